Background: an optimization exercise with open tools, aiming at a short achievable clock period and few clock cycles per item. Do not read the settings as production practice. At most, simulation tests tie the RTL to the original design; equivalence was not proved. Runs are listed by start time; runs that overlapped did not see each other's results, and the first one shown may already differ from the original design. Some runs may be left out. An edit can pass the tests and still lose a function that they never use. For runs 6 to 8 and 10, only the layout was checked, not whether the RTL still works.

==> design/flow/design.v <==
package mdrs_pkg;
	localparam int NUM_SEPARATORS = 4;
	localparam int MAX_SEP_LEN    = 8;
	localparam int NUM_SEP_REGS   = 4;
	localparam int SEP_W          = 64;
	localparam int LEN_W          = 4;
	localparam int LENS_W         = 16;
	localparam int IDX_W          = 2;
	localparam int CFG_IDX_W      = 3;
	localparam int FILL_W         = $clog2(MAX_SEP_LEN + 1);
	localparam int POS_W          = (MAX_SEP_LEN > 1) ? $clog2(MAX_SEP_LEN) : 1;
	localparam int SUM_W          = LEN_W + 1;
	localparam logic [7:0] CH_UPPER_A = 8'h41;
	localparam logic [7:0] CH_UPPER_Z = 8'h5A;
	localparam logic [7:0] CH_LOWER_A = 8'h61;
	localparam logic [7:0] CH_LOWER_Z = 8'h7A;
	localparam logic [7:0] CASE_OFS   = 8'h20;
	localparam logic [SEP_W-1:0]  RST_SEP_0     = 64'd10;
	localparam logic [SEP_W-1:0]  RST_SEP_1     = 64'd2573;
	localparam logic [SEP_W-1:0]  RST_SEP_2     = 64'd0;
	localparam logic [SEP_W-1:0]  RST_SEP_3     = 64'd0;
	localparam logic [LENS_W-1:0] RST_LENGTHS   = 16'd33;
	localparam logic              RST_CASE      = 1'b1;
	localparam logic              RST_ESC_EN    = 1'b0;
	localparam logic [7:0]        RST_ESC_BYTE  = 8'd92;
	typedef enum logic [CFG_IDX_W-1:0] {
		REG_SEP_0    = 3'd0,
		REG_SEP_1    = 3'd1,
		REG_SEP_2    = 3'd2,
		REG_SEP_3    = 3'd3,
		REG_LENGTHS  = 3'd4,
		REG_CASE     = 3'd5,
		REG_ESC_EN   = 3'd6,
		REG_ESC_BYTE = 3'd7
	} cfg_reg_t;
	typedef struct packed {
		logic [NUM_SEP_REGS-1:0][SEP_W-1:0] sep;
		logic [LENS_W-1:0]                  lengths;
		logic                               case_sensitive;
		logic                               escape_enable;
		logic [7:0]                         escape_byte;
	} cfg_t;
	typedef struct packed {
		logic                              load;
		logic [MAX_SEP_LEN-1:0][7:0]       hist;
		logic [POS_W-1:0]                  pos;
		logic [FILL_W-1:0]                 cnt;
		logic                              term;
		logic                              matched;
		logic [IDX_W-1:0]                  idx;
	} drain_ld_t;
	function automatic logic bytes_equal(input logic [7:0] d, input logic [7:0] s, input logic cs);
		logic hit;
		begin
		hit = (d == s);
		if (!cs && s >= CH_UPPER_A && s <= CH_UPPER_Z) begin
			hit = hit || (d == s + CASE_OFS);
		end
		if (!cs && s >= CH_LOWER_A && s <= CH_LOWER_Z) begin
			hit = hit || (d == s - CASE_OFS);
		end
		bytes_equal = hit;
		end
	endfunction
endpackage
module mdrs_cfg (
	input  logic        clk,
	input  logic        arst_n,
	input  logic                 wr_valid,
	output logic                 wr_ready,
	input  logic [mdrs_pkg::CFG_IDX_W-1:0] wr_index,
	input  logic [mdrs_pkg::SEP_W-1:0] wr_data,
	output mdrs_pkg::cfg_t               regs
);
	mdrs_pkg::cfg_t cfg_q;
	assign wr_ready = 1'b1;
	assign regs     = cfg_q;
	always_ff @(posedge clk or negedge arst_n) begin
		if (!arst_n) begin
			cfg_q.sep[0]          <= mdrs_pkg::RST_SEP_0;
			cfg_q.sep[1]          <= mdrs_pkg::RST_SEP_1;
			cfg_q.sep[2]          <= mdrs_pkg::RST_SEP_2;
			cfg_q.sep[3]          <= mdrs_pkg::RST_SEP_3;
			cfg_q.lengths         <= mdrs_pkg::RST_LENGTHS;
			cfg_q.case_sensitive  <= mdrs_pkg::RST_CASE;
			cfg_q.escape_enable   <= mdrs_pkg::RST_ESC_EN;
			cfg_q.escape_byte     <= mdrs_pkg::RST_ESC_BYTE;
		end else if (wr_valid && wr_ready) begin
			case (wr_index)
				mdrs_pkg::REG_SEP_0:    cfg_q.sep[0]         <= wr_data;
				mdrs_pkg::REG_SEP_1:    cfg_q.sep[1]         <= wr_data;
				mdrs_pkg::REG_SEP_2:    cfg_q.sep[2]         <= wr_data;
				mdrs_pkg::REG_SEP_3:    cfg_q.sep[3]         <= wr_data;
				mdrs_pkg::REG_LENGTHS:  cfg_q.lengths        <= wr_data[mdrs_pkg::LENS_W-1:0];
				mdrs_pkg::REG_CASE:     cfg_q.case_sensitive <= wr_data[0];
				mdrs_pkg::REG_ESC_EN:   cfg_q.escape_enable  <= wr_data[0];
				mdrs_pkg::REG_ESC_BYTE: cfg_q.escape_byte    <= wr_data[7:0];
				default: begin
				end
			endcase
		end
	end
endmodule
module mdrs_core (
	input  logic        clk,
	input  logic        arst_n,
	input  logic        in_valid,
	output logic        in_ready,
	input  logic [7:0]  in_data_byte,
	input  logic        in_end_of_input,
	input  mdrs_pkg::cfg_t      regs,
	input  logic        drain_free,
	output mdrs_pkg::drain_ld_t   dl
);
	logic                        valid_s1;
	logic [7:0]                  byte_s1;
	logic                        eoi_s1;
	logic [mdrs_pkg::MAX_SEP_LEN-1:0][7:0] hist_q;
	logic [mdrs_pkg::FILL_W-1:0]           fill_q;
	logic [mdrs_pkg::FILL_W-1:0]           run_q;
	logic                        esc_q;
	logic [mdrs_pkg::MAX_SEP_LEN-1:0][7:0] hist_n;
	logic [mdrs_pkg::MAX_SEP_LEN-1:0][7:0] hist_d;
	logic [mdrs_pkg::FILL_W-1:0]           fill_d;
	logic [mdrs_pkg::FILL_W-1:0]           run_d;
	logic                        esc_d;
	logic                        step_fire;
	logic                        full;
	logic [mdrs_pkg::FILL_W-1:0]           fill_push;
	logic [mdrs_pkg::FILL_W-1:0]           run_push;
	logic [mdrs_pkg::FILL_W-1:0]           fill_m1;
	logic [mdrs_pkg::NUM_SEPARATORS-1:0][mdrs_pkg::LEN_W-1:0] len;
	logic [mdrs_pkg::NUM_SEPARATORS-1:0]   hit;
	logic [mdrs_pkg::LEN_W-1:0]            best_len;
	logic [mdrs_pkg::IDX_W-1:0]            best_k;
	logic [mdrs_pkg::SUM_W-1:0]            n_match;
	logic                        is_escape;
	assign step_fire   = valid_s1 && drain_free;
	assign in_ready = !valid_s1 || step_fire;
	always_ff @(posedge clk or negedge arst_n) begin
		if (!arst_n) begin
			valid_s1 <= 1'b0;
		end else if (in_valid && in_ready) begin
			valid_s1 <= 1'b1;
		end else if (step_fire) begin
			valid_s1 <= 1'b0;
		end
	end
	always_ff @(posedge clk) begin
		if (in_valid && in_ready) begin
			byte_s1 <= in_data_byte;
			eoi_s1  <= in_end_of_input;
		end
	end
	assign full      = (fill_q == mdrs_pkg::FILL_W'(mdrs_pkg::MAX_SEP_LEN));
	assign fill_push = full ? fill_q : fill_q + mdrs_pkg::FILL_W'(1);
	assign run_push  = (run_q == mdrs_pkg::FILL_W'(mdrs_pkg::MAX_SEP_LEN)) ? run_q : run_q + mdrs_pkg::FILL_W'(1);
	assign fill_m1   = fill_q - mdrs_pkg::FILL_W'(1);
	assign is_escape = regs.escape_enable && (byte_s1 == regs.escape_byte);
	always_comb begin
		hist_n[0] = byte_s1;
		for (int j = 1; j < mdrs_pkg::MAX_SEP_LEN; j++) begin
			hist_n[j] = hist_q[j-1];
		end
	end
	always_comb begin
		for (int k = 0; k < mdrs_pkg::NUM_SEPARATORS; k++) begin
			len[k] = regs.lengths[mdrs_pkg::LEN_W*k +: mdrs_pkg::LEN_W];
			hit[k] = (len[k] != '0) && (len[k] <= mdrs_pkg::LEN_W'(mdrs_pkg::MAX_SEP_LEN)) &&
				(len[k] <= mdrs_pkg::LEN_W'(run_push)) && (len[k] <= mdrs_pkg::LEN_W'(fill_push));
			for (int j = 0; j < mdrs_pkg::MAX_SEP_LEN; j++) begin
				if (mdrs_pkg::LEN_W'(j) < len[k] && !mdrs_pkg::bytes_equal(hist_n[j],
						8'(regs.sep[k] >> (8 * (int'(len[k]) - j - 1))),
						regs.case_sensitive)) begin
					hit[k] = 1'b0;
				end
			end
		end
	end
	always_comb begin
		best_len = '0;
		best_k   = '0;
		for (int k = 0; k < mdrs_pkg::NUM_SEPARATORS; k++) begin
			if (hit[k] && len[k] > best_len) begin
				best_len = len[k];
				best_k   = mdrs_pkg::IDX_W'(k);
			end
		end
	end
	assign n_match = mdrs_pkg::SUM_W'(fill_q) + mdrs_pkg::SUM_W'(1) - mdrs_pkg::SUM_W'(best_len);
	always_comb begin
		hist_d     = hist_q;
		fill_d     = fill_q;
		run_d      = run_q;
		esc_d      = esc_q;
		dl.load    = step_fire;
		dl.hist    = hist_q;
		dl.pos     = fill_m1[mdrs_pkg::POS_W-1:0];
		dl.cnt     = '0;
		dl.term    = 1'b0;
		dl.matched = 1'b0;
		dl.idx     = '0;
		if (eoi_s1) begin
			dl.cnt  = fill_q;
			dl.term = 1'b1;
			fill_d  = '0;
			run_d   = '0;
			esc_d   = 1'b0;
		end else if (esc_q) begin
			hist_d = hist_n;
			fill_d = fill_push;
			run_d  = '0;
			esc_d  = 1'b0;
			dl.cnt = full ? mdrs_pkg::FILL_W'(1) : '0;
		end else if (is_escape) begin
			esc_d = 1'b1;
		end else if (best_len != '0) begin
			dl.cnt     = n_match[mdrs_pkg::FILL_W-1:0];
			dl.term    = 1'b1;
			dl.matched = 1'b1;
			dl.idx     = best_k;
			fill_d     = '0;
			run_d      = '0;
		end else begin
			hist_d = hist_n;
			fill_d = fill_push;
			run_d  = run_push;
			dl.cnt = full ? mdrs_pkg::FILL_W'(1) : '0;
		end
	end
	always_ff @(posedge clk or negedge arst_n) begin
		if (!arst_n) begin
			fill_q <= '0;
			run_q  <= '0;
			esc_q  <= 1'b0;
		end else if (step_fire) begin
			fill_q <= fill_d;
			run_q  <= run_d;
			esc_q  <= esc_d;
		end
	end
	always_ff @(posedge clk) begin
		if (step_fire) begin
			hist_q <= hist_d;
		end
	end
endmodule
module mdrs_emit (
	input  logic        clk,
	input  logic        arst_n,
	input  mdrs_pkg::drain_ld_t   dl,
	output logic        drain_free,
	output logic             res_valid,
	input  logic             res_ready,
	output logic [7:0]       res_out_byte,
	output logic             res_is_data,
	output logic             res_matched,
	output logic [mdrs_pkg::IDX_W-1:0] res_separator_index,
	output logic             res_last
);
	logic [mdrs_pkg::MAX_SEP_LEN-1:0][7:0] d_hist_q;
	logic [mdrs_pkg::POS_W-1:0]            d_pos_q;
	logic [mdrs_pkg::FILL_W-1:0]           d_cnt_q;
	logic                        d_term_q;
	logic                        d_matched_q;
	logic [mdrs_pkg::IDX_W-1:0]            d_idx_q;
	logic                        o_valid_q;
	logic [7:0]                  o_byte_q;
	logic                        o_is_data_q;
	logic                        o_matched_q;
	logic [mdrs_pkg::IDX_W-1:0]            o_idx_q;
	logic                        o_last_q;
	logic                        pend;
	logic                        o_free;
	logic                        mv;
	logic                        mv_data;
	logic                        mv_last;
	assign pend       = (d_cnt_q != '0) || d_term_q;
	assign o_free     = !o_valid_q || res_ready;
	assign mv         = pend && o_free;
	assign mv_data    = (d_cnt_q != '0);
	assign mv_last    = mv_data ? (d_cnt_q == mdrs_pkg::FILL_W'(1) && !d_term_q) : 1'b1;
	assign drain_free = !pend || (mv && mv_last);
	always_ff @(posedge clk or negedge arst_n) begin
		if (!arst_n) begin
			d_cnt_q   <= '0;
			d_term_q  <= 1'b0;
			d_pos_q   <= '0;
			o_valid_q <= 1'b0;
		end else begin
			if (dl.load) begin
				d_cnt_q  <= dl.cnt;
				d_term_q <= dl.term;
				d_pos_q  <= dl.pos;
			end else if (mv) begin
				if (mv_data) begin
					d_cnt_q <= d_cnt_q - mdrs_pkg::FILL_W'(1);
					d_pos_q <= d_pos_q - mdrs_pkg::POS_W'(1);
				end else begin
					d_term_q <= 1'b0;
				end
			end
			if (mv) begin
				o_valid_q <= 1'b1;
			end else if (res_ready) begin
				o_valid_q <= 1'b0;
			end
		end
	end
	always_ff @(posedge clk) begin
		if (dl.load) begin
			d_hist_q    <= dl.hist;
			d_matched_q <= dl.matched;
			d_idx_q     <= dl.idx;
		end
		if (mv) begin
			o_byte_q    <= mv_data ? d_hist_q[d_pos_q] : 8'd0;
			o_is_data_q <= mv_data;
			o_matched_q <= mv_data ? 1'b0 : d_matched_q;
			o_idx_q     <= mv_data ? '0 : d_idx_q;
			o_last_q    <= mv_last;
		end
	end
	assign res_valid           = o_valid_q;
	assign res_out_byte        = o_byte_q;
	assign res_is_data         = o_is_data_q;
	assign res_matched         = o_matched_q;
	assign res_separator_index = o_idx_q;
	assign res_last            = o_last_q;
endmodule
module multi_delimiter_record_splitter_top (
	input  logic                 clk,
	input  logic                 arst_n,
	input  logic                 data_in_valid,
	output logic                 data_in_ready,
	input  logic [7:0]           data_in_data_byte,
	input  logic                 data_in_end_of_input,
	output logic                 data_out_valid,
	input  logic                 data_out_ready,
	output logic [7:0]           data_out_out_byte,
	output logic                 data_out_is_data,
	output logic                 data_out_matched,
	output logic [mdrs_pkg::IDX_W-1:0] data_out_separator_index,
	output logic                 data_out_last,
	input  logic                 cfg_valid,
	output logic                 cfg_ready,
	input  logic [mdrs_pkg::CFG_IDX_W-1:0] cfg_index,
	input  logic [mdrs_pkg::SEP_W-1:0] cfg_data
);
	mdrs_pkg::cfg_t      regs;
	mdrs_pkg::drain_ld_t dl;
	logic      drain_free;
	mdrs_cfg u_cfg (
		.clk      (clk),
		.arst_n   (arst_n),
		.wr_valid (cfg_valid),
		.wr_ready (cfg_ready),
		.wr_index (cfg_index),
		.wr_data  (cfg_data),
		.regs     (regs)
	);
	mdrs_core u_core (
		.clk             (clk),
		.arst_n          (arst_n),
		.in_valid        (data_in_valid),
		.in_ready        (data_in_ready),
		.in_data_byte    (data_in_data_byte),
		.in_end_of_input (data_in_end_of_input),
		.regs            (regs),
		.drain_free      (drain_free),
		.dl              (dl)
	);
	mdrs_emit u_emit (
		.clk                 (clk),
		.arst_n              (arst_n),
		.dl                  (dl),
		.drain_free          (drain_free),
		.res_valid           (data_out_valid),
		.res_ready           (data_out_ready),
		.res_out_byte        (data_out_out_byte),
		.res_is_data         (data_out_is_data),
		.res_matched         (data_out_matched),
		.res_separator_index (data_out_separator_index),
		.res_last            (data_out_last)
	);
endmodule
==> design/flow/run.sh <==
#!/bin/bash
# synth_recipe.tcl (not shown) runs the flow's synth.tcl, then flattens the netlist and writes it again
# the make line also repeats each setting of config.mk as NAME=value (left out here)
make -C /OpenROAD-flow-scripts/flow DESIGN_CONFIG=/design/flow/config.mk WORK_HOME=/design/flow/orfs CLKGATE_MAP_FILE= SYNTH_SCRIPT=/design/flow/synth_recipe.tcl finish
==> design/flow/config.mk <==
export PLATFORM = sky130hd
export DESIGN_NAME = multi_delimiter_record_splitter_top
export DESIGN_NICKNAME = multi_delimiter_record_splitter_top
export VERILOG_FILES = /design/flow/design.v
export SDC_FILE = /design/flow/constraint.sdc
export NUM_CORES = 4
export LEC_CHECK = 0
export CAP_MARGIN = 20
export CORE_MARGIN = 2
export CORE_UTILIZATION = 40
export SLEW_MARGIN = 20
==> design/flow/constraint.sdc <==
create_clock -name core_clock -period 16.0 [get_ports {clk}]
set_input_delay 3.2000 -clock core_clock [delete_from_list [all_inputs] [get_ports {clk}]]
set_output_delay 3.2000 -clock core_clock [all_outputs]
set_load 0.01 [all_outputs]
==> impl_metrics.yaml, run 1 <==
drt:
  drt_first_pass_iters: 7
  via_count: 46000
  drtAntennaViolNets: 0
  wl_per_cell_um: 31.4
  drt_iter0_markers: 6778
  drt_wl_total_um: 214000
  drc: 0
  via_per_inst: 6.77
cts:
  clk_pin_slew_ps: 80
  root_buffer: "clkbuf_16"
  cts.sinks: 454
  clk_path_buf_depth: 3
  hold_buffers: 0
  cts_tree: "built"
  ctsHtreeMaxLevel: 2
  insertion_delay_ps: 700
  cts_buffers: 55
min_path:
  hold_path_depth: 0
  min_path_type: "register to register"
  hold_start: "u_core.hist_q[59]$_DFFE_PP_"
  hold_end: "u_emit.d_hist_q[59]$_DFFE_PP_"
floorplan:
  core-area_um2: 126000
  io_pins: 97
  die_w_um: 360
  die_h_um: 360
  dieArea_um2: 130000
  initial_core_util: 0.403
  num_rows: 130
global_routing:
  grt_pass1_wl_um: 302000
  grt_usage: 0.318
  grt_pass1_vias: 41300
  antenna_found_initial: 29
  overflow: 0
  grt_max_degree: 135
timing:
  finalCritPeriodShare: 0.944
  tightestPinTransition_ps: 1170
  slew_headroom: 0.217
  fin_ws_ps: 903
  setup_viol: 0
  drv_slew: 0
  fmax_mhz: 66.2
  tns_ps: 0
  finalClockSkew_ps: 47.2
  hold_violations: 0
  fin_crit_ps: 15100
critical_path:
  r2r_cells: 68
  path_class: "register to register"
  start_kind: "register"
  crit_arrival_ps: 15670
  timing.critical_path.mode_cell: "ha_1"
  timing.rr.start: "u_cfg.cfg_q[11]$_DFFE_PN0P_"
  end_kind: "register"
  r2r-end: "u_emit.d_cnt_q[3]$_DFFE_PN0P_"
  r2r_slack_ps: 900
  critPathMaxFanout: 12
  crit_buf_inv: 11
  critPathMaxStageDelay_ps: 680
  required_ps: 16570
  cp_top_family: "simple AND/OR/NAND/NOR gates"
  critical_path.slowest_cell: "or4b_2"
yosys:
  synth_top_area_frac: 0.142
  postSynthAreaPerCell_um2: 9.90
  synth_area_um2: 50700
  synth_cells: 5121
  yosysWarnings: 3
  yosysUniqueCellTypes: 122
  synth.most_common_cell: "nand2_1"
  synth_edf_count: 153
  synth_commonest_cells: "414 x nand2_1, 358 x ha_1, 356 x mux2_2"
  synth_top_flop_cell: "dfrtp_1"
  synth-async-reset-ratio: 0.663
  synth-seq-cells: 454
  synthTopCellsByArea: "dfrtp_1 14%, mux4_2 13%, edfxtp_1 9.1%, ha_1 8.8%, mux2_2 7.9%"
  synth_seq_area_share: 0.240
  synth_top_cell_by_area: "dfrtp_1"
place:
  post-place-ws_ps: -51.4
  hpwl_um: 161000
  place.gp.congestion: 1.06
  io_buffers: 95
finish:
  nets: 5534
  fill_cells: 12000
  drive_gt1_frac: 0.204
  final_util: 0.442
  area_growth_pct: 9.69
flow_run:
  max_cap_viol_count: 0
run_status:
  outcome: "no timing/DRC/antenna violations"
how the worst max path moves through the flow:
stage	cells after the start	endpoint	startpoint	slack, ps
after global placement	64	u_emit.d_cnt_q[3]$_DFFE_PN0P_	u_cfg.cfg_q[10]$_DFFE_PN1P_	100
after detailed placement	64	u_emit.d_cnt_q[3]$_DFFE_PN0P_	u_cfg.cfg_q[10]$_DFFE_PN1P_	-50
after global routing	67	u_emit.d_cnt_q[3]$_DFFE_PN0P_	u_cfg.cfg_q[12]$_DFFE_PN0P_	-40
after floorplan	71	u_emit.d_cnt_q[3]$_DFFE_PN0P_	u_cfg.cfg_q[10]$_DFFE_PN1P_	40
after CTS	64	u_emit.d_cnt_q[3]$_DFFE_PN0P_	u_cfg.cfg_q[12]$_DFFE_PN0P_	3
final	68	u_emit.d_cnt_q[3]$_DFFE_PN0P_	u_cfg.cfg_q[11]$_DFFE_PN0P_	900
layout make-up:
type                    instances  area, um^2  share of cell area
clock buffers                  68        1490              0.0267
well taps                    1650        2060              0.0371
repair buffers                250        2170              0.0390
diodes                         12        30.0            0.000540
inverters                     203         769              0.0138
clock inverters                34         429             0.00772
multi-input cells            4126       36500               0.656
flip-flops and latches        454       12200               0.219
repair_timing:
| item | 4_1_cts | 5_1_grt |
|---|---|---|
| setup buffers | 0 | 10 |
| endpoints found under the setup margin | 1 | 80 |
| hold endpoints to repair | 0 | 0 |
| resized for setup | 1 | 27 |
| pin swaps | 0 | 2 |
sequential cells by signal, summed over array words and instances (netlist names), 2 cells and up:
register and cells:
u_cfg.cfg_q 282, u_core.hist_q 64, u_emit.o_idx_q 2, u_core.fill_q 4, u_core.run_q 4, u_core.byte_s1 8, u_emit.d_cnt_q 4, u_emit.o_byte_q 8
u_emit.d_hist_q 64, u_emit.d_idx_q 2, u_emit.d_pos_q 3
layout by cell type (no fill, tap or decap), types with 149 or more instances in the layout:
cell type,instances
nand3_1,205
buf_4,149
inv_1,194
edfxtp_1,153
mux4_2,298
mux2_2,356
mux2i_1,235
nand2_1,414
o21ai_0,163
dfrtp_1,281
xnor2_1,215
nor2_1,220
ha_1,350
stage by stage:
| stage | hold slack, ps | std cells | instance area (um^2) |
|---|---|---|---|
| 2_1_floorplan | 400 | 5121 | 50700 |
| 3_3_place_gp | 401 | 6672 | 53400 |
| 3_5_place_dp | 406 | 6672 | 53400 |
| 4_1_cts | 415 | 6774 | 55300 |
| 5_1_grt | 421 | 6791 | 55600 |
| 6_report | 418 | 6797 | 55600 |
logic make-up after synthesis:
| family | share of synthesized area |
|---|---|
| other | 0.0000740 |
| flip-flops | 0.240 |
| multiplexers | 0.262 |
| adder cells (fa/ha/maj) | 0.0904 |
| buffers and inverters | 0.0457 |
| XOR/XNOR | 0.0685 |
| AND/OR/NAND/NOR | 0.166 |
| AO/OA/AOI/OAI | 0.128 |
layer usage:
metal  global-route usage  part of all wire  wire length [um]  vias up
met5                    0           0.00059               126        -
met4                0.178             0.068             14600       18
met3                0.101              0.13             28400      564
met2                0.449              0.41             87000     2915
met1                0.428              0.39             83500    22900
li1                     -                 -                 -    19600
Testbench counts, summed over its fixed seeds: cycles 50,306, items 38,935.
Power of run 1 is not shown: the default activity estimate is doubtful for this run.
==> run 2: changes to the inputs <==
==> design/flow/design.v (replaced) <==
package mdrs_pkg;
	localparam int NUM_SEPARATORS = 4;
	localparam int MAX_SEP_LEN    = 8;
	localparam int SEP_W          = 64;
	localparam int LEN_W          = 4;
	localparam int LENS_W         = 16;
	localparam int IDX_W          = 2;
	localparam int CFG_IDX_W      = 3;
	localparam int BUF_N          = 32;
	localparam int PTR_W          = $clog2(BUF_N);
	localparam int RDY_LIMIT      = BUF_N - 8;
	localparam logic [SEP_W-1:0]  RST_SEP_0     = 64'd10;
	localparam logic [SEP_W-1:0]  RST_SEP_1     = 64'd2573;
	localparam logic [SEP_W-1:0]  RST_SEP_2     = 64'd0;
	localparam logic [SEP_W-1:0]  RST_SEP_3     = 64'd0;
	localparam logic [LENS_W-1:0] RST_LENGTHS   = 16'd33;
	localparam logic              RST_CASE      = 1'b1;
	localparam logic              RST_ESC_EN    = 1'b0;
	localparam logic [7:0]        RST_ESC_BYTE  = 8'd92;
endpackage
module mdrs_cfg (
	input  logic        clk,
	input  logic        arst_n,
	input  logic                 wr_valid,
	output logic                 wr_ready,
	input  logic [2:0]           wr_index,
	input  logic [63:0]          wr_data,
	output logic [3:0][7:0][7:0] sep_b,      
	output logic [3:0][7:0][7:0] alt_b,      
	output logic [3:0][7:0]      lmask,      
	output logic [3:0][3:0]      beats,      
	output logic [3:0][4:0]      back,       
	output logic                 esc_en,
	output logic [7:0]           esc_byte
);
	logic [3:0][63:0] sep_q;
	logic [15:0]      len_q;
	logic             case_q;
	logic             esc_en_q;
	logic [7:0]       esc_q;
	assign wr_ready = 1'b1;
	assign esc_en   = esc_en_q;
	assign esc_byte = esc_q;
	always_ff @(posedge clk or negedge arst_n) begin
		if (!arst_n) begin
			sep_q[0] <= mdrs_pkg::RST_SEP_0;
			sep_q[1] <= mdrs_pkg::RST_SEP_1;
			sep_q[2] <= mdrs_pkg::RST_SEP_2;
			sep_q[3] <= mdrs_pkg::RST_SEP_3;
			len_q    <= mdrs_pkg::RST_LENGTHS;
			case_q   <= mdrs_pkg::RST_CASE;
			esc_en_q <= mdrs_pkg::RST_ESC_EN;
			esc_q    <= mdrs_pkg::RST_ESC_BYTE;
		end else if (wr_valid) begin
			case (wr_index)
				3'd0: sep_q[0] <= wr_data;
				3'd1: sep_q[1] <= wr_data;
				3'd2: sep_q[2] <= wr_data;
				3'd3: sep_q[3] <= wr_data;
				3'd4: len_q    <= wr_data[15:0];
				3'd5: case_q   <= wr_data[0];
				3'd6: esc_en_q <= wr_data[0];
				default: esc_q <= wr_data[7:0];
			endcase
		end
	end
	logic [3:0][7:0][7:0] alt_d;
	logic [3:0][7:0]      lmask_d;
	logic [3:0][3:0]      beats_d;
	logic [3:0][4:0]      back_d;
	logic [3:0][3:0]      len;
	logic [3:0]           en;
	always_comb begin
		for (int k = 0; k < 4; k++) begin
			len[k] = len_q[4*k +: 4];
			en[k]  = (len[k] != 4'd0) && (len[k] <= 4'd8);
			for (int j = 0; j < 8; j++) begin
				alt_d[k][j] = sep_q[k][8*j +: 8];
				if (!case_q && ((sep_q[k][8*j +: 8] >= 8'h41 && sep_q[k][8*j +: 8] <= 8'h5A) ||
						(sep_q[k][8*j +: 8] >= 8'h61 && sep_q[k][8*j +: 8] <= 8'h7A)))
					alt_d[k][j] = sep_q[k][8*j +: 8] ^ 8'h20;
				lmask_d[k][j] = en[k] && (len[k] == 4'(j + 1));
			end
			back_d[k] = 5'd1 - 5'(len[k]);
		end
		for (int j = 0; j < 4; j++) begin
			for (int k = 0; k < 4; k++) begin
				beats_d[j][k] = (j != k) && en[j] &&
					((len[j] > len[k]) || (len[j] == len[k] && j < k));
			end
		end
	end
	always_ff @(posedge clk) begin
		for (int k = 0; k < 4; k++)
			sep_b[k] <= sep_q[k];
		alt_b <= alt_d;
		lmask <= lmask_d;
		beats <= beats_d;
		back  <= back_d;
	end
endmodule
module mdrs_core (
	input  logic        clk,
	input  logic        arst_n,
	input  logic        in_valid,
	input  logic        in_ready,
	input  logic [7:0]  in_data_byte,
	input  logic        in_end_of_input,
	input  logic [3:0][7:0][7:0] sep_b,
	input  logic [3:0][7:0][7:0] alt_b,
	input  logic [3:0][7:0]      lmask,
	input  logic [3:0][3:0]      beats,
	input  logic [3:0][4:0]      back,
	input  logic                 esc_en,
	input  logic [7:0]           esc_byte,
	output logic        s_valid,      
	output logic        s_push,       
	output logic        s_match,      
	output logic        s_eoi,        
	output logic [7:0]  s_byte,
	output logic [1:0]  s_idx,
	output logic [4:0]  s_back        
);
	logic       a0, r0, e0;
	logic [7:0] b0;
	logic       take0;
	always_ff @(posedge clk or negedge arst_n) begin
		if (!arst_n) begin
			a0 <= 1'b0;
			r0 <= 1'b0;
		end else begin
			a0 <= in_valid;
			r0 <= in_ready;
		end
	end
	always_ff @(posedge clk) begin
		b0 <= in_data_byte;
		e0 <= in_end_of_input;
	end
	assign take0 = a0 && r0;
	logic                 v1, e1, x1;
	logic [7:0]           b1;
	logic [3:0][7:0]      eq1;
	logic [3:0][7:0]      eq_d;
	always_comb begin
		for (int k = 0; k < 4; k++)
			for (int j = 0; j < 8; j++)
				eq_d[k][j] = (b0 == sep_b[k][j]) || (b0 == alt_b[k][j]);
	end
	always_ff @(posedge clk or negedge arst_n) begin
		if (!arst_n) begin
			v1 <= 1'b0;
		end else begin
			v1 <= take0;
		end
	end
	always_ff @(posedge clk) begin
		b1  <= b0;
		e1  <= e0;
		x1  <= esc_en && (b0 == esc_byte);
		eq1 <= eq_d;
	end
	logic [3:0][7:0] pm_q;       
	logic            esc_q;
	logic [3:0][7:0] pn;
	logic [3:0]      m;
	logic [3:0]      w;
	logic            any;
	logic            normal;
	logic            lit;
	logic [1:0]      widx;
	logic [4:0]      wback;
	always_comb begin
		for (int k = 0; k < 4; k++) begin
			pn[k] = {pm_q[k][6:0], 1'b1} & eq1[k];
			m[k]  = |(pn[k] & lmask[k]);
		end
		for (int k = 0; k < 4; k++) begin
			w[k] = m[k];
			for (int j = 0; j < 4; j++)
				if (m[j] && beats[j][k]) w[k] = 1'b0;
		end
		any   = |m;
		widx  = {w[3] | w[2], w[3] | w[1]};
		wback = ({5{w[0]}} & back[0]) | ({5{w[1]}} & back[1]) |
			({5{w[2]}} & back[2]) | ({5{w[3]}} & back[3]);
		normal = !e1 && !esc_q && !x1;
		lit    = !e1 && esc_q;
	end
	always_ff @(posedge clk or negedge arst_n) begin
		if (!arst_n) begin
			pm_q    <= '0;
			esc_q   <= 1'b0;
			s_valid <= 1'b0;
		end else begin
			if (v1) begin
				pm_q  <= (normal && !any) ? pn : '0;
				esc_q <= !e1 && !esc_q && x1;
			end
			s_valid <= v1 && (e1 || esc_q || !x1);
		end
	end
	always_ff @(posedge clk) begin
		s_push  <= lit || (normal && !any);
		s_match <= normal && any;
		s_eoi   <= e1;
		s_byte  <= b1;
		s_idx   <= widx;
		s_back  <= (normal && any) ? wback : 5'd0;
	end
endmodule
module mdrs_emit (
	input  logic        clk,
	input  logic        arst_n,
	input  logic        s_valid,
	input  logic        s_push,
	input  logic        s_match,
	input  logic        s_eoi,
	input  logic [7:0]  s_byte,
	input  logic [1:0]  s_idx,
	input  logic [4:0]  s_back,
	output logic        in_ready,
	output logic             res_valid,
	input  logic             res_ready,
	output logic [7:0]       res_out_byte,
	output logic             res_is_data,
	output logic             res_matched,
	output logic [1:0]       res_separator_index,
	output logic             res_last
);
	localparam int N  = mdrs_pkg::BUF_N;
	localparam int PW = mdrs_pkg::PTR_W;
	logic [N-1:0][7:0] bq_byte;
	logic [N-1:0]      bq_data;
	logic [N-1:0]      bq_matched;
	logic [N-1:0][1:0] bq_idx;
	logic [N-1:0]      bq_last;
	logic [PW-1:0] wr_q, cm_q, rd_q;
	logic [3:0]    fill_q;
	logic          full;
	logic [PW-1:0] pos;
	logic          ovf;
	assign full = fill_q[3];
	assign pos  = wr_q + s_back;
	assign ovf  = s_valid && s_push && full;
	always_ff @(posedge clk or negedge arst_n) begin
		if (!arst_n) begin
			wr_q   <= '0;
			cm_q   <= '0;
			fill_q <= '0;
		end else if (s_valid) begin
			wr_q <= pos + PW'(1);
			if (s_push) begin
				if (full) cm_q <= cm_q + PW'(1);
				else      fill_q <= fill_q + 4'd1;
			end else begin
				cm_q   <= pos + PW'(1);
				fill_q <= '0;
			end
		end
	end
	always_ff @(posedge clk) begin
		for (int i = 0; i < N; i++) begin
			if (s_valid && pos == PW'(i)) begin
				bq_byte[i]    <= s_push ? s_byte : 8'd0;
				bq_data[i]    <= s_push;
				bq_matched[i] <= s_match;
				bq_idx[i]     <= s_match ? s_idx : 2'd0;
				bq_last[i]    <= !s_push;
			end else if (ovf && cm_q == PW'(i)) begin
				bq_last[i]    <= 1'b1;
			end
		end
	end
	logic          o_valid_q;
	logic [7:0]    o_byte_q;
	logic          o_data_q;
	logic          o_matched_q;
	logic [1:0]    o_idx_q;
	logic          o_last_q;
	logic          avail;
	logic          ld;
	assign avail = (rd_q != cm_q);
	assign ld    = !o_valid_q || res_ready;
	always_ff @(posedge clk or negedge arst_n) begin
		if (!arst_n) begin
			o_valid_q <= 1'b0;
			rd_q      <= '0;
		end else if (ld) begin
			o_valid_q <= avail;
			if (avail) rd_q <= rd_q + PW'(1);
		end
	end
	always_ff @(posedge clk) begin
		if (ld && avail) begin
			o_byte_q    <= bq_byte[rd_q];
			o_data_q    <= bq_data[rd_q];
			o_matched_q <= bq_matched[rd_q];
			o_idx_q     <= bq_idx[rd_q];
			o_last_q    <= bq_last[rd_q];
		end
	end
	logic [PW-1:0] occ;
	logic          rdy_q;
	assign occ = wr_q - rd_q;
	always_ff @(posedge clk or negedge arst_n) begin
		if (!arst_n) begin
			rdy_q <= 1'b0;
		end else begin
			rdy_q <= (occ <= PW'(mdrs_pkg::RDY_LIMIT));
		end
	end
	assign in_ready            = rdy_q;
	assign res_valid           = o_valid_q;
	assign res_out_byte        = o_byte_q;
	assign res_is_data         = o_data_q;
	assign res_matched         = o_matched_q;
	assign res_separator_index = o_idx_q;
	assign res_last            = o_last_q;
endmodule
module multi_delimiter_record_splitter_top (
	input  logic                 clk,
	input  logic                 arst_n,
	input  logic                 data_in_valid,
	output logic                 data_in_ready,
	input  logic [7:0]           data_in_data_byte,
	input  logic                 data_in_end_of_input,
	output logic                 data_out_valid,
	input  logic                 data_out_ready,
	output logic [7:0]           data_out_out_byte,
	output logic                 data_out_is_data,
	output logic                 data_out_matched,
	output logic [mdrs_pkg::IDX_W-1:0] data_out_separator_index,
	output logic                 data_out_last,
	input  logic                 cfg_valid,
	output logic                 cfg_ready,
	input  logic [mdrs_pkg::CFG_IDX_W-1:0] cfg_index,
	input  logic [mdrs_pkg::SEP_W-1:0] cfg_data
);
	logic [3:0][7:0][7:0] sep_b;
	logic [3:0][7:0][7:0] alt_b;
	logic [3:0][7:0]      lmask;
	logic [3:0][3:0]      beats;
	logic [3:0][4:0]      back;
	logic                 esc_en;
	logic [7:0]           esc_byte;
	logic       s_valid, s_push, s_match, s_eoi;
	logic [7:0] s_byte;
	logic [1:0] s_idx;
	logic [4:0] s_back;
	mdrs_cfg u_cfg (
		.clk      (clk),
		.arst_n   (arst_n),
		.wr_valid (cfg_valid),
		.wr_ready (cfg_ready),
		.wr_index (cfg_index),
		.wr_data  (cfg_data),
		.sep_b    (sep_b),
		.alt_b    (alt_b),
		.lmask    (lmask),
		.beats    (beats),
		.back     (back),
		.esc_en   (esc_en),
		.esc_byte (esc_byte)
	);
	mdrs_core u_core (
		.clk             (clk),
		.arst_n          (arst_n),
		.in_valid        (data_in_valid),
		.in_ready        (data_in_ready),
		.in_data_byte    (data_in_data_byte),
		.in_end_of_input (data_in_end_of_input),
		.sep_b           (sep_b),
		.alt_b           (alt_b),
		.lmask           (lmask),
		.beats           (beats),
		.back            (back),
		.esc_en          (esc_en),
		.esc_byte        (esc_byte),
		.s_valid         (s_valid),
		.s_push          (s_push),
		.s_match         (s_match),
		.s_eoi           (s_eoi),
		.s_byte          (s_byte),
		.s_idx           (s_idx),
		.s_back          (s_back)
	);
	mdrs_emit u_emit (
		.clk                 (clk),
		.arst_n              (arst_n),
		.s_valid             (s_valid),
		.s_push              (s_push),
		.s_match             (s_match),
		.s_eoi               (s_eoi),
		.s_byte              (s_byte),
		.s_idx               (s_idx),
		.s_back              (s_back),
		.in_ready            (data_in_ready),
		.res_valid           (data_out_valid),
		.res_ready           (data_out_ready),
		.res_out_byte        (data_out_out_byte),
		.res_is_data         (data_out_is_data),
		.res_matched         (data_out_matched),
		.res_separator_index (data_out_separator_index),
		.res_last            (data_out_last)
	);
endmodule
==> run 2 against run 1 <==
Compared with the run above: still clean on timing, DRC and antenna; via count decreased by 47%; sequential share of layout area increased by 36 points; cell count decreased by 30%; synthesized cell count decreased by 41%; setup slack improved by 9800 ps; wire length decreased by 53%; design area decreased by 7.2%; critical endpoint is now u_cfg.sep_q[174]$_DFFE_PN0P_.
==> impl_metrics.yaml, run 2 <==
floorplan:
  dieArea_um2: 115000
  core-area_um2: 111000
  initial_core_util: 0.404
  die_h_um: 339
  io_pins: 97
  die_w_um: 339
  num_rows: 122
run_status:
  outcome: "no timing/DRC/antenna violations"
critical_path:
  path_class: "input pin to register"
  required_ps: 16590
  critPathMaxFanout: 48
  r2r_cells: 6
  crit_arrival_ps: 5890
  r2r_slack_ps: 12420
  start_kind: "input pin"
  timing.rr.start: "u_emit.wr_q[1]$_DFFE_PN0P_"
  r2r-end: "u_emit.bq_idx[39]$_DFFE_PP_"
  end_kind: "register"
yosys:
  synth_top_area_frac: 0.287
  synth-seq-cells: 1185
  synth.most_common_cell: "edfxtp_1"
  synth_top_cell_by_area: "edfxtp_1"
  synth_seq_area_share: 0.663
  synth-async-reset-ratio: 0.284
  synth_top_flop_cell: "edfxtp_1"
  synthTopCellsByArea: "edfxtp_1 29%, dfxtp_1 19%, dfrtp_1 18%, mux2_1 6.7%, mux4_2 5.6%"
  synth_area_um2: 44800
  yosysWarnings: 3
  synth_cells: 3003
  postSynthAreaPerCell_um2: 14.9
  synth_commonest_cells: "429 x edfxtp_1, 420 x dfxtp_1, 322 x dfrtp_1"
  yosysUniqueCellTypes: 65
  synth_edf_count: 429
place:
  io_buffers: 95
  place.gp.congestion: 0.833
  hpwl_um: 61700
global_routing:
  overflow: 0
  grt_pass1_wl_um: 154000
  grt_max_degree: 85
  antenna_found_initial: 1
  grt_pass1_vias: 24700
  grt_usage: 0.174
cts:
  insertion_delay_ps: 720
  post_cts_buffers: 0
  clk_path_buf_depth: 3
  cts.sinks: 1185
  clk_pin_slew_ps: 60
  hold_buffers: 0
  cts_buffers: 121
  ctsHtreeMaxLevel: 3
  cts_tree: "built"
  root_buffer: "clkbuf_16"
  cts_resized: 0
timing:
  fmax_mhz: 188
  setup_viol: 0
  drv_slew: 0
  finalCritPeriodShare: 0.332
  hold_violations: 0
  tns_ps: 0
  finalClockSkew_ps: 65.6
  fin_crit_ps: 5310
  rsz0062_at_grt: "no"
  tightestPinTransition_ps: 1140
  slew_headroom: 0.230
  whs_ps: 328
drt:
  drtAntennaViolNets: 0
  drt_iter0_markers: 1570
  drt_wl_total_um: 99800
  wl_per_cell_um: 21.1
  drc: 0
  drt_first_pass_iters: 7
  via_count: 24400
  via_per_inst: 5.18
finish:
  top_regs: "u_cfg.sep_q (256), u_emit.bq_byte (256), u_cfg.alt_b (255)"
  drive_gt1_frac: 0.129
  diodes: 0
  area_growth_pct: 15.1
  mostFrequentLayoutCells: "429 x edfxtp_1, 410 x dfxtp_1, 320 x dfrtp_1"
  nets: 3266
  layout_commonest_cell: "edfxtp_1"
min_path:
  hold_end: "u_core.s_byte[1]$_DFF_P_"
  min_path_type: "register to register"
  hold_path_depth: 0
  hold_start: "u_core.b1[1]$_DFF_P_"
flow_run:
  max_cap_viol_count: 0
[run 2: stage by stage]
step / cells / utilization / area, um^2 / setup WS [ps]
floorplan: 3003 / - / 44800 / 11290
global placement: 4494 / 0.427 / 47400 / 9960
detailed placement: 4494 / 0.427 / 47400 / 9930
CTS: 4723 / 0.465 / 51600 / 10700
global route: 4724 / 0.465 / 51600 / 10550
finish: 4724 / 0.465 / 51600 / 10690
[run 2: cells by family after synthesis]
family | synth area share
buffers and inverters | 0.0184
DFF | 0.663
and+or+nand+nor | 0.0709
AOI/OAI and AO/OA | 0.0389
xor gates and xnor gates | 0.0555
other | 0.0000837
adders and majority gates | 0.0155
muxes | 0.138
[run 2: how the worst max path moves through the flow]
stage | start | to | slack, ps | cells past startpoint
floorplan | cfg_index[2] | u_cfg.sep_q[196]$_DFFE_PN0P_ | 11290 | 5
global placement | cfg_index[2] | u_cfg.sep_q[172]$_DFFE_PN0P_ | 9960 | 4
detailed placement | cfg_index[2] | u_cfg.sep_q[174]$_DFFE_PN0P_ | 9930 | 4
CTS | cfg_index[2] | u_cfg.sep_q[187]$_DFFE_PN0P_ | 10700 | 4
global route | cfg_index[1] | u_cfg.sep_q[97]$_DFFE_PN0P_ | 10550 | 5
finish | cfg_index[2] | u_cfg.sep_q[174]$_DFFE_PN0P_ | 10690 | 4
[run 2: per-layer routing]
layer / vias up / global-route usage / part of all wire
met2: 442 / 0.295 / 0.49
met5: - / 0 / 0
li1: 11400 / - / -
met4: 0 / 0.0400 / 0.017
met1: 12500 / 0.236 / 0.45
met3: 125 / 0.0273 / 0.040
[run 2: worst max-delay path, cell delays in order]
cell             delay [ps]
clkdlybuf4s50_1         600
nor3_4                  930
buf_4                   690
mux2_1                  380
[run 2: area by class of cell]
type	instances	area, um^2
Sequential cell	1185	29700
Clock buffer	181	3540
Multi-Input combinational cell	1623	14400
Clock inverter	48	603
Fill cell	9684	59400
Timing Repair Buffer	133	1240
Inverter	66	248
Tap cell	1488	1860
Testbench counts for the RTL of run 2, summed over its fixed seeds: cycles 39,285, items 38,935.
Power of run 2 is not shown: the default activity estimate is doubtful for this run.
==> run 3: changes to the inputs <==
--- a/design/flow/design.v
+++ b/design/flow/design.v
@@ -6,9 +6,8 @@
 	localparam int LENS_W         = 16;
 	localparam int IDX_W          = 2;
 	localparam int CFG_IDX_W      = 3;
-	localparam int BUF_N          = 32;
+	localparam int BUF_N          = 16;
 	localparam int PTR_W          = $clog2(BUF_N);
-	localparam int RDY_LIMIT      = BUF_N - 8;
 	localparam logic [SEP_W-1:0]  RST_SEP_0     = 64'd10;
 	localparam logic [SEP_W-1:0]  RST_SEP_1     = 64'd2573;
 	localparam logic [SEP_W-1:0]  RST_SEP_2     = 64'd0;
@@ -20,16 +19,16 @@
 endpackage
 module mdrs_cfg (
 	input  logic        clk,
-	input  logic        arst_n,
+	input  logic        rst_q,       
 	input  logic                 wr_valid,
 	output logic                 wr_ready,
 	input  logic [2:0]           wr_index,
 	input  logic [63:0]          wr_data,
 	output logic [3:0][7:0][7:0] sep_b,      
-	output logic [3:0][7:0][7:0] alt_b,      
+	output logic [3:0][7:0]      ci_b,       
 	output logic [3:0][7:0]      lmask,      
 	output logic [3:0][3:0]      beats,      
-	output logic [3:0][4:0]      back,       
+	output logic [3:0][mdrs_pkg::PTR_W-1:0] back,       
 	output logic                 esc_en,
 	output logic [7:0]           esc_byte
 );
@@ -41,8 +40,17 @@
 	assign wr_ready = 1'b1;
 	assign esc_en   = esc_en_q;
 	assign esc_byte = esc_q;
-	always_ff @(posedge clk or negedge arst_n) begin
-		if (!arst_n) begin
+	assign sep_b    = sep_q;
+	logic        cv_q;
+	logic [2:0]  cx_q;
+	logic [63:0] cd_q;
+	always_ff @(posedge clk) begin
+		cv_q <= rst_q && wr_valid;
+		cx_q <= wr_index;
+		cd_q <= wr_data;
+	end
+	always_ff @(posedge clk) begin
+		if (!rst_q) begin
 			sep_q[0] <= mdrs_pkg::RST_SEP_0;
 			sep_q[1] <= mdrs_pkg::RST_SEP_1;
 			sep_q[2] <= mdrs_pkg::RST_SEP_2;
@@ -51,23 +59,23 @@
 			case_q   <= mdrs_pkg::RST_CASE;
 			esc_en_q <= mdrs_pkg::RST_ESC_EN;
 			esc_q    <= mdrs_pkg::RST_ESC_BYTE;
-		end else if (wr_valid) begin
-			case (wr_index)
-				3'd0: sep_q[0] <= wr_data;
-				3'd1: sep_q[1] <= wr_data;
-				3'd2: sep_q[2] <= wr_data;
-				3'd3: sep_q[3] <= wr_data;
-				3'd4: len_q    <= wr_data[15:0];
-				3'd5: case_q   <= wr_data[0];
-				3'd6: esc_en_q <= wr_data[0];
-				default: esc_q <= wr_data[7:0];
+		end else if (cv_q) begin
+			case (cx_q)
+				3'd0: sep_q[0] <= cd_q;
+				3'd1: sep_q[1] <= cd_q;
+				3'd2: sep_q[2] <= cd_q;
+				3'd3: sep_q[3] <= cd_q;
+				3'd4: len_q    <= cd_q[15:0];
+				3'd5: case_q   <= cd_q[0];
+				3'd6: esc_en_q <= cd_q[0];
+				default: esc_q <= cd_q[7:0];
 			endcase
 		end
 	end
-	logic [3:0][7:0][7:0] alt_d;
+	logic [3:0][7:0]      ci_d;
 	logic [3:0][7:0]      lmask_d;
 	logic [3:0][3:0]      beats_d;
-	logic [3:0][4:0]      back_d;
+	logic [3:0][mdrs_pkg::PTR_W-1:0] back_d;
 	logic [3:0][3:0]      len;
 	logic [3:0]           en;
 	always_comb begin
@@ -75,13 +83,11 @@
 			len[k] = len_q[4*k +: 4];
 			en[k]  = (len[k] != 4'd0) && (len[k] <= 4'd8);
 			for (int j = 0; j < 8; j++) begin
-				alt_d[k][j] = sep_q[k][8*j +: 8];
-				if (!case_q && ((sep_q[k][8*j +: 8] >= 8'h41 && sep_q[k][8*j +: 8] <= 8'h5A) ||
-						(sep_q[k][8*j +: 8] >= 8'h61 && sep_q[k][8*j +: 8] <= 8'h7A)))
-					alt_d[k][j] = sep_q[k][8*j +: 8] ^ 8'h20;
+				ci_d[k][j] = !case_q && ((sep_q[k][8*j +: 8] >= 8'h41 && sep_q[k][8*j +: 8] <= 8'h5A) ||
+						(sep_q[k][8*j +: 8] >= 8'h61 && sep_q[k][8*j +: 8] <= 8'h7A));
 				lmask_d[k][j] = en[k] && (len[k] == 4'(j + 1));
 			end
-			back_d[k] = 5'd1 - 5'(len[k]);
+			back_d[k] = mdrs_pkg::PTR_W'(1) - mdrs_pkg::PTR_W'(len[k]);
 		end
 		for (int j = 0; j < 4; j++) begin
 			for (int k = 0; k < 4; k++) begin
@@ -91,9 +97,7 @@
 		end
 	end
 	always_ff @(posedge clk) begin
-		for (int k = 0; k < 4; k++)
-			sep_b[k] <= sep_q[k];
-		alt_b <= alt_d;
+		ci_b  <= ci_d;
 		lmask <= lmask_d;
 		beats <= beats_d;
 		back  <= back_d;
@@ -101,16 +105,16 @@
 endmodule
 module mdrs_core (
 	input  logic        clk,
-	input  logic        arst_n,
+	input  logic        rst_q,
 	input  logic        in_valid,
 	input  logic        in_ready,
 	input  logic [7:0]  in_data_byte,
 	input  logic        in_end_of_input,
 	input  logic [3:0][7:0][7:0] sep_b,
-	input  logic [3:0][7:0][7:0] alt_b,
+	input  logic [3:0][7:0]      ci_b,
 	input  logic [3:0][7:0]      lmask,
 	input  logic [3:0][3:0]      beats,
-	input  logic [3:0][4:0]      back,
+	input  logic [3:0][mdrs_pkg::PTR_W-1:0] back,
 	input  logic                 esc_en,
 	input  logic [7:0]           esc_byte,
 	output logic        s_valid,      
@@ -119,25 +123,21 @@
 	output logic        s_eoi,        
 	output logic [7:0]  s_byte,
 	output logic [1:0]  s_idx,
-	output logic [4:0]  s_back        
+	output logic [mdrs_pkg::PTR_W-1:0] s_back,       
+	output logic        p0,           
+	output logic        p1            
 );
 	logic       a0, r0, e0;
 	logic [7:0] b0;
 	logic       take0;
-	always_ff @(posedge clk or negedge arst_n) begin
-		if (!arst_n) begin
-			a0 <= 1'b0;
-			r0 <= 1'b0;
-		end else begin
-			a0 <= in_valid;
-			r0 <= in_ready;
-		end
-	end
 	always_ff @(posedge clk) begin
+		a0 <= in_valid;
+		r0 <= rst_q && in_ready;
 		b0 <= in_data_byte;
 		e0 <= in_end_of_input;
 	end
 	assign take0 = a0 && r0;
+	assign p0    = take0;
 	logic                 v1, e1, x1;
 	logic [7:0]           b1;
 	logic [3:0][7:0]      eq1;
@@ -145,15 +145,13 @@
 	always_comb begin
 		for (int k = 0; k < 4; k++)
 			for (int j = 0; j < 8; j++)
-				eq_d[k][j] = (b0 == sep_b[k][j]) || (b0 == alt_b[k][j]);
+				eq_d[k][j] = (b0[7:6] == sep_b[k][j][7:6]) && (b0[4:0] == sep_b[k][j][4:0]) &&
+					((b0[5] == sep_b[k][j][5]) || ci_b[k][j]);
 	end
-	always_ff @(posedge clk or negedge arst_n) begin
-		if (!arst_n) begin
-			v1 <= 1'b0;
-		end else begin
-			v1 <= take0;
-		end
+	always_ff @(posedge clk) begin
+		v1 <= rst_q && take0;
 	end
+	assign p1 = v1;
 	always_ff @(posedge clk) begin
 		b1  <= b0;
 		e1  <= e0;
@@ -169,7 +167,7 @@
 	logic            normal;
 	logic            lit;
 	logic [1:0]      widx;
-	logic [4:0]      wback;
+	logic [mdrs_pkg::PTR_W-1:0] wback;
 	always_comb begin
 		for (int k = 0; k < 4; k++) begin
 			pn[k] = {pm_q[k][6:0], 1'b1} & eq1[k];
@@ -182,13 +180,13 @@
 		end
 		any   = |m;
 		widx  = {w[3] | w[2], w[3] | w[1]};
-		wback = ({5{w[0]}} & back[0]) | ({5{w[1]}} & back[1]) |
-			({5{w[2]}} & back[2]) | ({5{w[3]}} & back[3]);
+		wback = ({mdrs_pkg::PTR_W{w[0]}} & back[0]) | ({mdrs_pkg::PTR_W{w[1]}} & back[1]) |
+			({mdrs_pkg::PTR_W{w[2]}} & back[2]) | ({mdrs_pkg::PTR_W{w[3]}} & back[3]);
 		normal = !e1 && !esc_q && !x1;
 		lit    = !e1 && esc_q;
 	end
-	always_ff @(posedge clk or negedge arst_n) begin
-		if (!arst_n) begin
+	always_ff @(posedge clk) begin
+		if (!rst_q) begin
 			pm_q    <= '0;
 			esc_q   <= 1'b0;
 			s_valid <= 1'b0;
@@ -206,19 +204,22 @@
 		s_eoi   <= e1;
 		s_byte  <= b1;
 		s_idx   <= widx;
-		s_back  <= (normal && any) ? wback : 5'd0;
+		s_back  <= (normal && any) ? wback : '0;
 	end
 endmodule
 module mdrs_emit (
 	input  logic        clk,
 	input  logic        arst_n,
+	output logic        rst_q,        
 	input  logic        s_valid,
 	input  logic        s_push,
 	input  logic        s_match,
 	input  logic        s_eoi,
 	input  logic [7:0]  s_byte,
 	input  logic [1:0]  s_idx,
-	input  logic [4:0]  s_back,
+	input  logic [mdrs_pkg::PTR_W-1:0] s_back,
+	input  logic        p0,
+	input  logic        p1,
 	output logic        in_ready,
 	output logic             res_valid,
 	input  logic             res_ready,
@@ -230,12 +231,11 @@
 );
 	localparam int N  = mdrs_pkg::BUF_N;
 	localparam int PW = mdrs_pkg::PTR_W;
-	logic [N-1:0][7:0] bq_byte;
-	logic [N-1:0]      bq_data;
-	logic [N-1:0]      bq_matched;
-	logic [N-1:0][1:0] bq_idx;
-	logic [N-1:0]      bq_last;
-	logic [PW-1:0] wr_q, cm_q, rd_q;
+	always_ff @(posedge clk or negedge arst_n) begin
+		if (!arst_n) rst_q <= 1'b0;
+		else         rst_q <= 1'b1;
+	end
+	logic [PW-1:0] wr_q, cm_q;
 	logic [3:0]    fill_q;
 	logic          full;
 	logic [PW-1:0] pos;
@@ -243,8 +243,8 @@
 	assign full = fill_q[3];
 	assign pos  = wr_q + s_back;
 	assign ovf  = s_valid && s_push && full;
-	always_ff @(posedge clk or negedge arst_n) begin
-		if (!arst_n) begin
+	always_ff @(posedge clk) begin
+		if (!rst_q) begin
 			wr_q   <= '0;
 			cm_q   <= '0;
 			fill_q <= '0;
@@ -259,17 +259,41 @@
 			end
 		end
 	end
+	logic [N-1:0]  w_en;        
+	logic [N-1:0]  l_en;        
+	logic [7:0]    w_byte;
+	logic          w_data;
+	logic          w_matched;
+	logic [1:0]    w_idx;
+	logic          w_last;
+	logic [PW-1:0] cm_v;        
 	always_ff @(posedge clk) begin
 		for (int i = 0; i < N; i++) begin
-			if (s_valid && pos == PW'(i)) begin
-				bq_byte[i]    <= s_push ? s_byte : 8'd0;
-				bq_data[i]    <= s_push;
-				bq_matched[i] <= s_match;
-				bq_idx[i]     <= s_match ? s_idx : 2'd0;
-				bq_last[i]    <= !s_push;
-			end else if (ovf && cm_q == PW'(i)) begin
-				bq_last[i]    <= 1'b1;
+			w_en[i] <= rst_q && s_valid && (pos == PW'(i));
+			l_en[i] <= rst_q && ovf && (cm_q == PW'(i));
+		end
+		cm_v <= rst_q ? cm_q : '0;
+		w_byte    <= s_push ? s_byte : 8'd0;
+		w_data    <= s_push;
+		w_matched <= s_match;
+		w_idx     <= s_match ? s_idx : 2'd0;
+		w_last    <= !s_push;
+	end
+	logic [N-1:0][7:0] bq_byte;
+	logic [N-1:0]      bq_data;
+	logic [N-1:0]      bq_matched;
+	logic [N-1:0][1:0] bq_idx;
+	logic [N-1:0]      bq_last;
+	always_ff @(posedge clk) begin
+		for (int i = 0; i < N; i++) begin
+			if (w_en[i]) begin
+				bq_byte[i]    <= w_byte;
+				bq_data[i]    <= w_data;
+				bq_matched[i] <= w_matched;
+				bq_idx[i]     <= w_idx;
 			end
+			if (w_en[i])      bq_last[i] <= w_last;
+			else if (l_en[i]) bq_last[i] <= 1'b1;
 		end
 	end
 	logic          o_valid_q;
@@ -278,17 +302,23 @@
 	logic          o_matched_q;
 	logic [1:0]    o_idx_q;
 	logic          o_last_q;
+	logic [PW-1:0] rd_q;
 	logic          avail;
 	logic          ld;
-	assign avail = (rd_q != cm_q);
+	assign avail = (rd_q != cm_v);
 	assign ld    = !o_valid_q || res_ready;
 	always_ff @(posedge clk or negedge arst_n) begin
 		if (!arst_n) begin
 			o_valid_q <= 1'b0;
-			rd_q      <= '0;
 		end else if (ld) begin
 			o_valid_q <= avail;
-			if (avail) rd_q <= rd_q + PW'(1);
+		end
+	end
+	always_ff @(posedge clk) begin
+		if (!rst_q) begin
+			rd_q <= '0;
+		end else if (ld && avail) begin
+			rd_q <= rd_q + PW'(1);
 		end
 	end
 	always_ff @(posedge clk) begin
@@ -307,7 +337,8 @@
 		if (!arst_n) begin
 			rdy_q <= 1'b0;
 		end else begin
-			rdy_q <= (occ <= PW'(mdrs_pkg::RDY_LIMIT));
+			rdy_q <= rst_q && (({1'b0, occ} + (PW+1)'(s_valid) + (PW+1)'(p1) + (PW+1)'(p0) +
+				(PW+1)'(rdy_q)) <= (PW+1)'(N - 2));
 		end
 	end
 	assign in_ready            = rdy_q;
@@ -338,25 +369,27 @@
 	input  logic [mdrs_pkg::SEP_W-1:0] cfg_data
 );
 	logic [3:0][7:0][7:0] sep_b;
-	logic [3:0][7:0][7:0] alt_b;
+	logic [3:0][7:0]      ci_b;
 	logic [3:0][7:0]      lmask;
 	logic [3:0][3:0]      beats;
-	logic [3:0][4:0]      back;
+	logic [3:0][mdrs_pkg::PTR_W-1:0] back;
 	logic                 esc_en;
 	logic [7:0]           esc_byte;
 	logic       s_valid, s_push, s_match, s_eoi;
 	logic [7:0] s_byte;
 	logic [1:0] s_idx;
-	logic [4:0] s_back;
+	logic [mdrs_pkg::PTR_W-1:0] s_back;
+	logic       p0, p1;
+	logic       rst_q;
 	mdrs_cfg u_cfg (
 		.clk      (clk),
-		.arst_n   (arst_n),
+		.rst_q    (rst_q),
 		.wr_valid (cfg_valid),
 		.wr_ready (cfg_ready),
 		.wr_index (cfg_index),
 		.wr_data  (cfg_data),
 		.sep_b    (sep_b),
-		.alt_b    (alt_b),
+		.ci_b     (ci_b),
 		.lmask    (lmask),
 		.beats    (beats),
 		.back     (back),
@@ -365,13 +398,13 @@
 	);
 	mdrs_core u_core (
 		.clk             (clk),
-		.arst_n          (arst_n),
+		.rst_q           (rst_q),
 		.in_valid        (data_in_valid),
 		.in_ready        (data_in_ready),
 		.in_data_byte    (data_in_data_byte),
 		.in_end_of_input (data_in_end_of_input),
 		.sep_b           (sep_b),
-		.alt_b           (alt_b),
+		.ci_b            (ci_b),
 		.lmask           (lmask),
 		.beats           (beats),
 		.back            (back),
@@ -383,11 +416,14 @@
 		.s_eoi           (s_eoi),
 		.s_byte          (s_byte),
 		.s_idx           (s_idx),
-		.s_back          (s_back)
+		.s_back          (s_back),
+		.p0              (p0),
+		.p1              (p1)
 	);
 	mdrs_emit u_emit (
 		.clk                 (clk),
 		.arst_n              (arst_n),
+		.rst_q               (rst_q),
 		.s_valid             (s_valid),
 		.s_push              (s_push),
 		.s_match             (s_match),
@@ -395,6 +431,8 @@
 		.s_byte              (s_byte),
 		.s_idx               (s_idx),
 		.s_back              (s_back),
+		.p0                  (p0),
+		.p1                  (p1),
 		.in_ready            (data_in_ready),
 		.res_valid           (data_out_valid),
 		.res_ready           (data_out_ready),
==> run 3 against run 2 <==
Compared with the run above: synthesized cell count fell by 1.3%; core utilization rose by 0.34 points; global-route usage rose by 2.2 points; sequential share of layout area fell by 7.6 points; critical path type is now register to primary output; critical endpoint is now data_out_valid; highest routed layer unchanged.
==> impl_metrics.yaml, run 3 <==
drt:
  drtAntennaViolNets: 0
  via_count: 21700
  wl_per_cell_um: 19.8
  drc: 0
  via_per_inst: 5.24
  drt_wl_total_um: 82100
  drt_first_pass_iters: 6
  drt_iter0_markers: 1231
finish:
  final_util: 0.468
  area_growth_pct: 15.7
  multi_input_area_um2: 13100
  drive_gt1_frac: 0.0942
  diodes: 0
  layout_commonest_cell: "nand2_1"
  mostFrequentLayoutCells: "609 x nand2_1, 597 x dfxtp_1, 266 x a21boi_0"
  final-seq-area_um2: 18900
  fill_cells: 7298
  top_regs: "u_cfg.sep_q (256), u_emit.bq_byte (128), u_cfg.cd_q (64)"
  nets: 3146
  largest_reg_flops: 256
  top_register: "u_cfg.sep_q"
  stdcell_area_um2: 37800
floorplan:
  core-area_um2: 80700
  num_rows: 104
  die_h_um: 290
  dieArea_um2: 83900
  die_w_um: 290
  initial_core_util: 0.405
  io_pins: 97
timing:
  tns_ps: 0
  slew_headroom: 0.283
  finalCritPeriodShare: 0.302
  fin_ws_ps: 11180
  fmax_mhz: 207
  setup_viol: 0
  rsz0062_at_grt: "no"
  hold_violations: 0
  fin_crit_ps: 4820
  tightestPinTransition_ps: 1070
  drv_slew: 0
  finalClockSkew_ps: 70.5
yosys:
  synth_top_cell_by_area: "dfxtp_1"
  postSynthAreaPerCell_um2: 11.0
  synth_top_area_frac: 0.372
  synth-seq-cells: 831
  synth_edf_count: 221
  synthTopCellsByArea: "dfxtp_1 37%, edfxtp_1 20%, nand2_1 7.0%, xor2_1 6.3%, a21boi_0 6.1%"
  synth_top_flop_cell: "dfxtp_1"
  synth_seq_area_share: 0.578
  yosysWarnings: 3
  yosysUniqueCellTypes: 58
  synth-async-reset-ratio: 0.00361
  synth.most_common_cell: "nand2_1"
  synth_commonest_cells: "612 x nand2_1, 607 x dfxtp_1, 266 x a21boi_0"
  synth_area_um2: 32700
  synth_cells: 2964
place:
  place_area_um2: 34500
  io_buffers: 95
  post-place-ws_ps: 10700
  hpwl_um: 51300
  place.gp.congestion: 0.876
critical_path:
  start_kind: "register"
  r2r_slack_ps: 13110
  required_ps: 12800
  critPathMaxFanout: 3
  crit_arrival_ps: 1620
  critPathMaxStageDelay_ps: 570
  end_kind: "primary output"
  path_cells: "clkdlybuf4s50_1"
  cp_top_family: "buffers and inverters"
  path_class: "register to primary output"
  critical_path.slowest_cell: "clkdlybuf4s50_1"
  r2r_cells: 5
  r2r-end: "u_core.eq1[20]$_DFF_P_"
  crit_buf_inv: 1
  timing.rr.start: "u_core.b0[4]$_DFF_P_"
global_routing:
  overflow: 0
  antenna_found_initial: 3
  grt_usage: 0.196
  grt_pass1_vias: 21800
  grt_max_degree: 101
  grt_pass1_wl_um: 127000
cts:
  cts_buffers: 89
  hold_buffers: 0
  cts_tree: "built"
  clk_pin_slew_ps: 60
  cts.sinks: 831
  clk_path_buf_depth: 3
  insertion_delay_ps: 660
  post_cts_buffers: 0
  root_buffer: "clkbuf_16"
  cts_resized: 0
  ctsHtreeMaxLevel: 3
flow_run:
  max_cap_viol_count: 0
run_status:
  outcome: "no timing/DRC/antenna violations"
min_path:
  hold_end: "u_core.s_byte[2]$_DFF_P_"
  min_path_type: "register to register"
  hold_path_depth: 0
  hold_start: "u_core.b1[2]$_DFF_P_"
run 3: cell types whose count changed in the layout (fill, tap and decap cells not counted), moves of 187 or more:
cell	previous run	this run
dfrtp_1	320	2
nand2_1	176	609
a21boi_0	6	266
dfxtp_1	410	597
edfxtp_1	429	221
mux2_1	266	0
run 3: worst reg2reg max path: cells and delay by family, from the launching register on:
family,cells,cell delay (ps)
compound gates,1,120
flops,1,880
simple gates,2,960
buf+inv,1,590
xor+xnor,1,140
run 3: logic make-up (layout without fill, tap and decap cells):
group	after synthesis	count (layout)	share of synthesized area
multiplexers	70	70	0.0464
other	1	2	0.000115
flip-flops	831	831	0.578
AND/OR/NAND/NOR	1030	1030	0.144
XOR/XNOR	283	283	0.0759
AO/OA/AOI/OAI	502	502	0.111
adder cells (fa/ha/maj)	50	50	0.0203
buffers and inverters	197	322	0.0240
run 3: how the worst max path moves through the flow:
stage / from / to / slack (ps) / depth (start not counted)
2_1_floorplan: data_out_ready / u_emit.rd_q[3]$_SDFFE_PN0P_ / 11250 / 5
3_3_place_gp: data_out_ready / u_emit.rd_q[3]$_SDFFE_PN0P_ / 10700 / 6
3_5_place_dp: data_out_ready / u_emit.rd_q[3]$_SDFFE_PN0P_ / 10700 / 6
4_1_cts: u_emit.o_valid_q$_DFFE_PN0N_ / data_out_valid / 11170 / 1
5_1_grt: u_emit.o_valid_q$_DFFE_PN0N_ / data_out_valid / 11120 / 1
6_report: u_emit.o_valid_q$_DFFE_PN0N_ / data_out_valid / 11180 / 1
run 3: area by class of cell:
class	count	area share
Clock buffer	115	0.0645
Inverter	37	0.00368
Tap cell	1060	0.0351
Sequential cell	831	0.500
Clock inverter	51	0.0205
Multi-Input combinational cell	1937	0.346
Timing Repair Buffer	119	0.0305
run 3: routing by layer:
metal | global-route usage | vias up | part of all wire
met4 | 0.0658 | 0 | 0.030
met5 | 0 | - | 0
li1 | - | 10400 | -
met1 | 0.250 | 10700 | 0.44
met3 | 0.0316 | 154 | 0.045
met2 | 0.337 | 490 | 0.49
run 3: per-stage QoR:
stage / instances / hold slack, ps
floorplan: 2965 / 310
global placement: 3983 / 310
detailed placement: 3983 / 312
CTS: 4149 / 325
global route: 4150 / 331
finish: 4150 / 324
Testbench counts for the RTL of run 3, summed over its fixed seeds: cycles 39,325, items 38,935.
Power of run 3 is not shown: the default activity estimate is doubtful for this run.
==> run 4: changes to the inputs <==
==> design/flow/flow/run.sh (new file) <==
#!/bin/bash
# Standard layout, run as-is; keeps a copy of what the tools print.
bash standard.sh > standard.log 2>&1
==> design/flow/standard.sh (new file) <==
#!/bin/bash
# synth_recipe.tcl (not shown) runs the flow's synth.tcl, then flattens the netlist and writes it again
# the make line also repeats each setting of config.mk as NAME=value (left out here)
make -C /OpenROAD-flow-scripts/flow DESIGN_CONFIG=/design/flow/config.mk WORK_HOME=/design/flow/orfs CLKGATE_MAP_FILE= SYNTH_SCRIPT=/design/flow/synth_recipe.tcl "${@:-finish}"
removed: design/flow/run.sh
==> run 4 against run 3 <==
Compared with the run above: still clean; die area stayed put; design area stayed put; core utilization stayed put; wire length stayed put; setup slack stayed put; critical path depth stayed put; sequential cell count stayed put; clock-buffer cell count stayed put; via count stayed put; register-to-register slack hardly changed; hold slack stayed put.
==> impl_metrics.yaml, run 4 <==
critical_path:
  path_cells: "clkdlybuf4s50_1"
  end_kind: "primary output"
  path_class: "register to primary output"
  critPathMaxStageDelay_ps: 570
  required_ps: 12800
  critPathMaxFanout: 3
  cp_top_family: "buffers and inverters"
  start_kind: "register"
  critical_path.slowest_cell: "clkdlybuf4s50_1"
  crit_buf_inv: 1
  crit_arrival_ps: 1620
drt:
  via_count: 21700
  drt_wl_total_um: 82100
  drt_iter0_markers: 1231
  via_per_inst: 5.24
  drt_first_pass_iters: 6
  drtAntennaViolNets: 0
  wl_per_cell_um: 19.8
  drc: 0
yosys:
  synth-async-reset-ratio: 0.00361
  synth_seq_area_share: 0.578
  synth.most_common_cell: "nand2_1"
  synth_edf_count: 221
  postSynthAreaPerCell_um2: 11.0
  synth_commonest_cells: "612 x nand2_1, 607 x dfxtp_1, 266 x a21boi_0"
  synth-seq-cells: 831
  synth_top_cell_by_area: "dfxtp_1"
  synth_cells: 2964
  synth_area_um2: 32700
  yosysWarnings: 3
  synthTopCellsByArea: "dfxtp_1 37%, edfxtp_1 20%, nand2_1 7.0%, xor2_1 6.3%, a21boi_0 6.1%"
  synth_top_flop_cell: "dfxtp_1"
  yosysUniqueCellTypes: 58
  synth_top_area_frac: 0.372
finish:
  largest_reg_flops: 256
  layout_commonest_cell: "nand2_1"
  area_growth_pct: 15.7
  diodes: 0
  top_register: "u_cfg.sep_q"
  multi_input_area_um2: 13100
  top_regs: "u_cfg.sep_q (256), u_emit.bq_byte (128), u_cfg.cd_q (64)"
  final-seq-area_um2: 18900
  final_util: 0.468
  mostFrequentLayoutCells: "609 x nand2_1, 597 x dfxtp_1, 266 x a21boi_0"
  nets: 3146
  fill_cells: 7298
  stdcell_area_um2: 37800
  drive_gt1_frac: 0.0942
timing:
  fmax_mhz: 207
  tns_ps: 0
  setup_viol: 0
  fin_crit_ps: 4820
  tightestPinTransition_ps: 1070
  rsz0062_at_grt: "no"
  finalClockSkew_ps: 70.5
  whs_ps: 324
  hold_violations: 0
  drv_slew: 0
  slew_headroom: 0.283
  finalCritPeriodShare: 0.302
cts:
  cts_tree: "built"
  cts_buffers: 89
  cts_resized: 0
  post_cts_buffers: 0
  cts.sinks: 831
  clk_path_buf_depth: 3
  insertion_delay_ps: 660
  hold_buffers: 0
  root_buffer: "clkbuf_16"
  ctsHtreeMaxLevel: 3
  clk_pin_slew_ps: 60
floorplan:
  num_rows: 104
  dieArea_um2: 83900
  initial_core_util: 0.405
  die_w_um: 290
  io_pins: 97
  die_h_um: 290
  core-area_um2: 80700
global_routing:
  overflow: 0
  grt_usage: 0.196
  grt_max_degree: 101
  grt_pass1_vias: 21800
  antenna_found_initial: 3
  grt_pass1_wl_um: 127000
min_path:
  min_path_type: "register to register"
place:
  hpwl_um: 51300
  place.gp.congestion: 0.876
  place_area_um2: 34500
  io_buffers: 95
run_status:
  outcome: "no timing/DRC/antenna violations"
flow_run:
  max_cap_viol_count: 0
run 4: cell counts in the layout (fill, tap and decap cells not counted):
No cell type changed its count.
run 4: path summary, 6_finish.rpt:
check / endpoint / startpoint / cells past startpoint / slack, ps
worst min-delay path: u_core.s_byte[2]$_DFF_P_ / u_core.b1[2]$_DFF_P_ / 0 / 320
max in group asynchronous: u_emit.rst_q$_DFF_PN0_ / arst_n / 1 / 13070
worst max register to register: u_core.eq1[20]$_DFF_P_ / u_core.b0[4]$_DFF_P_ / 5 / 13110
min in group asynchronous: u_emit.rst_q$_DFF_PN0_ / arst_n / 1 / 2750
worst max-delay path: data_out_valid / u_emit.o_valid_q$_DFFE_PN0N_ / 1 / 11180
worst min register to register: u_core.s_byte[2]$_DFF_P_ / u_core.b1[2]$_DFF_P_ / 0 / 320
run 4: worst reg2reg max path, cell delays in order (launching register included):
cell and delay, ps:
dfxtp_2 880, buf_4 590, xor2_1 140, nor4_1 300, o21ai_0 120, nor4_1 660
run 4: kinds of logic after synthesis:
logic type / share of synthesized area
fa+ha+maj: 0.0203
mux: 0.0464
simple gates: 0.144
compound gates: 0.111
other cells: 0.000115
flops: 0.578
buf+inv: 0.0240
xor+xnor: 0.0759
run 4: stage by stage:
| step | std cells | setup slack [ps] |
|---|---|---|
| after floorplan | 2965 | 11250 |
| after global placement | 3983 | 10700 |
| after detailed placement | 3983 | 10700 |
| after CTS | 4149 | 11170 |
| after global routing | 4150 | 11120 |
| final | 4150 | 11180 |
run 4: layout make-up:
| class | count | share of cell area |
|---|---|---|
| Multi-Input combinational cell | 1937 | 0.346 |
| Tap cell | 1060 | 0.0351 |
| Clock inverter | 51 | 0.0205 |
| Inverter | 37 | 0.00368 |
| Sequential cell | 831 | 0.500 |
| Clock buffer | 115 | 0.0645 |
| Timing Repair Buffer | 119 | 0.0305 |
run 4: routing by layer:
metal / vias to the layer above / track usage / share of wire
met4: 0 / 0.0658 / 0.030
met1: 10700 / 0.250 / 0.44
met5: - / 0 / 0
met2: 490 / 0.337 / 0.49
li1: 10400 / - / -
met3: 154 / 0.0316 / 0.045
Power of run 4 is not shown: the default activity estimate is doubtful for this run.
==> run 5: changes to the inputs <==
==> design/flow/flow/run.sh (replaced) <==
#!/bin/bash
# The standard layout, with the timing repair steps (after floorplan, CTS and
# global route) aiming for extra setup slack beyond the design's clock period.
# The constraints (SDC) are the design's, unchanged.
bash standard.sh SETUP_SLACK_MARGIN=12 finish > standard.log 2>&1
--- a/design/flow/config.mk
+++ b/design/flow/config.mk
@@ -5,7 +5,10 @@
 export SDC_FILE = /design/flow/constraint.sdc
 export NUM_CORES = 4
 export LEC_CHECK = 0
+export ABC_CLOCK_PERIOD_IN_PS = 3500
 export CAP_MARGIN = 20
 export CORE_MARGIN = 2
-export CORE_UTILIZATION = 40
+export CORE_UTILIZATION = 65
+export CTS_CLUSTER_DIAMETER = 120
+export CTS_CLUSTER_SIZE = 30
 export SLEW_MARGIN = 20
==> run 5 against run 4 <==
Compared with the run above: still clean; sequential share of layout area increased by 4.1 points; first-iteration DRC count increased by 18%; synthesized cell count unchanged; synthesized area unchanged; sequential cell count unchanged; fmax increased by 10%; non-clock buffer count increased by 8; core utilization increased by 23 points; hold slack improved by 15 ps; die area decreased by 38%; highest routed layer unchanged.
==> impl_metrics.yaml, run 5 <==
floorplan:
  die_h_um: 228
  io_pins: 97
  initial_core_util: 0.655
  num_rows: 82
  core-area_um2: 49900
  die_w_um: 228
  dieArea_um2: 52100
min_path:
  hold_start: "u_core.b1[2]$_DFF_P_"
  min_path_type: "register to register"
  hold_path_depth: 0
cts:
  ctsHtreeMaxLevel: 1
  root_buffer: "clkbuf_16"
  cts.sinks: 831
  cts_buffers: 31
  cts_tree: "built"
  clk_path_buf_depth: 3
  clk_pin_slew_ps: 110
  hold_buffers: 0
  insertion_delay_ps: 640
yosys:
  yosysUniqueCellTypes: 58
  synth_comb_area_leader: "simple AND/OR/NAND/NOR gates"
  synth_cells: 2964
  yosys.area_share.adder: 0.0203
  synth_seq_area_share: 0.578
  postSynthAreaPerCell_um2: 11.0
  synth_edf_count: 221
  synth_commonest_cells: "612 x nand2_1, 607 x dfxtp_1, 266 x a21boi_0"
  synth_xor_area_frac: 0.0759
  synth_top_flop_cell: "dfxtp_1"
  synth-seq-cells: 831
  synth_top_cell_by_area: "dfxtp_1"
  synth_compound_area_frac: 0.111
  yosysWarnings: 3
  synth-async-reset-ratio: 0.00361
  yosys.area_share.simple: 0.144
  synth.most_common_cell: "nand2_1"
  synth_area_um2: 32700
  synthTopCellsByArea: "dfxtp_1 37%, edfxtp_1 20%, nand2_1 7.0%, xor2_1 6.3%, a21boi_0 6.1%"
  synth_mux_area_frac: 0.0464
  synth_top_area_frac: 0.372
global_routing:
  overflow: 0
  grt_usage: 0.292
  grt_max_degree: 130
  antenna_found_initial: 0
  grt_pass1_vias: 21200
  grt_pass1_wl_um: 119000
drt:
  wl_per_cell_um: 20.9
  drt_first_pass_iters: 6
  drtAntennaViolNets: 0
  wl_met3_um: 3010
  drt_wl_total_um: 76300
  routed.top_layer: "met4"
  drc: 0
  drt_iter0_markers: 1448
  via_per_inst: 5.83
  wl_met2_um: 38500
  wl_met1_um: 31900
  via_count: 21300
finish:
  layout_commonest_cell: "nand2_1"
  largest_reg_flops: 256
  stdcell_count: 3650
  diodes: 0
  top_register: "u_cfg.sep_q"
  area_growth_pct: 6.93
  mostFrequentLayoutCells: "609 x nand2_1, 597 x dfxtp_1, 266 x a21boi_0"
  multi_input_area_um2: 13100
  nets: 3096
  top_regs: "u_cfg.sep_q (256), u_emit.bq_byte (128), u_cfg.cd_q (64)"
  fill_cells: 3785
  drive_gt1_frac: 0.0678
  final-seq-area_um2: 18900
timing:
  slew_headroom: 0.258
  finalCritPeriodShare: 0.274
  drv_slew: 0
  fmax_mhz: 228
  hold_violations: 0
  rsz0062_at_grt: "yes"
  fin_crit_ps: 4380
  tns_ps: 0
  fin_ws_ps: 11620
  tightestPinTransition_ps: 1110
  finalClockSkew_ps: 30.4
  setup_viol: 0
critical_path:
  crit_arrival_ps: 1180
  path_cells: "buf_2"
  required_ps: 12800
  start_kind: "register"
  critical_path.slowest_cell: "edfxtp_1"
  end_kind: "primary output"
  path_class: "register to primary output"
  crit_buf_inv: 1
  critPathMaxFanout: 1
  r2r_cells: 4
  timing.rr.start: "u_emit.rst_q$_DFF_PN0_"
  cp_top_family: "flip-flops"
  worstSetupPathDepth: 1
  critPathMaxStageDelay_ps: 390
  cp-startpoint: "u_emit.o_byte_q[5]$_DFFE_PP_"
flow_run:
  max_cap_viol_count: 0
place:
  io_buffers: 95
  place.gp.congestion: 0.830
  post-place-ws_ps: 10920
  placedCellCount: 3597
  hpwl_um: 47900
run_status:
  outcome: "no timing/DRC/antenna violations"
## run 5: final timing paths
check,to,slack (ps)
setup / recovery,data_out_out_byte[5],11620
hold / removal,u_core.s_byte[2]$_DFF_P_,340
setup reg to reg,u_cfg.sep_q[230]$_SDFFE_PN0P_,12810
hold reg to reg,u_core.s_byte[2]$_DFF_P_,340
max in group asynchronous,u_emit.rst_q$_DFF_PN0_,13010
min in group asynchronous,u_emit.rst_q$_DFF_PN0_,2780
## run 5: layout make-up
class	count	area share
multi-input combinational	1937	0.374
tap	672	0.0241
timing repair buffer	127	0.0327
inverter	37	0.00434
clock inverter	2	0.000573
clock buffer	44	0.0236
sequential	831	0.541
## run 5: stage by stage
stage / hold slack, ps / instance area, um^2 / utilization
after floorplan: 310 / 32700 / -
after global placement: 312 / 34100 / 0.683
after detailed placement: 312 / 34100 / 0.683
after CTS: 339 / 34900 / 0.699
after global routing: 344 / 34900 / 0.700
final: 339 / 34900 / 0.700
## run 5: logic make-up (layout without fill, tap and decap cells)
kind of cell / count (synthesis) / after routing
AO/OA/AOI/OAI: 502 / 502
XOR/XNOR: 283 / 283
adder cells (fa/ha/maj): 50 / 50
buffers and inverters: 197 / 210
flip-flops: 831 / 831
multiplexers: 70 / 70
other: 1 / 2
AND/OR/NAND/NOR: 1030 / 1030
## run 5: routing by layer
layer | track usage | vias to the layer above
met4 | 0.104 | 0
met3 | 0.0279 | 147
li1 | - | 10200
met2 | 0.522 | 480
met1 | 0.372 | 10400
met5 | 0 | -
## run 5: repair_timing
item | 4_1_cts | 5_1_grt
setup buffers | 5 | 1
endpoints found under the setup margin | 32 | 15
gates resized for setup | 61 | 1
pin swaps | 1 | 0
gates cloned | 0 | 0
Power of run 5 is not shown: the default activity estimate is doubtful for this run.
==> run 6: changes to the inputs <==
--- a/design/flow/design.v
+++ b/design/flow/design.v
@@ -6,7 +6,7 @@
 	localparam int LENS_W         = 16;
 	localparam int IDX_W          = 2;
 	localparam int CFG_IDX_W      = 3;
-	localparam int BUF_N          = 16;
+	localparam int BUF_N          = 32;
 	localparam int PTR_W          = $clog2(BUF_N);
 	localparam logic [SEP_W-1:0]  RST_SEP_0     = 64'd10;
 	localparam logic [SEP_W-1:0]  RST_SEP_1     = 64'd2573;
@@ -303,32 +303,38 @@
 	logic [1:0]    o_idx_q;
 	logic          o_last_q;
 	logic [PW-1:0] rd_q;
-	logic          avail;
-	logic          ld;
-	assign avail = (rd_q != cm_v);
-	assign ld    = !o_valid_q || res_ready;
+	logic [PW-1:0] rd1_q;       
+	logic [PW-1:0] rd2_q;       
+	logic          taken;
+	logic [12:0]   ent_0;       
+	logic [12:0]   ent_1;       
+	logic          vld_0;       
+	logic          vld_1;       
+	assign taken = o_valid_q && res_ready;
+	assign ent_0 = {bq_byte[rd_q], bq_data[rd_q], bq_matched[rd_q], bq_idx[rd_q], bq_last[rd_q]};
+	assign ent_1 = {bq_byte[rd1_q], bq_data[rd1_q], bq_matched[rd1_q], bq_idx[rd1_q], bq_last[rd1_q]};
+	assign vld_0 = (rd_q != cm_v);
+	assign vld_1 = (rd1_q != cm_v);
 	always_ff @(posedge clk or negedge arst_n) begin
 		if (!arst_n) begin
 			o_valid_q <= 1'b0;
-		end else if (ld) begin
-			o_valid_q <= avail;
+		end else begin
+			o_valid_q <= taken ? vld_1 : vld_0;
 		end
 	end
 	always_ff @(posedge clk) begin
 		if (!rst_q) begin
-			rd_q <= '0;
-		end else if (ld && avail) begin
-			rd_q <= rd_q + PW'(1);
+			rd_q  <= '0;
+			rd1_q <= PW'(1);
+			rd2_q <= PW'(2);
+		end else if (taken) begin
+			rd_q  <= rd1_q;
+			rd1_q <= rd2_q;
+			rd2_q <= rd2_q + PW'(1);
 		end
 	end
 	always_ff @(posedge clk) begin
-		if (ld && avail) begin
-			o_byte_q    <= bq_byte[rd_q];
-			o_data_q    <= bq_data[rd_q];
-			o_matched_q <= bq_matched[rd_q];
-			o_idx_q     <= bq_idx[rd_q];
-			o_last_q    <= bq_last[rd_q];
-		end
+		{o_byte_q, o_data_q, o_matched_q, o_idx_q, o_last_q} <= taken ? ent_1 : ent_0;
 	end
 	logic [PW-1:0] occ;
 	logic          rdy_q;
--- a/design/flow/config.mk
+++ b/design/flow/config.mk
@@ -8,7 +8,5 @@
 export ABC_CLOCK_PERIOD_IN_PS = 3500
 export CAP_MARGIN = 20
 export CORE_MARGIN = 2
-export CORE_UTILIZATION = 65
-export CTS_CLUSTER_DIAMETER = 120
-export CTS_CLUSTER_SIZE = 30
+export CORE_UTILIZATION = 40
 export SLEW_MARGIN = 20
==> run 6 against run 5 <==
Compared with the run above: still clean on timing, DRC and antenna; wire length increased by 57%; non-clock buffer count increased by 95; hold slack got worse by 14 ps; first-iteration DRC count increased by 74%; critical path depth unchanged; global-route usage decreased by 8.1 points.
==> impl_metrics.yaml, run 6 <==
critical_path:
  path_cells: "buf_6"
  worstSetupPathDepth: 1
  crit_buf_inv: 1
  critPathMaxStageDelay_ps: 430
  critical_path.slowest_cell: "dfrtp_2"
  r2r-end: "u_cfg.sep_q[104]$_SDFFE_PN0P_"
  crit_arrival_ps: 1230
  r2r_cells: 3
  cp-startpoint: "u_emit.o_valid_q$_DFF_PN0_"
  path_class: "register to primary output"
  timing.rr.start: "u_emit.rst_q$_DFF_PN0_"
  end_kind: "primary output"
  critPathMaxFanout: 2
  cp_top_family: "flip-flops"
  required_ps: 12800
  start_kind: "register"
  critPathCapture: "data_out_valid"
  r2r_slack_ps: 12990
drt:
  drt_wl_total_um: 120000
  via_count: 29800
  drt_iter0_markers: 2521
  drt_first_pass_iters: 5
  drtAntennaViolNets: 0
  via_per_inst: 5.34
  drc: 0
  wl_per_cell_um: 21.5
finish:
  layout_commonest_cell: "nand2_1"
  nets: 4212
  fill_cells: 9536
  final-seq-area_um2: 26000
  mostFrequentLayoutCells: "855 x nand2_1, 646 x dfxtp_1, 416 x edfxtp_1"
  multi_input_area_um2: 16600
  top_regs: "u_cfg.sep_q (256), u_emit.bq_byte (256)"
  area_growth_pct: 19.6
  drive_gt1_frac: 0.126
global_routing:
  met1_usage: 0.287
  met2_usage: 0.349
  met3_usage: 0.0277
  grt_busiest_layer: "met2"
  grt_pass1_vias: 28800
  antenna_found_initial: 0
  overflow: 0
  grt_usage: 0.211
  grt_max_degree: 107
  grt_pass1_wl_um: 179000
cts:
  ctsHtreeMaxLevel: 3
  clk_path_buf_depth: 3
  root_buffer: "clkbuf_16"
  hold_buffers: 0
  cts_buffers: 112
  cts_tree: "built"
  cts.sinks: 1090
  clk_pin_slew_ps: 60
  insertion_delay_ps: 720
run_status:
  outcome: "no timing/DRC/antenna violations"
min_path:
  hold_path_depth: 0
  min_path_type: "register to register"
yosys:
  synth_area_um2: 42900
  synthTopCellsByArea: "dfxtp_1 31%, edfxtp_1 29%, nand2_1 7.6%, a21boi_0 4.8%, xor2_1 4.7%"
  synth_top_cell_by_area: "dfxtp_1"
  synth-seq-cells: 1090
  synth_seq_area_share: 0.606
  synth_edf_count: 416
  synth-async-reset-ratio: 0.00275
  synth_commonest_cells: "866 x nand2_1, 671 x dfxtp_1, 416 x edfxtp_1"
  yosysUniqueCellTypes: 70
  synth_top_area_frac: 0.313
  yosysWarnings: 3
  postSynthAreaPerCell_um2: 10.9
  synth_top_flop_cell: "dfxtp_1"
  synth_cells: 3939
  synth.most_common_cell: "nand2_1"
floorplan:
  die_h_um: 332
  dieArea_um2: 110000
  io_pins: 97
  initial_core_util: 0.402
  num_rows: 120
  core-area_um2: 107000
  die_w_um: 332
timing:
  tns_ps: 0
  setup_viol: 0
  hold_violations: 0
  slew_headroom: 0.179
  rsz0062_at_grt: "yes"
  finalClockSkew_ps: 53.3
  drv_slew: 0
  finalCritPeriodShare: 0.277
  fin_ws_ps: 11570
  tightestPinTransition_ps: 1230
  fin_crit_ps: 4430
  fmax_mhz: 226
flow_run:
  max_cap_viol_count: 0
place:
  hpwl_um: 69000
  post-place-ws_ps: 8350
  io_buffers: 95
  place.gp.congestion: 0.815
==> run 6: cell count changes in the layout (fill, tap and decap cells not counted), sizes merged, moves of 32 or more <==
cell    before  now
nand2      612  869
edfxtp     221  416
clkbuf      44  161
buf         47  134
nand3       45  110
dfxtp      607  671
and2        27   74
inv         38   79
mux4        65   25
a31oi       29   63
nor2        78  110
nor2b       49   17
o22ai        1   33
==> run 6: area by class of cell <==
type | instances | area share
Antenna cell | 1 | 0.0000488
Clock buffer | 154 | 0.0608
Clock inverter | 56 | 0.0167
Inverter | 75 | 0.00549
Multi-Input combinational cell | 2570 | 0.324
Sequential cell | 1090 | 0.508
Tap cell | 1403 | 0.0342
Timing Repair Buffer | 222 | 0.0512
==> run 6: worst register-to-register path, cell delays in order (launching register included) <==
cell and delay [ps]:
dfrtp_4 930, buf_4 800, buf_4 860, a21boi_0 360
==> run 6: how the worst min path moves through the flow <==
stage / from / end / slack [ps]
floorplan: u_core.e0$_DFF_P_ / u_core.e1$_DFF_P_ / 310
global placement: u_core.b1[6]$_DFF_P_ / u_core.s_byte[6]$_DFF_P_ / 310
detailed placement: u_core.b1[6]$_DFF_P_ / u_core.s_byte[6]$_DFF_P_ / 310
CTS: u_core.b1[6]$_DFF_P_ / u_core.s_byte[6]$_DFF_P_ / 330
global route: u_core.b1[6]$_DFF_P_ / u_core.s_byte[6]$_DFF_P_ / 330
finish: u_core.b1[6]$_DFF_P_ / u_core.s_byte[6]$_DFF_P_ / 330
==> run 6: repair_timing <==
action                     in CTS  in global routing
setup endpoints to repair      44                 29
setup buffers                  35                 27
gates resized for setup       242                 47
cloned                         15                  9
pin swaps                      31                 32
==> run 6: stage by stage <==
step                      hold slack (ps)  area (um^2)  utilization  cells
after floorplan                       310        43100            -   3940
after global placement                312        45300        0.424   5274
after detailed placement              313        45300        0.424   5274
after CTS                             326        50600        0.474   5534
after global routing                  334        51300        0.481   5570
final                                 325        51300        0.481   5571
==> run 6: logic make-up (layout without fill, tap and decap cells) <==
logic type	after synthesis	count (layout)	share of synthesized area
other	1	3	0.0000874
AOI/OAI and AO/OA	679	680	0.114
xor gates and xnor gates	284	284	0.0580
adders and majority gates	60	60	0.0184
muxes	62	62	0.0218
buffers and inverters	285	507	0.0266
and+or+nand+nor	1478	1482	0.155
DFF	1090	1090	0.606
==> run 6: metal layers <==
metal  up-vias  wire length (um)  share of wire
met1     14500             52500           0.44
met5         -                 0              0
met2       933             56300           0.47
met4         0              4010          0.033
met3       215              7100          0.059
li1      14100                 -              -
Power of run 6 is not shown: the default activity estimate is doubtful for this run.
==> run 7: changes to the inputs <==
--- a/design/flow/design.v
+++ b/design/flow/design.v
@@ -305,21 +305,32 @@
 	logic [PW-1:0] rd_q;
 	logic [PW-1:0] rd1_q;       
 	logic [PW-1:0] rd2_q;       
+	logic [PW-1:0] rd3_q;       
+	logic [12:0]   r0_q, r1_q, r2_q;
+	logic          t_q;
+	logic [PW-1:0] c_q;
 	logic          taken;
-	logic [12:0]   ent_0;       
-	logic [12:0]   ent_1;       
-	logic          vld_0;       
-	logic          vld_1;       
-	assign taken = o_valid_q && res_ready;
-	assign ent_0 = {bq_byte[rd_q], bq_data[rd_q], bq_matched[rd_q], bq_idx[rd_q], bq_last[rd_q]};
-	assign ent_1 = {bq_byte[rd1_q], bq_data[rd1_q], bq_matched[rd1_q], bq_idx[rd1_q], bq_last[rd1_q]};
-	assign vld_0 = (rd_q != cm_v);
-	assign vld_1 = (rd1_q != cm_v);
+	logic [12:0]   ent_lo;      
+	logic [12:0]   ent_hi;      
+	logic          vld_lo;
+	logic          vld_hi;
+	assign taken  = o_valid_q && res_ready;
+	assign ent_lo = t_q ? r1_q : r0_q;
+	assign ent_hi = t_q ? r2_q : r1_q;
+	assign vld_lo = (rd_q != c_q);
+	assign vld_hi = (rd1_q != c_q);
+	always_ff @(posedge clk) begin
+		r0_q <= {bq_byte[rd_q], bq_data[rd_q], bq_matched[rd_q], bq_idx[rd_q], bq_last[rd_q]};
+		r1_q <= {bq_byte[rd1_q], bq_data[rd1_q], bq_matched[rd1_q], bq_idx[rd1_q], bq_last[rd1_q]};
+		r2_q <= {bq_byte[rd2_q], bq_data[rd2_q], bq_matched[rd2_q], bq_idx[rd2_q], bq_last[rd2_q]};
+		c_q  <= rst_q ? cm_v : '0;
+		t_q  <= rst_q && taken;
+	end
 	always_ff @(posedge clk or negedge arst_n) begin
 		if (!arst_n) begin
 			o_valid_q <= 1'b0;
 		end else begin
-			o_valid_q <= taken ? vld_1 : vld_0;
+			o_valid_q <= taken ? vld_hi : vld_lo;
 		end
 	end
 	always_ff @(posedge clk) begin
@@ -327,14 +338,16 @@
 			rd_q  <= '0;
 			rd1_q <= PW'(1);
 			rd2_q <= PW'(2);
+			rd3_q <= PW'(3);
 		end else if (taken) begin
 			rd_q  <= rd1_q;
 			rd1_q <= rd2_q;
-			rd2_q <= rd2_q + PW'(1);
+			rd2_q <= rd3_q;
+			rd3_q <= rd3_q + PW'(1);
 		end
 	end
 	always_ff @(posedge clk) begin
-		{o_byte_q, o_data_q, o_matched_q, o_idx_q, o_last_q} <= taken ? ent_1 : ent_0;
+		{o_byte_q, o_data_q, o_matched_q, o_idx_q, o_last_q} <= taken ? ent_hi : ent_lo;
 	end
 	logic [PW-1:0] occ;
 	logic          rdy_q;
==> run 7 against run 6 <==
Compared with the run above: core utilization fell by 2.5 points; hold slack about the same; sequential share of layout area down 3.4 points; cell count is 4.2% higher; clock skew is 13 ps lower; still clean on timing, DRC and antenna; sequential cell count rose by 50; clock-buffer cell count is 7 lower; wire length grew 13%; non-clock buffer count fell by 76; critical endpoint unchanged; synthesized area up 18%; die area is 17% higher; synthesized cell count grew 2.6%.
==> impl_metrics.yaml, run 7 <==
run_status:
  outcome: "no timing/DRC/antenna violations"
place:
  io_buffers: 95
  hpwl_um: 82300
  place_area_um2: 52800
  place.gp.congestion: 0.840
  post-place-ws_ps: 10510
timing:
  drv_slew: 0
  fmax_mhz: 221
  setup_viol: 0
  finalCritPeriodShare: 0.282
  tns_ps: 0
  rsz0062_at_grt: "yes"
  fin_ws_ps: 11480
  slew_headroom: 0.182
  hold_violations: 0
  tightestPinTransition_ps: 1230
  finalClockSkew_ps: 40.1
  fin_crit_ps: 4520
critical_path:
  crit_buf_inv: 1
  critPathMaxFanout: 2
  path_class: "register to primary output"
  cp_top_family: "flip-flops"
  critPathMaxStageDelay_ps: 450
  required_ps: 12800
  path_cells: "buf_6"
  worstSetupPathDepth: 1
  start_kind: "register"
  r2r_slack_ps: 12470
  crit_arrival_ps: 1320
  r2r_cells: 4
  critical_path.slowest_cell: "dfrtp_2"
  end_kind: "primary output"
min_path:
  hold_path_depth: 0
  min_path_type: "register to register"
drt:
  via_per_inst: 5.56
  drc: 0
  drt_first_pass_iters: 5
  via_count: 32300
  wl_per_cell_um: 23.4
  drtAntennaViolNets: 0
  drt_wl_total_um: 136000
  drt_iter0_markers: 3018
finish:
  top_regs: "u_cfg.sep_q (256), u_emit.bq_byte (256)"
  diodes: 0
  nets: 4188
  mostFrequentLayoutCells: "729 x nand2_1, 671 x dfxtp_1, 416 x edfxtp_1"
  layout_commonest_cell: "nand2_1"
  area_growth_pct: 13.2
  stdcell_area_um2: 57100
  drive_gt1_frac: 0.196
  fill_cells: 11200
  multi_input_area_um2: 22200
  final-seq-area_um2: 27100
yosys:
  synth_seq_area_share: 0.535
  yosysUniqueCellTypes: 56
  synth_top_area_frac: 0.286
  synth_cells: 4043
  synth_edf_count: 416
  yosysWarnings: 3
  synth-seq-cells: 1140
  postSynthAreaPerCell_um2: 12.5
  synth_area_um2: 50500
  synth.most_common_cell: "nand2_1"
  synth_top_cell_by_area: "dfxtp_1"
  synth_top_flop_cell: "dfxtp_1"
  synth-async-reset-ratio: 0.00263
  synthTopCellsByArea: "dfxtp_1 29%, edfxtp_1 25%, mux4_2 17%, nand2_1 5.5%, xor2_1 4.1%"
  synth_commonest_cells: "734 x nand2_1, 721 x dfxtp_1, 416 x edfxtp_1"
cts:
  cts_buffers: 118
  hold_buffers: 0
  insertion_delay_ps: 740
  clk_pin_slew_ps: 70
  cts.sinks: 1140
  clk_path_buf_depth: 3
  root_buffer: "clkbuf_16"
  cts_tree: "built"
  ctsHtreeMaxLevel: 3
global_routing:
  grt_pass1_vias: 31900
  met2_usage: 0.350
  grt_max_degree: 114
  grt_pass1_wl_um: 204000
  met3_usage: 0.0333
  antenna_found_initial: 0
  overflow: 0
  grt_busiest_layer: "met2"
  met1_usage: 0.273
  grt_usage: 0.208
floorplan:
  io_pins: 97
  core-area_um2: 125000
  die_h_um: 359
  initial_core_util: 0.403
  dieArea_um2: 129000
  die_w_um: 359
  num_rows: 130
flow_run:
  max_cap_viol_count: 0
==> run 7: cells by family (layout without fill, tap and decap cells) <==
family / count (synthesis) / count (layout) / share of synthesized area
AND/OR/NAND/NOR: 1275 / 1276 / 0.115
other: 1 / 2 / 0.0000743
buffers and inverters: 328 / 436 / 0.0275
multiplexers: 438 / 438 / 0.184
flip-flops: 1140 / 1140 / 0.535
XOR/XNOR: 286 / 286 / 0.0496
AO/OA/AOI/OAI: 515 / 515 / 0.0724
adder cells (fa/ha/maj): 60 / 60 / 0.0156
==> run 7: routing by layer <==
| layer | routed length [um] | up-vias | part of all wire |
|---|---|---|---|
| met5 | 0 | - | 0 |
| met1 | 57000 | 16200 | 0.42 |
| met4 | 4570 | 0 | 0.034 |
| met2 | 66500 | 1021 | 0.49 |
| met3 | 7970 | 254 | 0.059 |
| li1 | - | 14800 | - |
==> run 7: worst paths after layout <==
kind | from | end
max reg2reg | u_emit.rst_q$_DFF_PN0_ | u_cfg.sep_q[175]$_SDFFE_PN0P_
min reg2reg | u_core.b1[0]$_DFF_P_ | u_core.s_byte[0]$_DFF_P_
min in group asynchronous | arst_n | u_emit.o_valid_q$_DFF_PN0_
min | u_core.b1[0]$_DFF_P_ | u_core.s_byte[0]$_DFF_P_
max in group asynchronous | arst_n | u_emit.rst_q$_DFF_PN0_
max | u_emit.o_valid_q$_DFF_PN0_ | data_out_valid
==> run 7: what timing repair did <==
action                                  4_1_cts  5_1_grt
cloned                                        1        0
endpoints found under the setup margin       58      112
pin swaps                                     1        0
gates resized for setup                      91        8
setup buffers                                 3        0
==> run 7: per-stage QoR <==
stage	utilization	std cells	hold WS, ps
after floorplan	-	4044	310
after global placement	0.421	5573	310
after global routing	0.456	5803	332
after detailed placement	0.421	5573	312
final	0.456	5803	325
after CTS	0.455	5803	328
==> run 7: layout make-up <==
| class | count | area share |
|---|---|---|
| Sequential cell | 1140 | 0.474 |
| Multi-Input combinational cell | 2577 | 0.388 |
| Clock buffer | 147 | 0.0577 |
| Clock inverter | 79 | 0.0166 |
| Timing Repair Buffer | 146 | 0.0236 |
| Tap cell | 1650 | 0.0361 |
| Inverter | 64 | 0.00420 |
Power of run 7 is not shown: the default activity estimate is doubtful for this run.
==> run 8: changes to the inputs <==
--- a/design/flow/config.mk
+++ b/design/flow/config.mk
@@ -8,5 +8,8 @@
 export ABC_CLOCK_PERIOD_IN_PS = 3500
 export CAP_MARGIN = 20
 export CORE_MARGIN = 2
-export CORE_UTILIZATION = 40
+export CORE_UTILIZATION = 60
+export CTS_CLUSTER_DIAMETER = 80
+export CTS_CLUSTER_SIZE = 24
+export PLACE_DENSITY = 0.7
 export SLEW_MARGIN = 20
==> run 8 against run 7 <==
Compared with the run above: design area fell by 5.8%; fmax grew 1.4%; setup slack better by 62 ps; via count down 1.5%; sequential share of layout area increased by 2.9 points; first-iteration DRC count decreased by 3.3%; non-clock buffer count rose by 4; register-to-register slack improved by 280 ps; clock skew down 11 ps; clock-buffer cell count decreased by 67; cell count is 12% lower; sequential cell count stayed put; critical path type unchanged; largest cell class unchanged.
==> impl_metrics.yaml, run 8 <==
global_routing:
  grt_usage: 0.298
  met3_usage: 0.0338
  met1_usage: 0.384
  overflow: 0
  grt_max_degree: 133
  grt_busiest_layer: "met2"
  grt_pass1_wl_um: 193000
  grt_pass1_vias: 31100
  antenna_found_initial: 0
  met2_usage: 0.511
critical_path:
  start_kind: "register"
  path_cells: "buf_6"
  cp_top_family: "flip-flops"
  path_class: "register to primary output"
  end_kind: "primary output"
  critPathMaxFanout: 2
  critPathMaxStageDelay_ps: 460
  required_ps: 12800
  critical_path.slowest_cell: "dfrtp_2"
  crit_buf_inv: 1
  crit_arrival_ps: 1260
timing:
  fin_crit_ps: 4460
  slew_headroom: 0.200
  rsz0062_at_grt: "yes"
  fin_ws_ps: 11540
  finalCritPeriodShare: 0.279
  tightestPinTransition_ps: 1200
  fmax_mhz: 224
  tns_ps: 0
  finalClockSkew_ps: 28.8
  hold_violations: 0
  setup_viol: 0
  drv_slew: 0
yosys:
  synth_edf_count: 416
  synth_top_area_frac: 0.286
  synth_seq_area_share: 0.535
  synth.most_common_cell: "nand2_1"
  synth_top_cell_by_area: "dfxtp_1"
  synth_area_um2: 50500
  synthTopCellsByArea: "dfxtp_1 29%, edfxtp_1 25%, mux4_2 17%, nand2_1 5.5%, xor2_1 4.1%"
  yosysUniqueCellTypes: 56
  synth-async-reset-ratio: 0.00263
  synth-seq-cells: 1140
  synth_top_flop_cell: "dfxtp_1"
  synth_cells: 4043
  yosysWarnings: 3
  synth_commonest_cells: "734 x nand2_1, 721 x dfxtp_1, 416 x edfxtp_1"
  postSynthAreaPerCell_um2: 12.5
place:
  io_buffers: 95
  place_area_um2: 52100
  hpwl_um: 79600
  post-place-ws_ps: 10680
  place.gp.congestion: 0.901
finish:
  nets: 4129
  layout_commonest_cell: "nand2_1"
  area_growth_pct: 6.66
  drive_gt1_frac: 0.164
  diodes: 0
  final_util: 0.645
  mostFrequentLayoutCells: "731 x nand2_1, 681 x dfxtp_1, 416 x edfxtp_1"
  stdcell_area_um2: 53800
  top_regs: "u_cfg.sep_q (256), u_emit.bq_byte (256)"
floorplan:
  initial_core_util: 0.605
  die_w_um: 294
  core-area_um2: 83400
  io_pins: 97
  die_h_um: 294
  dieArea_um2: 86500
  num_rows: 106
min_path:
  min_path_type: "register to register"
cts:
  cts.sinks: 1140
  clk_pin_slew_ps: 100
  cts_buffers: 55
  root_buffer: "clkbuf_16"
  clk_path_buf_depth: 3
  hold_buffers: 0
  ctsHtreeMaxLevel: 2
  insertion_delay_ps: 670
  cts_tree: "built"
drt:
  via_per_inst: 6.23
  via_count: 31800
  drt_wl_total_um: 128000
  drtAntennaViolNets: 0
  drt_iter0_markers: 2918
  drc: 0
  drt_first_pass_iters: 5
  wl_per_cell_um: 25.1
run_status:
  outcome: "no timing/DRC/antenna violations"
flow_run:
  max_cap_viol_count: 0
## run 8: cell counts after synthesis
No cell type changed its count.
## run 8: cells by family (layout without fill, tap and decap cells)
kind of cell,Yosys count,count (layout),share of synthesized area
other,1,2,0.0000743
adders and majority gates,60,60,0.0156
muxes,438,438,0.184
xor gates and xnor gates,286,286,0.0496
DFF,1140,1140,0.535
buffers and inverters,328,304,0.0275
and+or+nand+nor,1275,1276,0.115
AOI/OAI and AO/OA,515,515,0.0724
## run 8: final timing paths
| check | startpoint | end | slack [ps] | cells past startpoint |
|---|---|---|---|---|
| worst max-delay path | u_emit.o_valid_q$_DFF_PN0_ | data_out_valid | 11540 | 1 |
| worst min-delay path | u_core.b1[5]$_DFF_P_ | u_core.s_byte[5]$_DFF_P_ | 340 | 0 |
| worst max register to register | u_emit.rd_q[1]$_SDFFE_PN0P_ | u_emit.r0_q[3]$_DFF_P_ | 12750 | 4 |
| worst min register to register | u_core.b1[5]$_DFF_P_ | u_core.s_byte[5]$_DFF_P_ | 340 | 0 |
| max in group asynchronous | arst_n | u_emit.rst_q$_DFF_PN0_ | 12760 | 1 |
| min in group asynchronous | arst_n | u_emit.o_valid_q$_DFF_PN0_ | 2860 | 1 |
## run 8: layer usage
layer  up-vias  share of wire
met5         -              0
met1     15800           0.39
met4         0          0.049
met2      1161           0.50
li1      14600              -
met3       277          0.062
## run 8: final cells by class
type,instances,area [um^2]
fill,6268,29600
tap,1080,1350
multi-input combinational,2577,22100
clock buffer,80,1560
clock inverter,10,88.8
sequential,1140,27100
inverter,64,240
timing repair buffer,150,1380
## run 8: worst reg2reg max path, cell delays in order, from the launching register on
cell	delay, ps
dfxtp_4	930
buf_4	830
mux4_2	550
mux4_2	530
mux2_2	300
## run 8: stage by stage
step / std cells / hold WS [ps]
3_5_place_dp: 5002 / 312
5_1_grt: 5101 / 347
4_1_cts: 5097 / 340
6_report: 5101 / 336
2_1_floorplan: 4044 / 310
3_3_place_gp: 5002 / 311
## run 8: what timing repair did
item / CTS / global route
setup buffers: 4 / 1
gates resized for setup: 83 / 4
gates cloned: 1 / 0
setup endpoints to repair: 49 / 19
pin swaps: 1 / 0
Power of run 8 is not shown: the default activity estimate is doubtful for this run.
==> run 9: changes to the inputs <==
--- a/design/flow/design.v
+++ b/design/flow/design.v
@@ -6,7 +6,7 @@
 	localparam int LENS_W         = 16;
 	localparam int IDX_W          = 2;
 	localparam int CFG_IDX_W      = 3;
-	localparam int BUF_N          = 32;
+	localparam int BUF_N          = 16;
 	localparam int PTR_W          = $clog2(BUF_N);
 	localparam logic [SEP_W-1:0]  RST_SEP_0     = 64'd10;
 	localparam logic [SEP_W-1:0]  RST_SEP_1     = 64'd2573;
@@ -303,51 +303,32 @@
 	logic [1:0]    o_idx_q;
 	logic          o_last_q;
 	logic [PW-1:0] rd_q;
-	logic [PW-1:0] rd1_q;       
-	logic [PW-1:0] rd2_q;       
-	logic [PW-1:0] rd3_q;       
-	logic [12:0]   r0_q, r1_q, r2_q;
-	logic          t_q;
-	logic [PW-1:0] c_q;
-	logic          taken;
-	logic [12:0]   ent_lo;      
-	logic [12:0]   ent_hi;      
-	logic          vld_lo;
-	logic          vld_hi;
-	assign taken  = o_valid_q && res_ready;
-	assign ent_lo = t_q ? r1_q : r0_q;
-	assign ent_hi = t_q ? r2_q : r1_q;
-	assign vld_lo = (rd_q != c_q);
-	assign vld_hi = (rd1_q != c_q);
-	always_ff @(posedge clk) begin
-		r0_q <= {bq_byte[rd_q], bq_data[rd_q], bq_matched[rd_q], bq_idx[rd_q], bq_last[rd_q]};
-		r1_q <= {bq_byte[rd1_q], bq_data[rd1_q], bq_matched[rd1_q], bq_idx[rd1_q], bq_last[rd1_q]};
-		r2_q <= {bq_byte[rd2_q], bq_data[rd2_q], bq_matched[rd2_q], bq_idx[rd2_q], bq_last[rd2_q]};
-		c_q  <= rst_q ? cm_v : '0;
-		t_q  <= rst_q && taken;
-	end
+	logic          avail;
+	logic          ld;
+	assign avail = (rd_q != cm_v);
+	assign ld    = !o_valid_q || res_ready;
 	always_ff @(posedge clk or negedge arst_n) begin
 		if (!arst_n) begin
 			o_valid_q <= 1'b0;
-		end else begin
-			o_valid_q <= taken ? vld_hi : vld_lo;
+		end else if (ld) begin
+			o_valid_q <= avail;
 		end
 	end
 	always_ff @(posedge clk) begin
 		if (!rst_q) begin
-			rd_q  <= '0;
-			rd1_q <= PW'(1);
-			rd2_q <= PW'(2);
-			rd3_q <= PW'(3);
-		end else if (taken) begin
-			rd_q  <= rd1_q;
-			rd1_q <= rd2_q;
-			rd2_q <= rd3_q;
-			rd3_q <= rd3_q + PW'(1);
+			rd_q <= '0;
+		end else if (ld && avail) begin
+			rd_q <= rd_q + PW'(1);
 		end
 	end
 	always_ff @(posedge clk) begin
-		{o_byte_q, o_data_q, o_matched_q, o_idx_q, o_last_q} <= taken ? ent_hi : ent_lo;
+		if (ld && avail) begin
+			o_byte_q    <= bq_byte[rd_q];
+			o_data_q    <= bq_data[rd_q];
+			o_matched_q <= bq_matched[rd_q];
+			o_idx_q     <= bq_idx[rd_q];
+			o_last_q    <= bq_last[rd_q];
+		end
 	end
 	logic [PW-1:0] occ;
 	logic          rdy_q;
--- a/design/flow/config.mk
+++ b/design/flow/config.mk
@@ -8,8 +8,5 @@
 export ABC_CLOCK_PERIOD_IN_PS = 3500
 export CAP_MARGIN = 20
 export CORE_MARGIN = 2
-export CORE_UTILIZATION = 60
-export CTS_CLUSTER_DIAMETER = 80
-export CTS_CLUSTER_SIZE = 24
-export PLACE_DENSITY = 0.7
+export CORE_UTILIZATION = 40
 export SLEW_MARGIN = 20
==> run 9 against run 8 <==
Compared with the run above: highest routed layer unchanged; register-to-register slack gained 400 ps; setup slack gained 88 ps; global-route usage shrank 10 points; cell count shrank 19%; largest cell class unchanged; synthesized area shrank 35%.
==> impl_metrics.yaml, run 9 <==
critical_path:
  critical_path.slowest_cell: "edfxtp_1"
  worstSetupPathDepth: 1
  start_kind: "register"
  r2r_slack_ps: 13150
  crit_buf_inv: 1
  r2r-end: "u_emit.rdy_q$_DFF_PN0_"
  end_kind: "primary output"
  critPathMaxFanout: 1
  required_ps: 12800
  path_class: "register to primary output"
  cp_top_family: "flip-flops"
  critPathMaxStageDelay_ps: 370
  timing.rr.start: "u_emit.rd_q[1]$_SDFFE_PN0P_"
  crit_arrival_ps: 1170
  r2r_cells: 8
  path_cells: "buf_2"
yosys:
  yosysWarnings: 3
  synth-seq-cells: 831
  synth_cells: 2964
  synth_top_area_frac: 0.372
  postSynthAreaPerCell_um2: 11.0
  synth_mux_area_frac: 0.0464
  synth_comb_area_leader: "simple AND/OR/NAND/NOR gates"
  synthTopCellsByArea: "dfxtp_1 37%, edfxtp_1 20%, nand2_1 7.0%, xor2_1 6.3%, a21boi_0 6.1%"
  synth_compound_area_frac: 0.111
  yosys.area_share.simple: 0.144
  synth_area_um2: 32700
  synth_edf_count: 221
  synth.most_common_cell: "nand2_1"
  synth_top_flop_cell: "dfxtp_1"
  synth_top_cell_by_area: "dfxtp_1"
  yosysUniqueCellTypes: 58
  synth_commonest_cells: "612 x nand2_1, 607 x dfxtp_1, 266 x a21boi_0"
  synth_seq_area_share: 0.578
  yosys.area_share.adder: 0.0203
  synth-async-reset-ratio: 0.00361
  synth_xor_area_frac: 0.0759
finish:
  nets: 3148
  top_register: "u_cfg.sep_q"
  drive_gt1_frac: 0.102
  multi_input_area_um2: 13100
  mostFrequentLayoutCells: "609 x nand2_1, 597 x dfxtp_1, 266 x a21boi_0"
  layout_commonest_cell: "nand2_1"
  diodes: 0
  final-seq-area_um2: 18900
  top_regs: "u_cfg.sep_q (256), u_emit.bq_byte (128), u_cfg.cd_q (64)"
  fill_cells: 7313
  area_growth_pct: 15.3
  largest_reg_flops: 256
drt:
  via_count: 21700
  drt_iter0_markers: 1324
  via_per_inst: 5.22
  drt_first_pass_iters: 5
  drtAntennaViolNets: 0
  drc: 0
  wl_per_cell_um: 19.6
  drt_wl_total_um: 81300
flow_run:
  max_cap_viol_count: 0
floorplan:
  num_rows: 104
  io_pins: 97
  initial_core_util: 0.405
  core-area_um2: 80700
  die_h_um: 290
  die_w_um: 290
  dieArea_um2: 83900
min_path:
  min_path_type: "register to register"
  hold_start: "u_core.b1[6]$_DFF_P_"
  hold_path_depth: 0
  hold_end: "u_core.s_byte[6]$_DFF_P_"
place:
  place.gp.congestion: 0.817
  io_buffers: 95
  hpwl_um: 49700
global_routing:
  grt_max_degree: 117
  overflow: 0
  antenna_found_initial: 1
  grt_pass1_wl_um: 126000
  grt_pass1_vias: 21800
  grt_usage: 0.194
run_status:
  outcome: "no timing/DRC/antenna violations"
cts:
  ctsHtreeMaxLevel: 3
  clk_pin_slew_ps: 60
  clk_path_buf_depth: 3
  hold_buffers: 0
  insertion_delay_ps: 660
  cts_buffers: 88
  root_buffer: "clkbuf_16"
  cts_tree: "built"
  cts.sinks: 831
timing:
  drv_slew: 0
  finalCritPeriodShare: 0.273
  rsz0062_at_grt: "yes"
  slew_headroom: 0.279
  finalClockSkew_ps: 51.6
  tns_ps: 0
  tightestPinTransition_ps: 1080
  fin_crit_ps: 4370
  fmax_mhz: 229
  hold_violations: 0
  setup_viol: 0
run 9: cell types whose count changed after synthesis, moves of 25 or more:
| cell | change |
|---|---|
| a21boi_0 | +45 |
| a21boi_1 | -49 |
| and2_1 | -40 |
| and3_1 | -33 |
| clkbuf_1 | -75 |
| dfxtp_1 | -114 |
| edfxtp_1 | -195 |
| inv_1 | -26 |
| mux2_2 | -39 |
| mux4_2 | -325 |
| nand2_1 | -122 |
| nor2_1 | -25 |
| nor2b_1 | +28 |
| o32ai_1 | -28 |
run 9: routing by layer:
layer | GRT usage | up-vias | share of wire
li1 | - | 10400 | -
met1 | 0.248 | 10600 | 0.44
met2 | 0.334 | 482 | 0.48
met3 | 0.0295 | 162 | 0.043
met4 | 0.0709 | 0 | 0.033
met5 | 0 | - | 0
run 9: cell families (layout without fill, tap and decap cells):
group                      Yosys count  count (layout)
DFF                                831             831
other                                1               2
adders and majority gates           50              50
AOI/OAI and AO/OA                  502             502
and+or+nand+nor                   1030            1030
buffers and inverters              197             322
muxes                               70              70
xor gates and xnor gates           283             283
run 9: how the worst max path moves through the flow:
stage                                             from                           to
after floorplan                         data_out_ready  u_emit.rd_q[3]$_SDFFE_PN0P_
after global routing      u_emit.o_byte_q[3]$_DFFE_PP_         data_out_out_byte[3]
after global placement                  data_out_ready  u_emit.rd_q[3]$_SDFFE_PN0P_
after detailed placement                data_out_ready  u_emit.rd_q[3]$_SDFFE_PN0P_
final                     u_emit.o_byte_q[3]$_DFFE_PP_         data_out_out_byte[3]
after CTS                 u_emit.o_byte_q[3]$_DFFE_PP_         data_out_out_byte[3]
run 9: through the flow:
step / std cells / setup slack (ps) / area [um^2] / utilization / hold slack [ps]
after floorplan: 2965 / 11870 / 32700 / - / 310
after global placement: 3983 / 10860 / 34500 / 0.428 / 311
after detailed placement: 3983 / 10880 / 34500 / 0.428 / 312
after CTS: 4150 / 11580 / 37700 / 0.467 / 326
after global routing: 4150 / 11580 / 37700 / 0.467 / 328
final: 4150 / 11630 / 37700 / 0.467 / 326
run 9: cell type report:
| class | instances | area share |
|---|---|---|
| clock buffer | 121 | 0.0685 |
| clock inverter | 42 | 0.0153 |
| inverter | 37 | 0.00402 |
| multi-input combinational | 1937 | 0.347 |
| sequential | 831 | 0.502 |
| tap | 1060 | 0.0352 |
| timing repair buffer | 122 | 0.0286 |
run 9: what timing repair did:
item	4_1_cts	5_1_grt
endpoints found under the hold margin	0	0
resized for setup	61	0
setup buffers	4	0
pin swaps	1	0
setup endpoints to repair	32	15
Testbench counts for the RTL of run 9, summed over its fixed seeds: cycles 39,325, items 38,935.
Power of run 9 is not shown: the default activity estimate is doubtful for this run.
==> run 10: changes to the inputs <==
--- a/design/flow/design.v
+++ b/design/flow/design.v
@@ -6,7 +6,7 @@
 	localparam int LENS_W         = 16;
 	localparam int IDX_W          = 2;
 	localparam int CFG_IDX_W      = 3;
-	localparam int BUF_N          = 16;
+	localparam int BUF_N          = 32;
 	localparam int PTR_W          = $clog2(BUF_N);
 	localparam logic [SEP_W-1:0]  RST_SEP_0     = 64'd10;
 	localparam logic [SEP_W-1:0]  RST_SEP_1     = 64'd2573;
@@ -221,6 +221,7 @@
 	input  logic        p0,
 	input  logic        p1,
 	output logic        in_ready,
+	output logic        rdy_int,      
 	output logic             res_valid,
 	input  logic             res_ready,
 	output logic [7:0]       res_out_byte,
@@ -296,52 +297,82 @@
 			else if (l_en[i]) bq_last[i] <= 1'b1;
 		end
 	end
-	logic          o_valid_q;
+	logic          o_valid_q;   
+	logic          o_vld_i;     
 	logic [7:0]    o_byte_q;
 	logic          o_data_q;
 	logic          o_matched_q;
 	logic [1:0]    o_idx_q;
 	logic          o_last_q;
 	logic [PW-1:0] rd_q;
-	logic          avail;
-	logic          ld;
-	assign avail = (rd_q != cm_v);
-	assign ld    = !o_valid_q || res_ready;
+	logic [PW-1:0] rd1_q;       
+	logic [PW-1:0] rd2_q;       
+	logic [PW-1:0] rd3_q;       
+	logic [12:0]   r0_q, r1_q, r2_q;
+	logic          t_q;
+	logic [PW-1:0] c_q;
+	logic          taken;
+	logic [12:0]   ent_lo;      
+	logic [12:0]   ent_hi;      
+	logic          vld_lo;
+	logic          vld_hi;
+	assign taken  = o_vld_i && res_ready;
+	assign ent_lo = t_q ? r1_q : r0_q;
+	assign ent_hi = t_q ? r2_q : r1_q;
+	assign vld_lo = (rd_q != c_q);
+	assign vld_hi = (rd1_q != c_q);
+	always_ff @(posedge clk) begin
+		r0_q <= {bq_byte[rd_q], bq_data[rd_q], bq_matched[rd_q], bq_idx[rd_q], bq_last[rd_q]};
+		r1_q <= {bq_byte[rd1_q], bq_data[rd1_q], bq_matched[rd1_q], bq_idx[rd1_q], bq_last[rd1_q]};
+		r2_q <= {bq_byte[rd2_q], bq_data[rd2_q], bq_matched[rd2_q], bq_idx[rd2_q], bq_last[rd2_q]};
+		c_q  <= rst_q ? cm_v : '0;
+		t_q  <= rst_q && taken;
+	end
 	always_ff @(posedge clk or negedge arst_n) begin
 		if (!arst_n) begin
 			o_valid_q <= 1'b0;
-		end else if (ld) begin
-			o_valid_q <= avail;
+		end else begin
+			o_valid_q <= taken ? vld_hi : vld_lo;
 		end
 	end
 	always_ff @(posedge clk) begin
+		o_vld_i <= rst_q && (taken ? vld_hi : vld_lo);
+	end
+	always_ff @(posedge clk) begin
 		if (!rst_q) begin
-			rd_q <= '0;
-		end else if (ld && avail) begin
-			rd_q <= rd_q + PW'(1);
+			rd_q  <= '0;
+			rd1_q <= PW'(1);
+			rd2_q <= PW'(2);
+			rd3_q <= PW'(3);
+		end else if (taken) begin
+			rd_q  <= rd1_q;
+			rd1_q <= rd2_q;
+			rd2_q <= rd3_q;
+			rd3_q <= rd3_q + PW'(1);
 		end
 	end
 	always_ff @(posedge clk) begin
-		if (ld && avail) begin
-			o_byte_q    <= bq_byte[rd_q];
-			o_data_q    <= bq_data[rd_q];
-			o_matched_q <= bq_matched[rd_q];
-			o_idx_q     <= bq_idx[rd_q];
-			o_last_q    <= bq_last[rd_q];
-		end
+		{o_byte_q, o_data_q, o_matched_q, o_idx_q, o_last_q} <= taken ? ent_hi : ent_lo;
 	end
 	logic [PW-1:0] occ;
-	logic          rdy_q;
+	logic          rdy_q;       
+	logic          rdy_i;       
+	logic          rdy_d;
 	assign occ = wr_q - rd_q;
+	assign rdy_d = rst_q && (({1'b0, occ} + (PW+1)'(s_valid) + (PW+1)'(p1) + (PW+1)'(p0) +
+		(PW+1)'(rdy_i)) <= (PW+1)'(N - 2));
 	always_ff @(posedge clk or negedge arst_n) begin
 		if (!arst_n) begin
 			rdy_q <= 1'b0;
 		end else begin
-			rdy_q <= rst_q && (({1'b0, occ} + (PW+1)'(s_valid) + (PW+1)'(p1) + (PW+1)'(p0) +
-				(PW+1)'(rdy_q)) <= (PW+1)'(N - 2));
+			rdy_q <= rdy_d;
 		end
 	end
+	always_ff @(posedge clk) begin
+		rdy_i <= rdy_d;
+	end
 	assign in_ready            = rdy_q;
+	assign rdy_int             = rdy_i;
 	assign res_valid           = o_valid_q;
 	assign res_out_byte        = o_byte_q;
 	assign res_is_data         = o_data_q;
@@ -381,6 +412,7 @@
 	logic [mdrs_pkg::PTR_W-1:0] s_back;
 	logic       p0, p1;
 	logic       rst_q;
+	logic       rdy_int;
 	mdrs_cfg u_cfg (
 		.clk      (clk),
 		.rst_q    (rst_q),
@@ -400,7 +432,7 @@
 		.clk             (clk),
 		.rst_q           (rst_q),
 		.in_valid        (data_in_valid),
-		.in_ready        (data_in_ready),
+		.in_ready        (rdy_int),
 		.in_data_byte    (data_in_data_byte),
 		.in_end_of_input (data_in_end_of_input),
 		.sep_b           (sep_b),
@@ -434,6 +466,7 @@
 		.p0                  (p0),
 		.p1                  (p1),
 		.in_ready            (data_in_ready),
+		.rdy_int             (rdy_int),
 		.res_valid           (data_out_valid),
 		.res_ready           (data_out_ready),
 		.res_out_byte        (data_out_out_byte),
--- a/design/flow/config.mk
+++ b/design/flow/config.mk
@@ -8,5 +8,8 @@
 export ABC_CLOCK_PERIOD_IN_PS = 3500
 export CAP_MARGIN = 20
 export CORE_MARGIN = 2
-export CORE_UTILIZATION = 40
+export CORE_UTILIZATION = 60
+export CTS_CLUSTER_DIAMETER = 80
+export CTS_CLUSTER_SIZE = 24
+export PLACE_DENSITY = 0.7
 export SLEW_MARGIN = 20
==> run 10 against run 9 <==
Compared with the run above: register-to-register slack got worse by 450 ps; first-iteration DRC count rose by 120%; global-route usage is 10 points higher; setup slack got worse by 160 ps; non-clock buffer count up 18; clock skew shrank 20 ps; critical endpoint is now data_out_valid; highest routed layer unchanged; sequential cell count increased by 311.
==> impl_metrics.yaml, run 10 <==
run_status:
  outcome: "no timing/DRC/antenna violations"
finish:
  mostFrequentLayoutCells: "731 x nand2_1, 686 x dfxtp_1, 416 x edfxtp_1"
  nets: 4123
  drive_gt1_frac: 0.164
  top_regs: "u_cfg.sep_q (256), u_emit.bq_byte (256)"
  area_growth_pct: 6.56
  layout_commonest_cell: "nand2_1"
min_path:
  hold_start: "u_core.b1[5]$_DFF_P_"
  min_path_type: "register to register"
  hold_path_depth: 0
  hold_end: "u_core.s_byte[5]$_DFF_P_"
critical_path:
  critical_path.slowest_cell: "dfrtp_2"
  path_class: "register to primary output"
  path_cells: "buf_6"
  timing.rr.start: "u_emit.rd1_q[0]$_SDFFE_PN1P_"
  r2r_slack_ps: 12700
  start_kind: "register"
  cp_top_family: "flip-flops"
  worstSetupPathDepth: 1
  r2r_cells: 4
  critPathMaxStageDelay_ps: 500
  crit_buf_inv: 1
  r2r-end: "u_emit.r1_q[7]$_DFF_P_"
  end_kind: "primary output"
  critPathMaxFanout: 1
  crit_arrival_ps: 1320
  required_ps: 12800
global_routing:
  grt_usage: 0.299
  antenna_found_initial: 1
  grt_max_degree: 119
  grt_pass1_vias: 31300
  overflow: 0
  grt_pass1_wl_um: 194000
floorplan:
  dieArea_um2: 86600
  core-area_um2: 83600
  die_w_um: 294
  die_h_um: 294
  initial_core_util: 0.605
  num_rows: 106
  io_pins: 97
drt:
  drtAntennaViolNets: 0
  drc: 0
  drt_wl_total_um: 128000
  via_per_inst: 6.26
  wl_per_cell_um: 25.1
  via_count: 31900
  drt_first_pass_iters: 5
  drt_iter0_markers: 2858
yosys:
  synth_top_area_frac: 0.286
  postSynthAreaPerCell_um2: 12.5
  synth_area_um2: 50500
  yosysUniqueCellTypes: 60
  synth_edf_count: 416
  synthTopCellsByArea: "dfxtp_1 29%, edfxtp_1 25%, mux4_2 17%, nand2_1 5.5%, xor2_1 4.1%"
  synth-seq-cells: 1142
  yosysWarnings: 3
  synth_seq_area_share: 0.535
  synth_top_flop_cell: "dfxtp_1"
  synth_cells: 4046
  synth-async-reset-ratio: 0.00263
  synth.most_common_cell: "nand2_1"
  synth_commonest_cells: "736 x nand2_1, 723 x dfxtp_1, 416 x edfxtp_1"
  synth_top_cell_by_area: "dfxtp_1"
cts:
  clk_pin_slew_ps: 100
  cts_tree: "built"
  cts_buffers: 55
  root_buffer: "clkbuf_16"
  ctsHtreeMaxLevel: 2
  cts.sinks: 1142
  hold_buffers: 0
  insertion_delay_ps: 660
  clk_path_buf_depth: 3
timing:
  tns_ps: 0
  tightestPinTransition_ps: 1200
  finalClockSkew_ps: 31.3
  whs_ps: 330
  fin_crit_ps: 4520
  rsz0062_at_grt: "yes"
  setup_viol: 0
  finalCritPeriodShare: 0.283
  slew_headroom: 0.200
  fmax_mhz: 221
  hold_violations: 0
  drv_slew: 0
flow_run:
  max_cap_viol_count: 0
place:
  io_buffers: 95
  hpwl_um: 80100
  place.gp.congestion: 0.849
[run 10: cell types whose count changed after synthesis, moves of 34 or more]
cell      change
mux4_2      +325
edfxtp_1    +195
a21boi_1    +166
a21boi_0    -162
nand2_1     +124
dfxtp_1     +116
clkbuf_1     +75
and2_1       +42
mux2_2       +39
and3_1       +34
[run 10: metrics by stage]
stage | setup slack, ps | instances | area [um^2] | utilization
3_3_place_gp | 10500 | 5001 | 52100 | 0.624
6_report | 11480 | 5093 | 53900 | 0.645
2_1_floorplan | 11710 | 4047 | 50600 | -
3_5_place_dp | 10450 | 5002 | 52100 | 0.624
4_1_cts | 11460 | 5092 | 53800 | 0.644
5_1_grt | 11450 | 5092 | 53900 | 0.645
[run 10: layer usage]
layer | routed length, um | up-vias | track usage
li1 | - | 14500 | -
met1 | 50300 | 15900 | 0.390
met2 | 63500 | 1208 | 0.509
met3 | 8480 | 276 | 0.0361
met4 | 5760 | 0 | 0.122
met5 | 0 | - | 0
[run 10: kinds of logic (layout without fill, tap and decap cells)]
kind of cell / after synthesis / count (layout) / synth area share
AO/OA/AOI/OAI: 518 / 518 / 0.0730
XOR/XNOR: 286 / 286 / 0.0496
adder cells (fa/ha/maj): 60 / 60 / 0.0156
buffers and inverters: 329 / 293 / 0.0276
flip-flops: 1142 / 1142 / 0.535
multiplexers: 438 / 438 / 0.184
other: 1 / 3 / 0.0000742
AND/OR/NAND/NOR: 1272 / 1273 / 0.115
[run 10: worst reg2reg max path, delay by kind of cell (launching register included)]
kind	cells	cell delay (ps)
muxes	3	1460
buffers and inverters	1	910
DFF	1	810
[run 10: final cells by class]
type / instances / area, um^2
Timing Repair Buffer: 140 / 1280
Clock inverter: 8 / 97.6
Tap cell: 1080 / 1350
Sequential cell: 1142 / 27100
Inverter: 66 / 248
Fill cell: 6350 / 29700
Multi-Input combinational cell: 2577 / 22200
Clock buffer: 79 / 1590
Antenna cell: 1 / 2.50
[run 10: worst max path at each step]
stage | startpoint | endpoint
4_1_cts | u_emit.o_valid_q$_DFF_PN0_ | data_out_valid
3_3_place_gp | data_out_ready | u_emit.o_vld_i$_DFF_P_
6_report | u_emit.o_valid_q$_DFF_PN0_ | data_out_valid
2_1_floorplan | data_out_ready | u_emit.o_vld_i$_DFF_P_
5_1_grt | u_emit.o_valid_q$_DFF_PN0_ | data_out_valid
3_5_place_dp | data_out_ready | u_emit.o_vld_i$_DFF_P_
[run 10: repair_timing]
item	CTS	global route
gates cloned	1	0
gates resized for setup	83	5
endpoints found under the hold margin	0	0
pin swaps	1	0
setup buffers	2	0
setup endpoints to repair	50	16
Power of run 10 is not shown: the default activity estimate is doubtful for this run.

separate check: timing with driven ports:
The flow's constraints put no driver on any port. The routed layouts listed below were extracted and timed again, unchanged, in two steps. Step 1 assumes that a clkbuf_16 drives the clock port and a buf_2 every other input. Step 2, shift: input delay + t, output delay - t, t = (earliest + latest rising clock arrival at the registers) / 2. This alone moves slack from input paths to output paths. Three values: ideal, step 1, step 2; two values: the first two.
| run | t, ns | setup slack, ns | hold WS [ns] | cell pins on the clock port's net |
|---|---|---|---|---|
| run 1 | 0.742 | 0.903 / 0.903 / 0.903 | 0.418 / 0.418 / 0.418 | 1 |
| run 2 | 0.759 | 10.693 / 10.740 / 9.981 | 0.328 / 0.328 / 0.328 | 1 |
| run 3 | 0.695 | 11.176 / 11.110 / 11.031 | 0.324 / 0.324 / 0.324 | 1 |
| run 4 | 0.695 | 11.176 / 11.110 / 11.031 | 0.324 / 0.324 / 0.324 | 1 |
| run 5 | 0.690 | 11.621 / 11.560 / 11.556 | 0.339 / 0.339 / 0.339 | 1 |
| run 6 | 0.761 | 11.566 / 11.502 / 10.846 | 0.325 / 0.325 / 0.325 | 1 |
| run 7 | 0.790 | 11.481 / 11.413 / 11.414 | 0.325 / 0.325 / 0.325 | 1 |
| run 8 | 0.726 | 11.543 / 11.478 / 11.471 | 0.336 / 0.336 / 0.336 | 1 |
| run 9 | 0.703 | 11.631 / 11.563 / 11.523 | 0.326 / 0.326 / 0.326 | 1 |
| run 10 | 0.718 | 11.476 / 11.409 / 11.412 | 0.330 / 0.330 / 0.330 | 1 |
After both steps setup and hold are still met in every run listed. For run 6, which loses most, drivers alone change the setup slack by -0.064 ns; drivers and shift together by -0.720 ns.
